Source: an optimization exercise on an open RTL-to-GDS flow (aim: small area, a short achievable clock period and few clock cycles per item). Production flows keep margins and buffers that such runs may drop. Only simulation tests tie the RTL to the original design; equivalence was not proved. The runs stand in the order in which they began. Some may have run side by side, so a run need not build on the results above it, and the first need not be the original design. Not every run is shown, and edits may drop behaviour that the tests do not exercise. Power figures rest on the tool's default switching activity, not on a simulated workload.

**flow/design.v**
```verilog
`timescale 1ns / 1ps
`default_nettype none
package irnl_pkg;
	localparam int MAX_ENTRIES_DEF = 64;
	localparam int ADDR_WIDTH_DEF  = 32;
	localparam int CMD_W    = 2;
	localparam int FIELD_W  = 32;
	localparam int ENTRY_W  = 6;
	localparam int STATUS_W = 2;
	localparam int HELD_W   = 7;
	typedef enum logic [CMD_W-1:0] {
		CMD_CLEAR  = 2'd0,
		CMD_APPEND = 2'd1,
		CMD_MARK   = 2'd2,
		CMD_FIND   = 2'd3
	} cmd_t;
	typedef enum logic [STATUS_W-1:0] {
		ST_OK    = 2'd0,
		ST_FULL  = 2'd1,
		ST_RANGE = 2'd2
	} status_t;
	typedef enum logic [1:0] {
		S_IDLE,
		S_EXEC,
		S_SCAN,
		S_RESP
	} state_t;
	typedef struct packed {
		logic capture;
		logic exec;
		logic scan;
		logic load_out;
	} ctrl_cmd_t;
	typedef struct packed {
		logic is_find;
		logic scan_done;
	} dp_stat_t;
endpackage
`default_nettype wire
`timescale 1ns / 1ps
`default_nettype none
module irnl_ram #(
	parameter int WIDTH = 32,
	parameter int DEPTH = 64
) (
	input  wire logic                                      clk,
	input  wire logic                                      we,
	input  wire logic [(DEPTH > 1 ? $clog2(DEPTH) : 1)-1:0] waddr,
	input  wire logic [WIDTH-1:0]                          wdata,
	input  wire logic [(DEPTH > 1 ? $clog2(DEPTH) : 1)-1:0] raddr,
	output      logic [WIDTH-1:0]                          rdata
);
	logic [WIDTH-1:0] mem_q [DEPTH];
	always_ff @(posedge clk) begin
		if (we) begin
			mem_q[waddr] <= wdata;
		end
		rdata <= mem_q[raddr];
	end
endmodule
`default_nettype wire
`timescale 1ns / 1ps
`default_nettype none
module irnl_ctrl (
	input  wire logic                 clk,
	input  wire logic                 arst_n,
	input  wire logic                 req_valid,
	output      logic                 req_ready,
	output      logic                 rsp_valid,
	input  wire logic                 rsp_ready,
	output      irnl_pkg::ctrl_cmd_t  ctl,
	input  wire irnl_pkg::dp_stat_t   stat
);
	irnl_pkg::state_t state_q, state_d;
	logic             out_valid_q;
	always_ff @(posedge clk or negedge arst_n) begin
		if (!arst_n) begin
			state_q     <= irnl_pkg::S_IDLE;
			out_valid_q <= 1'b0;
		end else begin
			state_q <= state_d;
			if (ctl.load_out) begin
				out_valid_q <= 1'b1;
			end else if (rsp_ready) begin
				out_valid_q <= 1'b0;
			end
		end
	end
	always_comb begin
		state_d      = state_q;
		ctl          = '0;
		req_ready    = 1'b0;
		unique case (state_q)
			irnl_pkg::S_IDLE: begin
				req_ready   = 1'b1;
				ctl.capture = req_valid;
				if (req_valid) begin
					state_d = irnl_pkg::S_EXEC;
				end
			end
			irnl_pkg::S_EXEC: begin
				ctl.exec = 1'b1;
				state_d  = stat.is_find ? irnl_pkg::S_SCAN : irnl_pkg::S_RESP;
			end
			irnl_pkg::S_SCAN: begin
				ctl.scan = 1'b1;
				if (stat.scan_done) begin
					state_d = irnl_pkg::S_RESP;
				end
			end
			irnl_pkg::S_RESP: begin
				ctl.load_out = !out_valid_q || rsp_ready;
				if (ctl.load_out) begin
					state_d = irnl_pkg::S_IDLE;
				end
			end
			default: state_d = irnl_pkg::S_IDLE;
		endcase
	end
	assign rsp_valid = out_valid_q;
endmodule
`default_nettype wire
`timescale 1ns / 1ps
`default_nettype none
module irnl_dp #(
	parameter int MAX_ENTRIES = irnl_pkg::MAX_ENTRIES_DEF,
	parameter int ADDR_WIDTH  = irnl_pkg::ADDR_WIDTH_DEF
) (
	input  wire logic                             clk,
	input  wire logic                             arst_n,
	input  wire irnl_pkg::ctrl_cmd_t              ctl,
	output      irnl_pkg::dp_stat_t               stat,
	input  wire logic [irnl_pkg::CMD_W-1:0]       cmd,
	input  wire logic [irnl_pkg::FIELD_W-1:0]     region_start,
	input  wire logic [irnl_pkg::FIELD_W-1:0]     region_end,
	input  wire logic [irnl_pkg::ENTRY_W-1:0]     target_entry,
	input  wire logic [irnl_pkg::FIELD_W-1:0]     query_address,
	output      logic                             found,
	output      logic [irnl_pkg::ENTRY_W-1:0]     result_entry,
	output      logic [irnl_pkg::STATUS_W-1:0]    status,
	output      logic [irnl_pkg::HELD_W-1:0]      entries_held
);
	localparam int AW = ADDR_WIDTH;
	localparam int IW = (MAX_ENTRIES > 1) ? $clog2(MAX_ENTRIES) : 1;
	localparam int CW = $clog2(MAX_ENTRIES + 1);
	localparam int TW = (CW > irnl_pkg::ENTRY_W) ? CW : irnl_pkg::ENTRY_W;
	irnl_pkg::cmd_t              cmd_q;
	logic [AW-1:0]               rstart_q, rend_q, query_q;
	logic [irnl_pkg::ENTRY_W-1:0] target_q;
	logic [CW-1:0]               count_q;
	logic [CW-1:0]               scan_idx_q;
	logic                        pend_s1;
	logic [IW-1:0]               idx_s1;
	logic                        hit_q, have_q;
	logic [AW-1:0]               cand_start_q;
	logic [IW-1:0]               best_idx_q;
	logic [irnl_pkg::ENTRY_W-1:0] res_entry_q;
	irnl_pkg::status_t           res_status_q;
	logic                        se_we, inc_we, inc_wdata;
	logic [IW-1:0]               inc_waddr;
	logic [2*AW-1:0]             se_rdata;
	logic                        inc_rdata;
	logic [AW-1:0]               ent_start, ent_end;
	logic                        full, bad_idx, issue;
	logic                        ent_live, ent_hit, ent_cand;
	irnl_ram #(.WIDTH(2 * AW), .DEPTH(MAX_ENTRIES)) u_span_ram (
		.clk   (clk),
		.we    (se_we),
		.waddr (count_q[IW-1:0]),
		.wdata ({rend_q, rstart_q}),
		.raddr (scan_idx_q[IW-1:0]),
		.rdata (se_rdata)
	);
	irnl_ram #(.WIDTH(1), .DEPTH(MAX_ENTRIES)) u_mark_ram (
		.clk   (clk),
		.we    (inc_we),
		.waddr (inc_waddr),
		.wdata (inc_wdata),
		.raddr (scan_idx_q[IW-1:0]),
		.rdata (inc_rdata)
	);
	assign full    = count_q >= CW'(MAX_ENTRIES);
	assign bad_idx = (TW'(target_q) >= TW'(count_q)) || (TW'(target_q) >= TW'(MAX_ENTRIES));
	always_comb begin
		se_we     = 1'b0;
		inc_we    = 1'b0;
		inc_wdata = 1'b0;
		inc_waddr = count_q[IW-1:0];
		if (ctl.exec) begin
			unique case (cmd_q)
				irnl_pkg::CMD_APPEND: begin
					se_we  = !full;
					inc_we = !full;
				end
				irnl_pkg::CMD_MARK: begin
					inc_we    = !bad_idx;
					inc_wdata = 1'b1;
					inc_waddr = IW'(target_q);
				end
				default: ;
			endcase
		end
	end
	assign ent_start = se_rdata[AW-1:0];
	assign ent_end   = se_rdata[2*AW-1:AW];
	assign ent_live  = pend_s1 && !hit_q && inc_rdata && (query_q <= ent_end);
	assign ent_hit   = ent_live && (query_q >= ent_start);
	assign ent_cand  = ent_live && !(query_q >= ent_start) &&
		(!have_q || (ent_start < cand_start_q));
	assign issue     = ctl.scan && !hit_q && !ent_hit && (scan_idx_q < count_q);
	assign stat.is_find   = (cmd_q == irnl_pkg::CMD_FIND);
	assign stat.scan_done = hit_q || (!pend_s1 && !(scan_idx_q < count_q));
	always_ff @(posedge clk or negedge arst_n) begin
		if (!arst_n) begin
			count_q    <= '0;
			scan_idx_q <= '0;
			pend_s1    <= 1'b0;
			hit_q      <= 1'b0;
			have_q     <= 1'b0;
		end else begin
			if (ctl.exec) begin
				unique case (cmd_q)
					irnl_pkg::CMD_CLEAR:  count_q <= '0;
					irnl_pkg::CMD_APPEND: if (!full) count_q <= count_q + CW'(1);
					irnl_pkg::CMD_MARK:   ;
					irnl_pkg::CMD_FIND: begin
						scan_idx_q <= '0;
						pend_s1    <= 1'b0;
						hit_q      <= 1'b0;
						have_q     <= 1'b0;
					end
					default: ;
				endcase
			end
			if (ctl.scan) begin
				pend_s1 <= issue;
				if (issue) begin
					scan_idx_q <= scan_idx_q + CW'(1);
				end
				if (ent_hit) begin
					hit_q <= 1'b1;
				end else if (ent_cand) begin
					have_q <= 1'b1;
				end
			end
		end
	end
	always_ff @(posedge clk) begin
		if (ctl.capture) begin
			cmd_q    <= irnl_pkg::cmd_t'(cmd);
			rstart_q <= AW'(region_start);
			rend_q   <= AW'(region_end);
			target_q <= target_entry;
			query_q  <= AW'(query_address);
		end
		if (ctl.scan) begin
			idx_s1 <= scan_idx_q[IW-1:0];
			if (ent_hit) begin
				best_idx_q <= idx_s1;
			end else if (ent_cand) begin
				best_idx_q   <= idx_s1;
				cand_start_q <= ent_start;
			end
		end
		if (ctl.exec) begin
			unique case (cmd_q)
				irnl_pkg::CMD_APPEND: begin
					res_entry_q  <= full ? '0 : irnl_pkg::ENTRY_W'(count_q);
					res_status_q <= full ? irnl_pkg::ST_FULL : irnl_pkg::ST_OK;
				end
				irnl_pkg::CMD_MARK: begin
					res_entry_q  <= target_q;
					res_status_q <= bad_idx ? irnl_pkg::ST_RANGE : irnl_pkg::ST_OK;
				end
				default: begin
					res_entry_q  <= '0;
					res_status_q <= irnl_pkg::ST_OK;
				end
			endcase
		end
		if (ctl.load_out) begin
			status       <= res_status_q;
			entries_held <= irnl_pkg::HELD_W'(count_q);
			if (stat.is_find) begin
				found        <= hit_q || have_q;
				result_entry <= (hit_q || have_q) ? irnl_pkg::ENTRY_W'(best_idx_q) : '0;
			end else begin
				found        <= 1'b0;
				result_entry <= res_entry_q;
			end
		end
	end
endmodule
`default_nettype wire
`timescale 1ns / 1ps
`default_nettype none
module included_region_next_lookup_core #(
	parameter int MAX_ENTRIES = irnl_pkg::MAX_ENTRIES_DEF,
	parameter int ADDR_WIDTH  = irnl_pkg::ADDR_WIDTH_DEF
) (
	input  wire logic                             clk,
	input  wire logic                             arst_n,
	input  wire logic                             req_valid,
	output      logic                             req_ready,
	input  wire logic [irnl_pkg::CMD_W-1:0]       req_cmd,
	input  wire logic [irnl_pkg::FIELD_W-1:0]     req_region_start,
	input  wire logic [irnl_pkg::FIELD_W-1:0]     req_region_end,
	input  wire logic [irnl_pkg::ENTRY_W-1:0]     req_target_entry,
	input  wire logic [irnl_pkg::FIELD_W-1:0]     req_query_address,
	output      logic                             rsp_valid,
	input  wire logic                             rsp_ready,
	output      logic                             rsp_found,
	output      logic [irnl_pkg::ENTRY_W-1:0]     rsp_result_entry,
	output      logic [irnl_pkg::STATUS_W-1:0]    rsp_status,
	output      logic [irnl_pkg::HELD_W-1:0]      rsp_entries_held
);
	irnl_pkg::ctrl_cmd_t ctl;
	irnl_pkg::dp_stat_t  stat;
	irnl_ctrl u_ctrl (
		.clk       (clk),
		.arst_n    (arst_n),
		.req_valid (req_valid),
		.req_ready (req_ready),
		.rsp_valid (rsp_valid),
		.rsp_ready (rsp_ready),
		.ctl       (ctl),
		.stat      (stat)
	);
	irnl_dp #(
		.MAX_ENTRIES (MAX_ENTRIES),
		.ADDR_WIDTH  (ADDR_WIDTH)
	) u_dp (
		.clk           (clk),
		.arst_n        (arst_n),
		.ctl           (ctl),
		.stat          (stat),
		.cmd           (req_cmd),
		.region_start  (req_region_start),
		.region_end    (req_region_end),
		.target_entry  (req_target_entry),
		.query_address (req_query_address),
		.found         (rsp_found),
		.result_entry  (rsp_result_entry),
		.status        (rsp_status),
		.entries_held  (rsp_entries_held)
	);
endmodule
`default_nettype wire
```
**flow/run.sh**
```bash
#!/bin/bash
# synth_recipe.tcl (not shown) runs the flow's synth.tcl, then flattens the netlist and writes it again
# the make line also repeats each setting of config.mk as NAME=value (left out here)
make -C /OpenROAD-flow-scripts/flow DESIGN_CONFIG=/design/flow/config.mk WORK_HOME=/design/flow/orfs CLKGATE_MAP_FILE= SYNTH_SCRIPT=/design/flow/synth_recipe.tcl finish
```
**flow/config.mk**
```make
export PLATFORM = sky130hd
export DESIGN_NAME = included_region_next_lookup_core
export DESIGN_NICKNAME = included_region_next_lookup_core
export VERILOG_FILES = /design/flow/design.v
export SDC_FILE = /design/flow/constraint.sdc
export NUM_CORES = 4
export LEC_CHECK = 0
export CAP_MARGIN = 20
export CORE_MARGIN = 2
export CORE_UTILIZATION = 40
export PLACE_DENSITY = 0.6
export SLEW_MARGIN = 20
export SYNTH_MEMORY_MAX_BITS = 8192
```
**flow/constraint.sdc**
```tcl
create_clock -name core_clock -period 6.5 [get_ports {clk}]
set_input_delay 1.3000 -clock core_clock [delete_from_list [all_inputs] [get_ports {clk}]]
set_output_delay 1.3000 -clock core_clock [all_outputs]
set_load 0.01 [all_outputs]
```
==> run summary, run 1 <==
- Traced cell by cell, the critical path runs through inv_1 -> ha_1 -> nand2b_1 -> a2111oi_0 -> nand3b_1 -> nand3_1 -> a2111oi_1 -> nand2_1 -> a311oi_4 -> buf_4 -> or2_2.
- The number of register bits inferred by synthesis is around 4400.
- Detailed routing inserted a total of around 80000 vias.
- The slew at the pin closest to its max-slew limit is about 1.2 ns.
- The nature of the critical path endpoint is a flip-flop.
- The number of warnings printed during yosys synthesis is 4.
- Once the floorplan was initialized, standard cells occupied between 40% and 50% of the core.
- The total power divided by cell area is 389 mW/mm2.
- The class of the most critical hold timing path is primary input to async pin.
- The count of nets left with antenna violations once routing finished came out at 0.
- The post-route netlist has between 30% and 40% of its cells at a drive strength greater than 1.
- On the final layout, the worst clock skew is approximately 0.055 ns.
- The per-cell via count in the routed design is 5.93.
- The filler cell count in the final layout is 33900.
- The detailed router finished its first iteration with about 11000 violations.
- Clock-pin slew was measured on the worst setup and hold paths at 0.06 ns.
- At the end of routability-driven placement, the weighted congestion stood at 0.839.
- The share of synthesized area in the top cell type comes to between 70% and 80%.
- On the critical path the largest part of the delay comes from compound AO/OA/AOI/OAI gates.
- The slowest stage of the critical path is the a311oi_4 cell.
- The part of the cycle the worst path needs is around 68%.
- The max-slew violation count is 0.
- The H-tree was split into 5 levels.
- The number of library cell types mapped by synthesis is 54.
- The total wirelength of the detailed-routed design is between 400000 and 500000 um.
- For this run the aggregate overflow at the end of global routing stands at 0.
- The synthesized netlist devotes less than 1% of its cell area to simple gates.
- The number of endpoints with negative hold slack in the final report came to 0.
- A synthesized cell averages around 25 um2.
- The first detailed-routing pass took 6 iterations.
- The upper clock frequency limit is 0.227 GHz.
- The number of antenna violations at the first check in global routing is 45.
- The worst reg2reg path endpoint is u_dp.best_idx_q[2].
- The die outline width is roughly 650 um.
- Cells fill a little under half of the core in the end.
- Counting every net in the synthesized netlist gives between 7000 and 8000.
- The kind of start point of the critical path is a flip-flop.
- The first global-routing pass estimated roughly 630000 um of wire.
- The reg-to-reg setup timing slack is between 2 and 2.5 ns.
- The die covers 0.426 mm2.
- The leakage component of the power is just under 60 nW.
- The number of setup buffers added after CTS is 0.
- After the last flow step, the layout net total stands at ~7600.
- Setup repair after global routing left no endpoint under its margin.
- After layout, the minimum clock period comes to 4.41 ns.
- Registers take approximately 0.13 mm2.
- The flow ran to the end and the layout has no timing, DRC or antenna violations.
- between 100 and 150 I/O pins were placed.
- The worst-case IR drop observed on VDD is between 0.3 and 0.4 mV.
- TritonCTS built the clock tree.
- The synthesized netlist devotes less than 1% of its cell area to compound gates.
- The count of port buffers added during placement is 125.
- The worst-skew pair later-pin latency is 1.00 ns.
- Summing all multi-input logic gate instances after layout gives approximately 0.035 mm2.
- The maximum number of buffers from clock root to sink is 4.
- The number of non-filler instances in the completed layout is about 13000.
- By area the synthesized netlist is led by edfxtp_1, mux4_2, ha_1.
- In this run the critical register-to-register path is launched from u_dp.query_q[0].
- The half-perimeter wire length after placement is 248000 um.
- The area of the mapped netlist is between 0.15 and 0.2 mm2.
- The total track usage is between 20% and 30%.
- The tightest hold path in the finished design has a slack of 0.294 ns.
- The critical path in this run is classified as flip-flop to flip-flop.
- The fraction of synthesized cell area in xor and xnor cells is less than 1%.
- For this run, the leading register cell type out of synthesis is edfxtp_1.
- The via count of the first global-routing pass was roughly 80000.
- After floorplanning, the core was sized to cover 0.420 mm2.
- The highest net fanout along the worst path is 20.
- The number of buffers added to fix hold violations after cts is 0.
- From synthesis to final layout, the design area changed by 14.6%.
- The sequential cell area fraction in the yosys report is about four fifths.
- The final routed wire length divided by cell count is approximately 35 um.
- The number of clock sinks is roughly 4400.
- In this design, the stage delay of the slowest critical-path cell is between 0.8 and 0.9 ns.
- After detailed routing, the number of remaining DRC violations is 0.
- The worst slew slack as a fraction of its limit is 21.2%.
- Setup total negative slack on the finished layout was measured at 0 ns.
- The number of max-cap violations is 0.
- After synthesis, the largest family of logic cells by area is multiplexers.
- Clock tree synthesis inserted a total of 440 buffers.
- The share of synthesized registers carrying an async set or reset is 0.453%.
- Setup violations remaining at the end of the flow were counted as 0.
- The data required time of the worst path is around 7.2 ns.
- The tree is rooted in a clkbuf_16.
- The length in cells of the worst reg-to-reg path is 11.
- Post-CTS repair changed the size of 0 cells.
- STA puts the critical path data arrival time at between 5 and 6 ns.
- Prior to clock tree synthesis, the placed netlist has a worst setup slack of 2.18 ns.
- The synthesized design spends more area on one cell type than any other, namely edfxtp_1.
- Counting every instance in the synthesized netlist gives 6812.
- The site row count is between 200 and 250.
- The synthesized netlist devotes 0.878% of its cell area to adder and majority cells.
- The largest net degree at the start of global routing is between 100 and 150.
- The share of cell area taken by muxes after synthesis is between 15 and 20%.
- The floorplan step set the die height to approximately 650 um.
- The number of buffer and inverter stages on the critical path is 2.
- Across all setup checks in the final design, the least slack found is between 2 and 2.5 ns.
- The cell count after placement is roughly 12000.
- The count of flip-flops with a built-in enable after synthesis is between 4000 and 5000.
## metrics by stage
step,power (mW),instance area (um2)
detailed placement,50.9,179000
global placement,50.7,179000
global route,77.4,193000
CTS,75.6,193000
floorplan,45.1,168000
finish,74.9,193000
## Yosys cell counts (3+ instances only)
library cell	instances
nand4_1	12
mux4_2	1365
and3_1	3
nor3_1	4
a21boi_0	5
and4_1	6
buf_1	76
a22oi_1	4
a211oi_1	5
mux2i_1	4
edfxtp_1	4332
o31ai_1	7
nand3b_1	3
a221oi_1	3
ha_1	118
nor2b_1	14
nor2_1	152
clkbuf_1	179
buf_2	60
and2_1	3
o21ai_1	8
a21oi_1	37
nand2_1	78
o21ai_0	40
or2_2	5
inv_1	121
nand3_1	22
a21o_1	16
dfxtp_1	65
dfrtp_1	20
a211o_1	5
nand2b_1	9
## sequential cells by signal, summed over array words and instances, names as in the netlist, 2 cells and up
| name | count |
|---|---|
| u_dp.rstart_q | 32 |
| u_dp.cmd_q | 2 |
| u_dp.res_status_q | 2 |
| u_dp.idx_s1 | 6 |
| u_dp.u_mark_ram.mem_q | 64 |
| u_dp.rend_q | 32 |
| u_ctrl.state_q | 2 |
| u_dp.target_q | 6 |
| u_dp.u_span_ram.rdata | 64 |
| u_dp.res_entry_q | 6 |
| u_dp.u_span_ram.mem_q | 4096 |
| u_dp.count_q | 7 |
| u_dp.scan_idx_q | 7 |
| u_dp.cand_start_q | 32 |
| u_dp.best_idx_q | 6 |
| u_dp.status | 2 |
| u_dp.query_q | 32 |
| u_dp.result_entry | 6 |
| u_dp.entries_held | 7 |
## cell families (layout without fill, tap and decap cells)
kind of cell / after synthesis / count (layout)
AOI/OAI and AO/OA: 151 / 151
DFF: 4417 / 4417
buffers and inverters: 439 / 1336
and+or+nand+nor: 316 / 316
xor gates and xnor gates: 1 / 1
adders and majority gates: 118 / 118
other: 0 / 14
muxes: 1370 / 1370
## layer usage
layer  global-route usage (%)  vias up  part of all wire, %
met5                        0        -                0.021
met4                     5.10       14                  2.5
met3                     3.72      617                  8.8
met2                     34.3     4070                   48
met1                     30.4    43400                   40
li1                         -    30500                    -
## worst max-delay path by stage
| stage | depth (start not counted) | end | startpoint |
|---|---|---|---|
| floorplan | 10 | u_dp.best_idx_q[0] | u_dp.query_q[0] |
| global placement | 7 | u_dp.u_span_ram.mem_q[40][25] | u_ctrl.state_q[1] |
| detailed placement | 11 | u_dp.best_idx_q[0] | u_dp.query_q[0] |
| CTS | 11 | u_dp.best_idx_q[2] | u_dp.query_q[0] |
| global route | 11 | u_dp.u_mark_ram.mem_q[51] | u_ctrl.state_q[1] |
| finish | 11 | u_dp.best_idx_q[2] | u_dp.query_q[0] |
## power by group
part           switching (mW)  internal [mW]  total, mW  leakage, nW
Clock                    10.7           14.1       24.9         6.85
Sequential              0.555           32.8       33.3         39.8
Combinational            8.89           7.82       16.7         12.3
## layout by cell type (no fill, tap or decap), types with 7 or more instances in the layout
master / instances
edfxtp_1: 4332
mux4_2: 1365
clkbuf_16: 447
buf_4: 200
clkdlybuf4s50_1: 124
inv_1: 121
ha_1: 118
clkbuf_1: 109
nor2_1: 88
clkinv_1: 83
buf_12: 81
clkinv_2: 79
nand2_1: 78
dfxtp_1: 65
nor2_4: 64
o21ai_0: 40
a21oi_1: 37
bufinv_16: 34
nand3_1: 21
a21o_1: 16
clkbuf_8: 16
diode_2: 14
nor2b_1: 14
dfrtp_1: 14
inv_6: 13
nand4_1: 12
clkinvlp_4: 12
nand2b_1: 9
o21ai_1: 8
o31ai_1: 7
## final cells by class
class,instances,share of cell area (%)
tap,5520,3.58
clock buffer,572,6.13
clock inverter,236,1.14
antenna,14,0.0182
multi-input combinational,1956,18.2
inverter,121,0.236
timing repair buffer,407,2.28
sequential,4417,68.4
Testbench counts, summed over its fixed seeds: cycles 182,669, commands 13,422.
==> run 2, diff against run 1 <==
==> flow/design.v (replaced) <==
`timescale 1ns / 1ps
`default_nettype none
package irnl_pkg;
	localparam int MAX_ENTRIES_DEF = 64;
	localparam int ADDR_WIDTH_DEF  = 32;
	localparam int CMD_W    = 2;
	localparam int FIELD_W  = 32;
	localparam int ENTRY_W  = 6;
	localparam int STATUS_W = 2;
	localparam int HELD_W   = 7;
	localparam logic [1:0] CMD_CLEAR  = 2'd0;
	localparam logic [1:0] CMD_APPEND = 2'd1;
	localparam logic [1:0] CMD_MARK   = 2'd2;
	localparam logic [1:0] CMD_FIND   = 2'd3;
	localparam logic [1:0] ST_OK    = 2'd0;
	localparam logic [1:0] ST_FULL  = 2'd1;
	localparam logic [1:0] ST_RANGE = 2'd2;
	localparam int RSP_W = 1 + ENTRY_W + STATUS_W + HELD_W;
endpackage
`default_nettype wire
`timescale 1ns / 1ps
`default_nettype none
module irnl_ram #(
	parameter int AW = 32
) (
	input  wire logic [AW-1:0] x,       
	input  wire logic [AW-1:0] xn,      
	input  wire logic [AW-1:0] st,
	input  wire logic [AW-1:0] en,
	input  wire logic          find,    
	input  wire logic          act,     
	input  wire logic          below,   
	output      logic          vge,     
	output      logic          vlt      
);
	function automatic logic gt(input logic [AW-1:0] a, input logic [AW-1:0] bn);
		logic [AW-1:0] g, p;
		g = a & bn;
		p = a | bn;
		for (int w = 1; w < AW; w = w * 2) begin
			for (int i = 0; i + w < AW; i = i + 2 * w) begin
				g[i] = g[i + w] | (p[i + w] & g[i]);
				p[i] = p[i + w] & p[i];
			end
		end
		gt = g[0];
	endfunction
	logic ge, le, sel;
	assign ge  = !gt(st, xn);
	assign le  = !gt(x, ~en);
	assign sel = find ? (act && le) : below;
	assign vge = sel && ge;
	assign vlt = sel && !ge;
endmodule
module irnl_grp (
	input  wire logic [7:0]      v,
	input  wire logic [7:0][5:0] r,
	input  wire logic [7:0][7:0] p,
	input  wire logic [7:0]      pinc,   
	output      logic            vo,
	output      logic [5:0]      ro,
	output      logic [5:0]      rpo,    
	output      logic [2:0]      io
);
	logic [7:0] oh;
	always_comb begin
		for (int j = 0; j < 8; j++) begin
			oh[j] = v[j];
			for (int k = 0; k < 8; k++) begin
				if (k > j) oh[j] = oh[j] && (!v[k] || p[j][k]);
				if (k < j) oh[j] = oh[j] && (!v[k] || !p[k][j]);
			end
		end
	end
	always_comb begin
		ro = '0;
		for (int j = 0; j < 8; j++) begin
			ro = ro | (r[j] & {6{oh[j]}});
		end
	end
	assign vo  = |v;
	assign rpo = ro + 6'(|(oh & pinc));
	assign io  = {|oh[7:4], |{oh[7:6], oh[3:2]}, |{oh[7], oh[5], oh[3], oh[1]}};
endmodule
module irnl_grpc (
	input  wire logic [7:0]      v,
	input  wire logic [7:0][5:0] r,
	output      logic            vo,
	output      logic [5:0]      ro,
	output      logic [2:0]      io,
	output      logic [7:0]      oh      
);
	function automatic logic lt6(input logic [5:0] a, input logic [5:0] b);
		logic [5:0] g, p;
		g = ~a & b;
		p = ~a | b;
		for (int w = 1; w < 6; w = w * 2) begin
			for (int i = 0; i + w < 6; i = i + 2 * w) begin
				g[i] = g[i + w] | (p[i + w] & g[i]);
				p[i] = p[i + w] & p[i];
			end
		end
		lt6 = g[0];
	endfunction
	logic [7:0][7:0] lt;    
	always_comb begin
		lt = '0;
		for (int j = 0; j < 8; j++) begin
			for (int k = j + 1; k < 8; k++) begin
				lt[j][k] = lt6(r[j], r[k]);
			end
		end
	end
	always_comb begin
		for (int j = 0; j < 8; j++) begin
			oh[j] = v[j];
			for (int k = 0; k < 8; k++) begin
				if (k > j) oh[j] = oh[j] && (!v[k] || lt[j][k]);
				if (k < j) oh[j] = oh[j] && (!v[k] || !lt[k][j]);
			end
		end
	end
	always_comb begin
		ro = '0;
		for (int j = 0; j < 8; j++) begin
			ro = ro | (r[j] & {6{oh[j]}});
		end
	end
	assign vo  = |v;
	assign io  = {|oh[7:4], |{oh[7:6], oh[3:2]}, |{oh[7], oh[5], oh[3], oh[1]}};
endmodule
module irnl_pe (
	input  wire logic [63:0] v,
	output      logic        hit,
	output      logic [5:0]  idx
);
	logic [6:0] pe [127];    
	for (genvar i = 0; i < 64; i++) begin : g_leaf
		assign pe[63+i] = {v[i], 6'(i)};
	end
	for (genvar k = 0; k < 63; k++) begin : g_node
		assign pe[k] = pe[2*k+1][6] ? pe[2*k+1] : pe[2*k+2];
	end
	assign hit = pe[0][6];
	assign idx = pe[0][5:0];
endmodule
module irnl_fin (
	input  wire logic            find,
	input  wire logic            hit,
	input  wire logic [5:0]      ent,
	input  wire logic [5:0]      n,       
	input  wire logic [7:0]      gv,
	input  wire logic [7:0][5:0] gr,
	input  wire logic [7:0][5:0] grp,
	input  wire logic [7:0][2:0] gi,
	input  wire logic            plt,     
	input  wire logic [5:0]      r1,      
	output      logic            found_o,
	output      logic [5:0]      ent_o,
	output      logic [5:0]      rnew
);
	logic       cv, pwin;
	logic [2:0] cg, cl;
	logic [7:0] coh;
	logic [5:0] crank;
	irnl_grpc u_cgrp (
		.v    (gv),
		.r    (gr),
		.vo   (cv),
		.ro   (),
		.io   (cg),
		.oh   (coh)
	);
	always_comb begin
		cl    = '0;
		crank = '0;
		pwin  = plt;
		for (int g = 0; g < 8; g++) begin
			cl    = cl | (gi[g] & {3{coh[g]}});
			crank = crank | (grp[g] & {6{coh[g]}});
			pwin  = pwin && (!gv[g] || !(gr[g] < r1));
		end
	end
	always_comb begin
		found_o = 1'b0;
		ent_o   = ent;
		if (find) begin
			if (hit) begin
				found_o = 1'b1;
			end else if (cv) begin
				found_o = 1'b1;
				ent_o   = {cg, cl};
			end else begin
				ent_o   = '0;
			end
		end
	end
	assign rnew = pwin ? r1 : (cv ? crank : n);
endmodule
`default_nettype wire
`timescale 1ns / 1ps
`default_nettype none
module irnl_ctrl #(
	parameter int DEPTH = 5
) (
	input  wire logic                      clk,
	input  wire logic                      arst_n,
	input  wire logic                      req_valid,
	output      logic                      req_ready,
	output      logic                      accept,
	input  wire logic                      push,
	input  wire logic [irnl_pkg::RSP_W-1:0] push_data,
	output      logic                      rsp_valid,
	input  wire logic                      rsp_ready,
	output      logic [irnl_pkg::RSP_W-1:0] rsp_data
);
	localparam int PW = $clog2(DEPTH);
	localparam int CW = $clog2(DEPTH + 1);
	logic [CW-1:0] inflight_q;
	logic [CW-1:0] fill_q;
	logic [PW-1:0] wp_q, rp_q;
	logic [irnl_pkg::RSP_W-1:0] buf_q [DEPTH];
	logic take;
	assign req_ready = inflight_q < CW'(DEPTH);
	assign accept    = req_valid && req_ready;
	assign rsp_valid = fill_q != '0;
	assign take      = rsp_valid && rsp_ready;
	assign rsp_data  = buf_q[rp_q];
	always_ff @(posedge clk or negedge arst_n) begin
		if (!arst_n) begin
			inflight_q <= '0;
			fill_q     <= '0;
			wp_q       <= '0;
			rp_q       <= '0;
		end else begin
			inflight_q <= inflight_q + CW'(accept) - CW'(take);
			fill_q     <= fill_q + CW'(push) - CW'(take);
			if (push) begin
				wp_q <= (wp_q == PW'(DEPTH - 1)) ? '0 : wp_q + PW'(1);
			end
			if (take) begin
				rp_q <= (rp_q == PW'(DEPTH - 1)) ? '0 : rp_q + PW'(1);
			end
		end
	end
	always_ff @(posedge clk) begin
		if (push) begin
			buf_q[wp_q] <= push_data;
		end
	end
endmodule
`default_nettype wire
`timescale 1ns / 1ps
`default_nettype none
module irnl_dp #(
	parameter int N  = irnl_pkg::MAX_ENTRIES_DEF,
	parameter int AW = irnl_pkg::ADDR_WIDTH_DEF
) (
	input  wire logic                          clk,
	input  wire logic                          arst_n,
	input  wire logic                          accept,
	input  wire logic [1:0]                    cmd,
	input  wire logic [AW-1:0]                 region_start,
	input  wire logic [AW-1:0]                 region_end,
	input  wire logic [5:0]                    target_entry,
	input  wire logic [AW-1:0]                 query_address,
	output      logic                          push,
	output      logic [irnl_pkg::RSP_W-1:0]    push_data
);
	localparam int G  = 8;         
	localparam int NG = N / G;
	logic          v0_q;
	logic [1:0]    cmd0_q;
	logic [AW-1:0] x0_q, xn0_q, e0_q;
	logic [5:0]    t0_q;
	always_ff @(posedge clk or negedge arst_n) begin
		if (!arst_n) v0_q <= 1'b0;
		else         v0_q <= accept;
	end
	always_ff @(posedge clk) begin
		cmd0_q <= cmd;
		x0_q   <= (cmd == irnl_pkg::CMD_FIND) ? query_address : region_start;
		xn0_q  <= ~((cmd == irnl_pkg::CMD_FIND) ? query_address : region_start);
		e0_q   <= region_end;
		t0_q   <= target_entry;
	end
	logic [N-1:0][AW-1:0] st_q, en_q;
	logic [N-1:0][5:0]    rk_q;
	logic [N/8-1:0][7:0][7:0] pb_q;
	logic [N-1:0]         act_q;      
	logic [6:0]           count_q;
	logic [N-1:0]         below_q;    
	logic a_clear, a_append, a_mark, a_find, full, mark_ok;
	assign a_clear  = v0_q && (cmd0_q == irnl_pkg::CMD_CLEAR);
	assign a_append = v0_q && (cmd0_q == irnl_pkg::CMD_APPEND);
	assign a_mark   = v0_q && (cmd0_q == irnl_pkg::CMD_MARK);
	assign a_find   = v0_q && (cmd0_q == irnl_pkg::CMD_FIND);
	assign full     = below_q[N-1];
	assign mark_ok  = {1'b0, t0_q} < count_q;
	logic          cfind;
	logic [N-1:0]  vge_a, vlt_a;
	assign cfind = cmd0_q == irnl_pkg::CMD_FIND;
	for (genvar i = 0; i < N; i++) begin : g_ent
		irnl_ram #(.AW(AW)) u_cmp (
			.x     (x0_q),
			.xn    (xn0_q),
			.st    (st_q[i]),
			.en    (en_q[i]),
			.find  (cfind),
			.act   (act_q[i]),
			.below (below_q[i]),
			.vge   (vge_a[i]),
			.vlt   (vlt_a[i])
		);
	end
	always_ff @(posedge clk or negedge arst_n) begin
		if (!arst_n) begin
			count_q <= '0;
			below_q <= '0;
			act_q   <= '0;
		end else begin
			if (a_clear) begin
				count_q <= '0;
				below_q <= '0;
				act_q   <= '0;
			end
			if (a_append && !full) begin
				count_q <= count_q + 7'd1;
				below_q <= {below_q[N-2:0], 1'b1};
			end
			if (a_mark && mark_ok) begin
				act_q[t0_q] <= 1'b1;
			end
		end
	end
	always_ff @(posedge clk) begin
		for (int i = 0; i < N; i++) begin
			if (a_append && ((i == 0) || below_q[(i > 0) ? i - 1 : 0]) && !below_q[i]) begin
				st_q[i] <= x0_q;
				en_q[i] <= e0_q;
			end
		end
	end
	logic          v1_q, find1_q, app1_q;
	logic [5:0]    n1_q;
	logic [5:0]    ent1_q;
	logic [1:0]    sts1_q;
	logic [6:0]    held1_q;
	logic [N-1:0]  vge_q, vlt_q;
	always_ff @(posedge clk or negedge arst_n) begin
		if (!arst_n) v1_q <= 1'b0;
		else         v1_q <= v0_q;
	end
	always_ff @(posedge clk) begin
		find1_q <= a_find;
		app1_q  <= a_append && !full;
		n1_q    <= count_q[5:0];
		vge_q   <= vge_a;
		vlt_q   <= vlt_a;
		ent1_q  <= '0;
		sts1_q  <= irnl_pkg::ST_OK;
		held1_q <= count_q;
		unique case (cmd0_q)
			irnl_pkg::CMD_CLEAR: held1_q <= '0;
			irnl_pkg::CMD_APPEND: begin
				if (full) begin
					sts1_q <= irnl_pkg::ST_FULL;
				end else begin
					ent1_q  <= count_q[5:0];
					held1_q <= count_q + 7'd1;
				end
			end
			irnl_pkg::CMD_MARK: begin
				ent1_q <= t0_q;
				if (!mark_ok) sts1_q <= irnl_pkg::ST_RANGE;
			end
			default: ;
		endcase
	end
	logic       hit_b;
	logic [5:0] hidx_b;
	irnl_pe u_pe (
		.v   (vge_q),
		.hit (hit_b),
		.idx (hidx_b)
	);
	logic [NG-1:0]      gv_b;
	logic [NG-1:0][5:0] gr_b;
	logic [NG-1:0][2:0] gi_b;
	logic [NG-1:0][5:0] grp_b;
	logic         pend_c;
	logic [N-1:0] pmask_b, vlt_b, pinc_b;
	logic         plt_b;
	assign pend_c = v2_q && app2_q;
	for (genvar i = 0; i < N; i++) begin : g_pend
		assign pmask_b[i] = pend_c && (n2_q == 6'(i));
	end
	assign vlt_b  = vlt_q & ~pmask_b;
	assign plt_b  = |(vlt_q & pmask_b);
	assign pinc_b = pend_c ? vlt2_q : '0;
	for (genvar g = 0; g < NG; g++) begin : g_grp
		irnl_grp u_grp (
			.v    (vlt_b[g*G +: G]),
			.r    (rk_q[g*G +: G]),
			.p    (pb_q[g]),
			.pinc (pinc_b[g*G +: G]),
			.vo   (gv_b[g]),
			.ro   (gr_b[g]),
			.rpo  (grp_b[g]),
			.io   (gi_b[g])
		);
	end
	always_ff @(posedge clk) begin
		if (v1_q && app1_q) begin
			for (int g = 0; g < NG; g++) begin
				for (int k = 1; k < G; k++) begin
					if (n1_q == 6'(g*G + k)) begin
						for (int j = 0; j < k; j++) begin
							pb_q[g][j][k] <= vge_q[g*G + j];
						end
					end
				end
			end
		end
	end
	logic               v2_q, find2_q, hit2_q, app2_q;
	logic [5:0]         n2_q;
	logic [N-1:0]       vlt2_q;
	logic [5:0]         ent2_q;
	logic [1:0]         sts2_q;
	logic [6:0]         held2_q;
	logic [NG-1:0]      gv2_q;
	logic [NG-1:0][5:0] gr2_q;
	logic [NG-1:0][2:0] gi2_q;
	logic [NG-1:0][5:0] grp2_q;
	logic               plt2_q;
	logic [5:0]         r1_q;       
	always_ff @(posedge clk or negedge arst_n) begin
		if (!arst_n) v2_q <= 1'b0;
		else         v2_q <= v1_q;
	end
	always_ff @(posedge clk) begin
		find2_q <= find1_q;
		app2_q  <= app1_q;
		n2_q    <= n1_q;
		vlt2_q  <= vlt_q;
		hit2_q  <= hit_b;
		ent2_q  <= find1_q ? hidx_b : ent1_q;
		sts2_q  <= sts1_q;
		held2_q <= held1_q;
		gv2_q   <= gv_b;
		gr2_q   <= gr_b;
		gi2_q   <= gi_b;
		grp2_q  <= grp_b;
		plt2_q  <= plt_b;
	end
	logic       found_c;
	logic [5:0] ent_c;
	logic [5:0] rnew_c;
	irnl_fin u_fin (
		.find    (find2_q),
		.hit     (hit2_q),
		.ent     (ent2_q),
		.gv      (gv2_q),
		.gr      (gr2_q),
		.gi      (gi2_q),
		.n       (n2_q),
		.grp     (grp2_q),
		.plt     (plt2_q),
		.r1      (r1_q),
		.found_o (found_c),
		.ent_o   (ent_c),
		.rnew    (rnew_c)
	);
	always_ff @(posedge clk) begin
		if (v2_q && app2_q) begin
			r1_q <= rnew_c;
		end
	end
	always_ff @(posedge clk) begin
		if (v2_q && app2_q) begin
			for (int i = 0; i < N; i++) begin
				if (n2_q == 6'(i)) begin
					rk_q[i] <= rnew_c;
				end else if (vlt2_q[i]) begin
					rk_q[i] <= rk_q[i] + 6'd1;
				end
			end
		end
	end
	assign push      = v2_q;
	assign push_data = {found_c, ent_c, sts2_q, held2_q};
endmodule
`default_nettype wire
`timescale 1ns / 1ps
`default_nettype none
module included_region_next_lookup_core #(
	parameter int MAX_ENTRIES = irnl_pkg::MAX_ENTRIES_DEF,
	parameter int ADDR_WIDTH  = irnl_pkg::ADDR_WIDTH_DEF
) (
	input  wire logic                             clk,
	input  wire logic                             arst_n,
	input  wire logic                             req_valid,
	output      logic                             req_ready,
	input  wire logic [irnl_pkg::CMD_W-1:0]       req_cmd,
	input  wire logic [irnl_pkg::FIELD_W-1:0]     req_region_start,
	input  wire logic [irnl_pkg::FIELD_W-1:0]     req_region_end,
	input  wire logic [irnl_pkg::ENTRY_W-1:0]     req_target_entry,
	input  wire logic [irnl_pkg::FIELD_W-1:0]     req_query_address,
	output      logic                             rsp_valid,
	input  wire logic                             rsp_ready,
	output      logic                             rsp_found,
	output      logic [irnl_pkg::ENTRY_W-1:0]     rsp_result_entry,
	output      logic [irnl_pkg::STATUS_W-1:0]    rsp_status,
	output      logic [irnl_pkg::HELD_W-1:0]      rsp_entries_held
);
	logic                       accept, push;
	logic [irnl_pkg::RSP_W-1:0] push_data, rsp_data;
	irnl_ctrl #(.DEPTH(5)) u_ctrl (
		.clk       (clk),
		.arst_n    (arst_n),
		.req_valid (req_valid),
		.req_ready (req_ready),
		.accept    (accept),
		.push      (push),
		.push_data (push_data),
		.rsp_valid (rsp_valid),
		.rsp_ready (rsp_ready),
		.rsp_data  (rsp_data)
	);
	irnl_dp #(
		.N  (MAX_ENTRIES),
		.AW (ADDR_WIDTH)
	) u_dp (
		.clk           (clk),
		.arst_n        (arst_n),
		.accept        (accept),
		.cmd           (req_cmd),
		.region_start  (req_region_start),
		.region_end    (req_region_end),
		.target_entry  (req_target_entry),
		.query_address (req_query_address),
		.push          (push),
		.push_data     (push_data)
	);
	assign {rsp_found, rsp_result_entry, rsp_status, rsp_entries_held} = rsp_data;
endmodule
`default_nettype wire
--- a/flow/config.mk
+++ b/flow/config.mk
@@ -10,4 +10,6 @@
 export CORE_UTILIZATION = 40
-export PLACE_DENSITY = 0.6
+export PLACE_DENSITY = 0.55
+export SETUP_SLACK_MARGIN = 3.0
 export SLEW_MARGIN = 20
+export SYNTH_HIERARCHICAL = 1
 export SYNTH_MEMORY_MAX_BITS = 8192
==> run 2 against run 1 <==
- still clean
- utilization grew 2.4 points
- via count rose to 2.6 times the previous value
- clock power grew 39%
- sequential share of layout area shrank 17 points
- register-to-register slack better by 0.51 ns
- design area rose by 59%
- setup slack better by 0.48 ns
- critical path type is now flip-flop to output port
- critical endpoint is now rsp_entries_held[0]
- largest power group unchanged
- highest routed layer unchanged
==> run summary, run 2 <==
- The final RePlAce weighted congestion is around 0.94.
- The nature of the critical path endpoint is an output port.
- The total track usage is between 30% and 40%.
- In this run the standard cell core region covers 0.633 mm2.
- The smallest hold slack is around 0.15 ns.
- The detailed-router iteration count before antenna repair is 8.
- The area of the mapped netlist is around 0.25 mm2.
- On the worst path, the slowest cell contributes a delay of between 0.5 and 0.6 ns.
- The slew at the pin closest to its max-slew limit is 1.29 ns.
- In this run, placement finished with an instance count of 29600.
- The number of cells produced by synthesis is ~21000.
- The synthesized net count is 21200.
- Buffers inserted to repair hold after CTS numbered 0.
- For this run, design rule violations remaining after detail routing come to 0.
- After synthesis, the mean cell area works out to 12.1 um2.
- The kind of start point of the critical path is a flip-flop.
- The cell-internal power is 63.1 mW.
- The CTS tree is built.
- The core occupancy in the finished layout is around 48%.
- The critical path's slowest cell is dfrtp_4.
- The path class of the tightest hold or removal check is primary input to async pin.
- Setup repair after global routing could not meet its margin everywhere.
- The critical path goes through buf_6 -> buf_16 -> mux2i_2 -> a221oi_2 -> buf_4.
- Among cell families on the critical path, the largest total delay comes from flip-flops.
- Dividing the detail-routed wire length by the instance count gives roughly 34 um.
- During placement, the flow inserted port buffers numbering approximately 130.
- The proportion of layout cells with a drive suffix above 1 is 17.2%.
- The number of endpoints with negative hold slack in the final report is 0.
- After routing the design area is 0.306 mm2.
- The minimum setup slack in the final design is between 2 and 3 ns.
- The site row count is between 200 and 300.
- Of the total power, registers draw roughly 45%.
- The total power divided by cell area is 289 mW/mm2.
- The worst-case vdd ir drop is around 0.32 mV.
- The worst slew slack as a fraction of its limit is between 10% and 20%.
- The total cell area at the placement stage is ~0.27 mm2.
- The number of buffer and inverter stages on the critical path is 3.
- The count of vias placed by the detailed router is ~200k.
- The clock drives around 5400 sinks.
- The combinational power share is approximately 16%.
- The initial standard-cell utilization of the core is between 40% and 50%.
- The number of nets with antenna violations after routing is 0.
- The number of antenna violations at the first check in global routing is between 150 and 200.
- For the worst setup path, the data required time is 5.20 ns.
- In this run the deepest clock path goes through 4 buffers.
- The die area is around 0.64 mm2.
- Of the total power, the share spent switching nets is 28.5%.
- The data arrival time at the worst-slack endpoint is about 2.6 ns.
- The area growth from synthesis to layout is 20.2%.
- The die outline width is between 800 and 900 um.
- The total wirelength of the detailed-routed design is roughly 1100000 um.
- The worst-skew pair later-pin latency is 1.13 ns.
- The Yosys step of the flow raised 590 warnings.
- For this block, the initial DRC count from the detailed router was between 30000 and 40000.
- The I/O pin total is roughly 130.
- The time the worst path needs with I/O delays and setup is a little under 4 ns.
- The wire length of the first global-routing pass is between 1000000 and 1500000 um.
- The number of max-cap violations is 0.
- The upper clock frequency limit is between 0.2 and 0.3 GHz.
- The critical path is of the flip-flop to output port type.
- The net count of the finished layout is between 20000 and 25000.
- The library cells used most frequently in the layout, excluding fill and tap cells, are edfxtp_1, inv_1, nor2_1.
- The residual overflow from global routing is 0.
- The number of endpoints failing setup at the final stage is 0.
- The maximum level of the CTS H-tree is 6.
- The part of the cycle the worst path needs is about three fifths.
- For the final routed database, the setup TNS stands at 0 ns.
- The analysis attributes to cell leakage a power of 105 nW.
- The largest net degree at the start of global routing is between 100 and 150.
- The share of total power dissipated in the clock network is about 39%.
- Before CTS, the worst setup slack after placement is 1.26 ns.
- The vertical die dimension is approximately 800 um.
- The max-slew violation count is 0.
- The largest registers in the layout are u_dp.en_q (2048), u_dp.st_q (2048), u_dp.rk_q (384).
- On the final layout, the worst clock skew is between 0.07 and 0.08 ns.
- The clock buffer count from CTS is 613.
- The via count of the first global-routing pass is roughly 180k.
- In this run the worst path has a maximum fanout of 7.
- Leaving out fill and tap cells, the most frequent cell in the layout is edfxtp_1.
- The design draws between 80 and 90 mW.
- The per-cell via count in the routed design is 6.40.
- Clock tree synthesis selected as its root buffer the cell clkbuf_16.
- The flow ran to the end and the layout has no timing, DRC or antenna violations.
- The clock transition at the registers of the reported paths is 0.06 ns.
- Summed over all nets, the half-perimeter wirelength after detailed placement is roughly 650000 um.
- The reported net switching power is between 20 and 30 mW.
- The finished layout holds 31600 standard cells, fillers aside.
run 2: final timing paths:
check	from	to	slack, ns	depth (start not counted)
worst max-delay path	u_ctrl.rp_q[0]	rsp_entries_held[0]	2.57	5
worst min-delay path	arst_n	u_ctrl.rp_q[2]	0.15	1
worst max register to register	u_dp.gr2_q[42]	u_dp.rk_q[114]	2.60	18
worst min register to register	u_dp.held1_q[1]	u_dp.held2_q[1]	0.33	0
max in group asynchronous	arst_n	u_dp.below_q[13]	4.88	2
min in group core_clock	u_dp.held1_q[1]	u_dp.held2_q[1]	0.33	0
run 2: final cells by class:
type                            count  area [um2]
Fill cell                       55400      327000
Sequential cell                  5412      158000
Multi-Input combinational cell  13200       95300
Clock buffer                      843       17100
Timing Repair Buffer             1335       14700
Tap cell                         8379       10500
Inverter                         2026        7670
Clock inverter                    291        2760
Antenna cell                       95         238
run 2: what timing repair did:
| action | 4_1_cts | 5_1_grt |
|---|---|---|
| gates resized for setup | 1248 | 867 |
| setup buffers | 303 | 323 |
| cloned | 61 | 10 |
| pin swaps | 339 | 264 |
| endpoints found under the setup margin | 3247 | 1142 |
| hold endpoints to repair | 0 | 0 |
run 2: power by group through the flow:
stage | sequential [mW] | combinational, mW | clock, mW
5_1_grt | 39.5 | 14.4 | 36.2
3_5_place_dp | 40.4 | 9.21 | 0
2_1_floorplan | 40.3 | 4.22 | 0
4_1_cts | 39.5 | 12.9 | 34.9
6_report | 39.6 | 14.1 | 34.6
3_3_place_gp | 40.4 | 9.09 | 0
run 2: per-layer routing:
layer	share of wire (%)	GRT usage, %	vias to the layer above
met2	43	47.5	12600
met4	7.0	18.1	58
li1	-	-	85200
met1	38	41.1	101000
met3	12	7.07	2676
met5	0.040	0	-
Testbench counts for the RTL of run 2, summed over its fixed seeds: cycles 13,454, commands 13,422.
==> run 3, diff against run 2 <==
--- a/flow/design.v
+++ b/flow/design.v
@@ -85,8 +85,4 @@
 module irnl_grpc (
-	input  wire logic [7:0]      v,
 	input  wire logic [7:0][5:0] r,
-	output      logic            vo,
-	output      logic [5:0]      ro,
-	output      logic [2:0]      io,
-	output      logic [7:0]      oh      
+	output      logic [7:0][7:0] lt
 );
@@ -104,3 +100,2 @@
 	endfunction
-	logic [7:0][7:0] lt;    
 	always_comb begin
@@ -113,19 +108,2 @@
 	end
-	always_comb begin
-		for (int j = 0; j < 8; j++) begin
-			oh[j] = v[j];
-			for (int k = 0; k < 8; k++) begin
-				if (k > j) oh[j] = oh[j] && (!v[k] || lt[j][k]);
-				if (k < j) oh[j] = oh[j] && (!v[k] || !lt[k][j]);
-			end
-		end
-	end
-	always_comb begin
-		ro = '0;
-		for (int j = 0; j < 8; j++) begin
-			ro = ro | (r[j] & {6{oh[j]}});
-		end
-	end
-	assign vo  = |v;
-	assign io  = {|oh[7:4], |{oh[7:6], oh[3:2]}, |{oh[7], oh[5], oh[3], oh[1]}};
 endmodule
@@ -153,2 +131,3 @@
 	input  wire logic [7:0][5:0] gr,
+	input  wire logic [7:0][7:0] glt,     
 	input  wire logic [7:0][5:0] grp,
@@ -165,10 +144,13 @@
 	logic [5:0] crank;
-	irnl_grpc u_cgrp (
-		.v    (gv),
-		.r    (gr),
-		.vo   (cv),
-		.ro   (),
-		.io   (cg),
-		.oh   (coh)
-	);
+	always_comb begin
+		for (int j = 0; j < 8; j++) begin
+			coh[j] = gv[j];
+			for (int k = 0; k < 8; k++) begin
+				if (k > j) coh[j] = coh[j] && (!gv[k] || glt[j][k]);
+				if (k < j) coh[j] = coh[j] && (!gv[k] || !glt[k][j]);
+			end
+		end
+	end
+	assign cv = |gv;
+	assign cg = {|coh[7:4], |{coh[7:6], coh[3:2]}, |{coh[7], coh[5], coh[3], coh[1]}};
 	always_comb begin
@@ -203,27 +185,37 @@
 module irnl_ctrl #(
-	parameter int DEPTH = 5
+	parameter int DEPTH = 5           
 ) (
-	input  wire logic                      clk,
-	input  wire logic                      arst_n,
-	input  wire logic                      req_valid,
-	output      logic                      req_ready,
-	output      logic                      accept,
-	input  wire logic                      push,
+	input  wire logic                       clk,
+	input  wire logic                       arst_n,
+	input  wire logic                       req_valid,
+	output      logic                       req_ready,
+	output      logic                       accept,
+	input  wire logic                       push,
 	input  wire logic [irnl_pkg::RSP_W-1:0] push_data,
-	output      logic                      rsp_valid,
-	input  wire logic                      rsp_ready,
+	output      logic                       rsp_valid,
+	input  wire logic                       rsp_ready,
 	output      logic [irnl_pkg::RSP_W-1:0] rsp_data
 );
-	localparam int PW = $clog2(DEPTH);
+	localparam int QD = DEPTH - 1;
+	localparam int PW = $clog2(QD);
 	localparam int CW = $clog2(DEPTH + 1);
-	logic [CW-1:0] inflight_q;
-	logic [CW-1:0] fill_q;
+	localparam int FW = $clog2(QD + 1);
+	logic [CW-1:0] inflight_q, inflight_d;
+	logic          ready_q;
+	logic          out_v_q;
+	logic [irnl_pkg::RSP_W-1:0] out_q;
+	logic [FW-1:0] fill_q;
 	logic [PW-1:0] wp_q, rp_q;
-	logic [irnl_pkg::RSP_W-1:0] buf_q [DEPTH];
-	logic take;
-	assign req_ready = inflight_q < CW'(DEPTH);
-	assign accept    = req_valid && req_ready;
-	assign rsp_valid = fill_q != '0;
-	assign take      = rsp_valid && rsp_ready;
-	assign rsp_data  = buf_q[rp_q];
+	logic [irnl_pkg::RSP_W-1:0] buf_q [QD];
+	logic take, load, qempty, pop, qpush;
+	assign req_ready = ready_q;
+	assign accept    = req_valid && ready_q;
+	assign rsp_valid = out_v_q;
+	assign rsp_data  = out_q;
+	assign take      = out_v_q && rsp_ready;
+	assign load   = !out_v_q || take;
+	assign qempty = fill_q == '0;
+	assign pop    = load && !qempty;
+	assign qpush  = push && !(load && qempty);
+	assign inflight_d = inflight_q + CW'(accept) - CW'(take);
 	always_ff @(posedge clk or negedge arst_n) begin
@@ -231,2 +223,4 @@
 			inflight_q <= '0;
+			ready_q    <= 1'b0;
+			out_v_q    <= 1'b0;
 			fill_q     <= '0;
@@ -235,9 +229,13 @@
 		end else begin
-			inflight_q <= inflight_q + CW'(accept) - CW'(take);
-			fill_q     <= fill_q + CW'(push) - CW'(take);
-			if (push) begin
-				wp_q <= (wp_q == PW'(DEPTH - 1)) ? '0 : wp_q + PW'(1);
+			inflight_q <= inflight_d;
+			ready_q    <= inflight_d < CW'(DEPTH);
+			if (load) begin
+				out_v_q <= !qempty || push;
+			end
+			fill_q <= fill_q + FW'(qpush) - FW'(pop);
+			if (qpush) begin
+				wp_q <= (wp_q == PW'(QD - 1)) ? '0 : wp_q + PW'(1);
 			end
-			if (take) begin
-				rp_q <= (rp_q == PW'(DEPTH - 1)) ? '0 : rp_q + PW'(1);
+			if (pop) begin
+				rp_q <= (rp_q == PW'(QD - 1)) ? '0 : rp_q + PW'(1);
 			end
@@ -246,3 +244,6 @@
 	always_ff @(posedge clk) begin
-		if (push) begin
+		if (load) begin
+			out_q <= qempty ? push_data : buf_q[rp_q];
+		end
+		if (qpush) begin
 			buf_q[wp_q] <= push_data;
@@ -289,2 +290,14 @@
 	logic [N/8-1:0][7:0][7:0] pb_q;
+	logic [N/8-1:0][7:0][7:0] pbm;       
+	for (genvar g = 0; g < N / 8; g++) begin : g_pbm
+		for (genvar j = 0; j < 8; j++) begin : g_j
+			for (genvar k = 0; k < 8; k++) begin : g_k
+				if (j < k) begin : g_u
+					assign pbm[g][j][k] = pb_q[g][j][k];
+				end else begin : g_z
+					assign pbm[g][j][k] = 1'b0;
+				end
+			end
+		end
+	end
 	logic [N-1:0]         act_q;      
@@ -335,5 +348,19 @@
 	end
+	logic [N-1:0] at_cnt, at_next, we_q;
+	for (genvar i = 0; i < N; i++) begin : g_at
+		if (i == 0) begin : g_0
+			assign at_cnt[i] = !below_q[i];
+		end else begin : g_i
+			assign at_cnt[i] = below_q[i-1] && !below_q[i];
+		end
+	end
+	assign at_next = a_clear               ? N'(1) :
+	                 (a_append && !full)   ? {at_cnt[N-2:0], 1'b0} :
+	                                         at_cnt;
+	always_ff @(posedge clk) begin
+		we_q <= (accept && (cmd == irnl_pkg::CMD_APPEND)) ? at_next : '0;
+	end
 	always_ff @(posedge clk) begin
 		for (int i = 0; i < N; i++) begin
-			if (a_append && ((i == 0) || below_q[(i > 0) ? i - 1 : 0]) && !below_q[i]) begin
+			if (we_q[i]) begin
 				st_q[i] <= x0_q;
@@ -394,5 +421,9 @@
 	assign pend_c = v2_q && app2_q;
-	for (genvar i = 0; i < N; i++) begin : g_pend
-		assign pmask_b[i] = pend_c && (n2_q == 6'(i));
+	logic [N-1:0] pm_q;
+	always_ff @(posedge clk) begin
+		for (int i = 0; i < N; i++) begin
+			pm_q[i] <= a_append && app1_q && below_q[i] && ((i == N - 1) || !below_q[(i < N - 1) ? i + 1 : i]);
+		end
 	end
+	assign pmask_b = pm_q;
 	assign vlt_b  = vlt_q & ~pmask_b;
@@ -404,3 +435,3 @@
 			.r    (rk_q[g*G +: G]),
-			.p    (pb_q[g]),
+			.p    (pbm[g]),
 			.pinc (pinc_b[g*G +: G]),
@@ -435,4 +466,9 @@
 	logic [NG-1:0][5:0] grp2_q;
+	logic [NG-1:0][7:0] glt_b, glt2_q;
 	logic               plt2_q;
 	logic [5:0]         r1_q;       
+	irnl_grpc u_glt (
+		.r  (gr_b),
+		.lt (glt_b)
+	);
 	always_ff @(posedge clk or negedge arst_n) begin
@@ -454,2 +490,3 @@
 		grp2_q  <= grp_b;
+		glt2_q  <= glt_b;
 		plt2_q  <= plt_b;
@@ -465,2 +502,3 @@
 		.gr      (gr2_q),
+		.glt     (glt2_q),
 		.gi      (gi2_q),
--- a/flow/config.mk
+++ b/flow/config.mk
@@ -8,4 +8,8 @@
 export CAP_MARGIN = 20
+export CELL_PAD_IN_SITES_DETAIL_PLACEMENT = 1
+export CELL_PAD_IN_SITES_GLOBAL_PLACEMENT = 1
 export CORE_MARGIN = 2
 export CORE_UTILIZATION = 40
+export CTS_CLUSTER_DIAMETER = 60
+export CTS_CLUSTER_SIZE = 20
 export PLACE_DENSITY = 0.55
==> run 3 against run 2 <==
- clock power increased by 2%
- register-to-register slack better by 0.12 ns
- via count shrank 0.26%
- setup slack better by 0.15 ns
- first-iteration DRC count fell by 11%
- largest cell class unchanged
- total power fell by 2.8%
- sequential power increased by 2%
- final cell count barely moved
==> run summary, run 3 <==
- The flow ran to the end and the layout has no timing, DRC or antenna violations.
- The setup TNS is 0 ns.
- The family with the most delay on the worst path is compound AO/OA/AOI/OAI gates.
- Measured along the y axis, the die boundary spans ~800 um.
- The critical path is of the flip-flop to flip-flop type.
- The clock buffer count from CTS is approximately 570.
- The number of cells produced by synthesis is about 21000.
- The final RePlAce weighted congestion is 0.922.
- The root buffer cell chosen for the clock tree is clkbuf_16.
- Hold timing on the final database bottoms out at a slack of 0.331 ns.
- For hold timing, the worst endpoint is u_dp.held2_q[6].
- The number of max-cap violations is 0.
- The worst setup path is captured at a flip-flop.
- In this run the static leakage power is 102 nW.
- After the last flow step, the layout net total stands at about 23000.
- The worst hold path begins at u_dp.held1_q[6].
- The largest net degree at the start of global routing is a little under 100.
- During I/O placement, the number of pins put on the boundary was approximately 130.
- After clock tree synthesis, the clock-pin slew on the worst setup and hold paths is around 0.08 ns.
- The CTS tree is built.
- The setup check on the worst reg-to-reg path leaves a slack of approximately 2.7 ns.
- The number of endpoints with negative hold slack in the final report is 0.
- The number of nets with antenna violations after routing is 0.
- The number of buffers and inverters on the critical path is 1.
- The commonest non-fill, non-tap cell in the layout is edfxtp_1.
- The launch instance of the worst register-to-register path is u_dp.xn0_q[5].
- The initial standard-cell utilization of the core is 40.1%.
- At the worst endpoint, the arrival time is roughly 4.7 ns.
- The max-slew violation count came to 0.
- Synthesis produced a netlist with a net count of 21400.
- The largest registers in the layout are u_dp.en_q (2048), u_dp.st_q (2048), u_dp.rk_q (384).
- The clock net in this run drives a total of roughly 5600 sinks.
- The worst-skew pair later-pin latency is about 1.2 ns.
- The area of the mapped netlist is between 0.2 and 0.3 mm2.
- Once layout is complete, the utilization of the core stands at 46.6%.
- In this run the number of H-tree levels came out at 6.
- After detailed routing, the total wire length is 1170000 um.
- The longest clock path from root to sink contains 4 buffers.
- Along the worst path, the maximum fanout reaches between 80 and 90.
- Setup repair after global routing could not meet its margin everywhere.
- The worst setup path is launched from a flip-flop.
- The core region is ~0.64 mm2.
- The die outline width is between 800 and 900 um.
- In this run the tool buffered the top-level ports with about 130 buffer cells.
- The total track usage is a little over a third.
- The final route contains between 200k and 250k vias.
- The number of warnings printed during yosys synthesis is 14.
- At the pin with the least slew margin, the transition time is roughly 1.2 ns.
- The worst hold path belongs to the class flip-flop to flip-flop.
- Once detailed placement completed, the half-perimeter wirelength came to approximately 760000 um.
- After detailed routing, the number of remaining DRC violations is 0.
- Summed over all layers, the global routing overflow is 0.
- The upper clock frequency limit is 0.265 GHz.
- The first routing iteration left between 20000 and 30000 violations.
- The per-cell via count in the routed design is between 6 and 7.
- The final routed wire length divided by cell count is approximately 37 um.
- The number of cells on the worst reg-to-reg path is 7.
- For this design the ratio of total power to cell area is between 200 and 300 mW/mm2.
- After layout, the worst path uses between 50% and 60% of the clock period.
- The wire length of the first global-routing pass is about 1600000 um.
- The worst reg2reg path endpoint is u_dp.vge_q[49].
- The data required time of the worst path is ~7.4 ns.
- Walking the worst path, the cells encountered are buf_12 -> o31ai_1 -> a21oi_1 -> o211ai_1 -> a41oi_1 -> o311ai_1 -> and4bb_1.
- The top cell types in the final layout, fill and taps aside, are edfxtp_1, inv_1, nor2_1.
- Dividing the synthesized area by the synthesized cell count gives ~12 um2.
- The hold-critical path depth is 0.
- In this run the tightest slew margin relative to its limit is around 18%.
- After floorplanning, the core was divided into roughly 290 placement rows.
- The worst-case IR drop observed on VDD is just over 0.3 mV.
- The largest individual stage delay along the critical path comes from the cell and4bb_1.
- The die area is 0.649 mm2.
- Fill cells in the final layout number approximately 66000.
- The number of antenna violations at the first check in global routing was ~180.
- Before antenna repair, the detailed router went through 6 iterations.
- The clock arrives with 0.0633 ns of skew.
- The maximum single-stage delay on the critical path is 1.02 ns.
- The area added between synthesis and finish is 16.2%.
- Setup violations remaining at the end of the flow were counted as 0.
- The via count of the first global-routing pass is 193000.
- The time the worst path needs with I/O delays and setup is between 3 and 4 ns.
- The proportion of layout cells with a drive suffix above 1 is 12.4%.
## run 3: power by group
group,leakage (nW),internal [mW],switching (mW)
clock network,9.49,19.3,16.0
logic,41.8,2.82,7.38
registers,50.8,39.3,0.975
## run 3: layout make-up
cell class | count | area (um2) | share of cell area, %
sequential | 5568 | 161000 | 53.8
timing repair buffer | 916 | 9650 | 3.23
antenna | 219 | 548 | 0.184
tap | 8584 | 10700 | 3.60
clock inverter | 375 | 4010 | 1.34
timing repair inverter | 1 | 7.51 | 0.00252
inverter | 2039 | 7730 | 2.59
multi-input combinational | 13200 | 89600 | 30.0
clock buffer | 667 | 15600 | 5.22
## run 3: metal layers
layer | wire length, um | track usage [%] | vias up
met4 | 58700 | 15.2 | 38
li1 | - | - | 84700
met2 | 513000 | 53.0 | 9598
met5 | 321 | 0 | -
met1 | 495000 | 49.3 | 105000
met3 | 104000 | 5.77 | 1929
## run 3: how the worst max path moves through the flow
stage | from | cells past startpoint | to | slack [ns]
6_report | u_dp.xn0_q[5] | 7 | u_dp.vge_q[49] | 2.72
5_1_grt | u_dp.xn0_q[5] | 7 | u_dp.vge_q[49] | 2.79
4_1_cts | u_dp.xn0_q[8] | 7 | u_dp.vlt_q[11] | 2.92
3_5_place_dp | u_dp.vlt_q[6] | 9 | u_dp.glt2_q[6] | 1.50
3_3_place_gp | u_dp.vlt_q[6] | 9 | u_dp.glt2_q[6] | 1.44
2_1_floorplan | u_dp.x0_q[15] | 6 | u_dp.vge_q[0] | 3.01
## run 3: what timing repair did
action,4_1_cts,5_1_grt
cloned,2,5
pin swaps,43,41
hold buffers,1,0
resized for setup,240,147
endpoints found under the setup margin,686,396
hold endpoints to repair,14,0
setup buffers,126,75
## run 3: metrics by stage
stage,instance area (um2),power (mW),setup WS [ns],std cells
6_report,298000,85.7,2.72,31600
5_1_grt,298000,87.7,2.79,31500
4_1_cts,296000,85.8,2.92,31300
3_5_place_dp,274000,50.5,1.50,30100
3_3_place_gp,274000,50.4,1.44,30100
2_1_floorplan,257000,45.2,3.01,21100
## run 3: worst reg2reg max path, cell delays in order (launching register included)
cell and delay (ns):
dfxtp_4 0.45, buf_12 0.22, o31ai_1 0.67, a21oi_1 0.11
o211ai_1 0.19, a41oi_1 0.08, o311ai_1 0.83, and4bb_1 1.02
Testbench counts for the RTL of run 3, summed over its fixed seeds: cycles 13,454, commands 13,422.
==> run 4, diff against run 3 <==
--- a/flow/design.v
+++ b/flow/design.v
@@ -421,9 +421,13 @@
 	assign pend_c = v2_q && app2_q;
-	logic [N-1:0] pm_q;
-	always_ff @(posedge clk) begin
-		for (int i = 0; i < N; i++) begin
-			pm_q[i] <= a_append && app1_q && below_q[i] && ((i == N - 1) || !below_q[(i < N - 1) ? i + 1 : i]);
+	logic pend_cb;
+	assign pend_cb = pend_c && app1_q;
+	for (genvar i = 0; i < N; i++) begin : g_pend
+		if (i + 2 < N) begin : g_i
+			assign pmask_b[i] = pend_cb && below_q[i+1] && !below_q[i+2];
+		end else if (i + 1 < N) begin : g_62
+			assign pmask_b[i] = pend_cb && below_q[i+1];
+		end else begin : g_63
+			assign pmask_b[i] = 1'b0;
 		end
 	end
-	assign pmask_b = pm_q;
 	assign vlt_b  = vlt_q & ~pmask_b;
--- a/flow/config.mk
+++ b/flow/config.mk
@@ -8,4 +8,2 @@
 export CAP_MARGIN = 20
-export CELL_PAD_IN_SITES_DETAIL_PLACEMENT = 1
-export CELL_PAD_IN_SITES_GLOBAL_PLACEMENT = 1
 export CORE_MARGIN = 2
==> run 4 against run 3 <==
- still clean on timing, DRC and antenna
- critical path depth is 11 higher
- utilization is 0.14 points higher
- routed wire length down 13%
- clock power fell by 12%
- design area shrank 0.33%
- largest power group unchanged
==> run summary, run 4 <==
- The total number of nets in the final design is 22600.
- Once the floorplan was initialized, standard cells occupied between 40% and 50% of the core.
- Synthesis produced a netlist with a net count of about 21000.
- The number of endpoints with negative hold slack in the final report is 0.
- Counting stages on the worst path, the most repeated cell is buf_4.
- Of the cells placed in the final design, the portion with a size suffix greater than 1 is 14.2%.
- The kind of start point of the critical path is a flip-flop.
- Leaving out fill and tap cells, the most frequent cell in the layout is edfxtp_1.
- The count of vias placed by the detailed router is between 150k and 200k.
- In the layout the commonest cells are edfxtp_1, inv_1, nor2_1.
- The area added between synthesis and finish is 16.5%.
- Setup repair after global routing could not meet its margin everywhere.
- The critical path is of the flip-flop to flip-flop type.
- The count of port buffers added during placement is roughly 130.
- The area of the mapped netlist is roughly 0.26 mm2.
- The clock passes through at most 4 buffers.
- The core region is between 0.6 and 0.7 mm2.
- Clock-pin slew was measured on the worst setup and hold paths at about 0.080 ns.
- The total power divided by cell area is between 200 and 300 mW/mm2.
- The max-slew violation count is 0.
- The part of the cycle the worst path needs is between 50% and 60%.
- The worst slew slack as a fraction of its limit is ~15%.
- In this run, the number of DRC markers left after iteration 0 of detailed routing was approximately 30000.
- The largest registers in the layout are u_dp.en_q (2048), u_dp.st_q (2048), u_dp.rk_q (384).
- The slew at the pin closest to its max-slew limit is roughly 1.3 ns.
- The class of the most critical hold timing path is primary input to async pin.
- In the routed layout, each cell is associated on average with a via count of 6.30.
- The data arrival time at the worst-slack endpoint is roughly 4.6 ns.
- The first global-routing pass estimated 1380000 um of wire.
- The I/O pin total is 126.
- The worst-case vdd ir drop is roughly 0.23 mV.
- The CTS tree is built.
- The flow ran to the end and the layout has no timing, DRC or antenna violations.
- The number of nets with antenna violations after routing is 0.
- The detailed-router iteration count before antenna repair is 7.
- Once placement finished, the instance area stood at 0.272 mm2.
- Traced cell by cell, the critical path runs through and3_4 -> buf_6 -> clkbuf_16 -> a21boi_4 -> inv_4 -> o21ai_2 -> a2111oi_4 -> buf_4 -> buf_4 -> buf_4 -> a22oi_2 -> nand4_1 -> buf_6 -> nor2b_1 -> maj3_2 -> o21ai_2 -> o221ai_2 -> maj3_2.
- The time the worst path needs with I/O delays and setup is approximately 3.7 ns.
- The largest individual stage delay along the critical path comes from the cell dfrtp_2.
- The total track usage is 30.0%.
- The number of buffers added to fix hold violations after cts is 0.
- The final RePlAce weighted congestion is approximately 0.94.
- The analysis attributes to cell leakage a power of a little over 100 nW.
- The die is approximately 800 um wide.
- The number of warnings printed during yosys synthesis is 14.
- The worst setup path is captured at a flip-flop.
- The number of clock sinks is 5504.
- Clock tree synthesis selected as its root buffer the cell clkbuf_16.
- Max-cap violations in this run came to 0.
- The maximum single-stage delay on the critical path is ~0.43 ns.
- Between clock sinks in the finished design, the worst skew comes to between 0.1 and 0.15 ns.
- The site row count is just under 300.
- The number of cells produced by synthesis is ~21000.
- The number of remaining DRC errors is 0.
- The H-tree was split into 5 levels.
- Clock tree synthesis inserted a total of 475 buffers.
- The number of buffers and inverters on the critical path is 7.
- The final non-filler cell area is about 0.30 mm2.
- The family with the most delay on the worst path is buffers and inverters.
- Global routing finished with a remaining overflow of 0.
- Each instance of the synthesized netlist takes up on average between 10 and 15 um2.
- Adding up every negative setup slack in the final design gives 0 ns.
- The upper clock frequency limit is ~0.27 GHz.
- The number of antenna violations at the first check in global routing is around 140.
- The die area is around 0.64 mm2.
- The clock reaches the later pin of the worst-skew pair after around 1.1 ns.
- The via count of the first global-routing pass came to approximately 180k.
- The half-perimeter wire length after placement is roughly 660000 um.
- The total wirelength of the detailed-routed design is approximately 1000000 um.
- For the worst setup path, the data required time is between 7 and 8 ns.
- Dividing the detail-routed wire length by the instance count gives around 33 um.
- Entering global routing, the biggest net connects 114 pins.
- The highest net fanout along the worst path is 6.
- The number of endpoints failing setup at the final stage is 0.
- Measured along the y axis, the die boundary spans between 800 and 900 um.
[run 4: layout make-up]
| class | count | area [um2] |
|---|---|---|
| clock inverters | 375 | 4440 |
| diodes | 89 | 223 |
| flip-flops and latches | 5504 | 159000 |
| multi-input cells | 13100 | 90900 |
| clock buffers | 528 | 12500 |
| well taps | 8407 | 10500 |
| repair buffers | 1150 | 11800 |
| inverters | 2036 | 7790 |
| fillers | 56600 | 339000 |
[run 4: worst register-to-register path: stages, from the launching register on]
cell       delay [ns]
dfrtp_2          0.43
and3_4           0.22
buf_6            0.16
clkbuf_16        0.18
a21boi_4         0.29
inv_4            0.10
o21ai_2          0.19
a2111oi_4        0.06
buf_4            0.16
buf_4            0.14
buf_4            0.13
a22oi_2          0.17
nand4_1          0.12
buf_6            0.16
nor2b_1          0.14
maj3_2           0.31
o21ai_2          0.15
o221ai_2         0.11
maj3_2           0.31
[run 4: metal layers]
metal	share of wire, %	track usage [%]	routed length, um
met5	0.026	0	261
met4	5.2	12.6	52500
met3	10	5.28	105000
met2	44	46.5	450000
met1	40	41.8	413000
[run 4: per-stage QoR]
stage                     worst slack [ns]  total power, mW  utilization (%)  hold WS [ns]  instances
after floorplan                       3.00             44.9                -         0.310      21000
after global placement                1.22             49.4             42.7         0.312      29800
after detailed placement              1.31             49.6             42.7         0.312      29800
after CTS                             2.75             80.8             46.1        0.0873      31000
after global routing                  2.70             83.2             46.7         0.132      31200
final                                 2.81             81.2             46.7         0.127      31200
[run 4: path summary, 6_finish.rpt]
kind | start | to | slack, ns | cells past startpoint
min in group core_clock | u_dp.sts1_q[1] | u_dp.sts2_q[1] | 0.33 | 0
min | arst_n | u_ctrl.out_v_q | 0.13 | 1
min reg2reg | u_dp.sts1_q[1] | u_dp.sts2_q[1] | 0.33 | 0
max in group asynchronous | arst_n | u_dp.act_q[38] | 4.97 | 2
max reg2reg | u_dp.v2_q | u_dp.glt2_q[29] | 2.81 | 18
max | u_dp.v2_q | u_dp.glt2_q[29] | 2.81 | 18
[run 4: timing repair]
action	4_1_cts	5_1_grt
setup buffers	269	176
pin swaps	107	186
gates cloned	13	15
endpoints found under the hold margin	0	0
resized for setup	417	456
setup endpoints to repair	607	239
[run 4: report_power, final]
| part | total (mW) | internal, mW | switching [mW] |
|---|---|---|---|
| Sequential | 40.0 | 38.9 | 1.10 |
| Clock | 31.1 | 16.0 | 15.2 |
| Combinational | 10.1 | 3.08 | 6.98 |
Testbench counts for the RTL of run 4, summed over its fixed seeds: cycles 13,454, commands 13,422.

## port drivers added, routing unchanged
No port has a modelled driver above. Below, the same layouts with a new extraction and two added sets of constraints.
Step 1, drivers: a clkbuf_16 drives clk and a buf_2 each remaining input, both assumed.
Step 2, shift: input delay + t, output delay - t, t = (earliest + latest rising clock arrival at the registers) / 2. This alone moves slack from input paths to output paths.
a / b / c = no drivers / after step 1 / after step 2; a / b = the first two.
run | shift t [ns] | setup slack, ns | worst setup path at the end | pins driven straight from the clock port
run 1 | 1.083 | 2.088 / 2.088 / 2.088 | register to register | 1
run 2 | 1.232 | 2.570 / 2.435 / 2.599 | register to register | 1
run 3 | 1.264 | 2.724 / 2.724 / 2.299 | input to register | 1
run 4 | 1.194 | 2.813 / 2.813 / 2.256 | input to register | 1
After both steps setup and hold are still met in every run listed. For run 4, which loses most, drivers alone change the setup slack by 0.000 ns; drivers and shift together by -0.557 ns.
